This is an optimization exercise on Yosys and OpenROAD, whose aim is small area, not a production implementation.
RTL that was checked went through simulation tests only; none was proved equivalent to the original.
Runs are listed by start time; runs that overlapped did not see each other's results, and the first one shown may already differ from the original design.
Not every run is shown, and edits may drop behaviour that the tests do not exercise.
Function not checked in run 2: the RTL went through the layout flow alone.
Power figures rest on the tool's default switching activity, not on a simulated workload.

==> design/flow/design.v <==
module regfile_mp #(
  parameter int XLEN = 32,
  parameter int NREG = 32,
  parameter int NRD  = 2,
  localparam int AW  = $clog2(NREG)
) (
  input  logic                iClk,
  input  logic                iRstN,
  input  logic                iWriteEn,
  input  logic [AW-1:0]       iRdAddr,
  input  logic [XLEN-1:0]     iWriteData,
  input  logic                iIssueEn,
  input  logic [AW-1:0]       iIssueRd,
  input  logic [NRD-1:0]      iReadEn,
  input  logic [NRD*AW-1:0]   iRsAddr,
  output logic [NRD*XLEN-1:0] oRsData,
  output logic [NRD-1:0]      oRsBusy,
  output logic [NREG-1:0]     oBusyVec
);
  logic [XLEN-1:0] regs_reg [NREG];
  logic [NREG-1:0] busy_reg;
  logic [NREG-1:0] busy_next;
  logic            wr_valid;
  logic            iss_valid;
  assign wr_valid  = iWriteEn && (iRdAddr != '0);
  assign iss_valid = iIssueEn && (iIssueRd != '0);
  always_ff @(posedge iClk or negedge iRstN) begin
    if (!iRstN) begin
      for (int i = 0; i < NREG; i++) begin
        regs_reg[i] <= '0;
      end
    end else if (wr_valid) begin
      regs_reg[iRdAddr] <= iWriteData;
    end
  end
  always_comb begin
    busy_next = busy_reg;
    if (wr_valid) begin
      busy_next[iRdAddr] = 1'b0;
    end
    if (iss_valid) begin
      busy_next[iIssueRd] = 1'b1;
    end
    busy_next[0] = 1'b0;
  end
  always_ff @(posedge iClk or negedge iRstN) begin
    if (!iRstN) begin
      busy_reg <= '0;
    end else begin
      busy_reg <= busy_next;
    end
  end
  assign oBusyVec = iRstN ? busy_reg : '0;
  genvar gi;
  generate
    for (gi = 0; gi < NRD; gi++) begin : g_rd
      logic [AW-1:0]   rd_addr;
      logic            rd_hit;
      logic [XLEN-1:0] rd_data;
      logic            rd_busy;
      assign rd_addr = iRsAddr[gi*AW +: AW];
      assign rd_hit  = iRstN && iReadEn[gi] && (rd_addr != '0);
      logic byp_hit;
      assign byp_hit = wr_valid && (iRdAddr == rd_addr);
      always_comb begin
        rd_data = '0;
        rd_busy = 1'b0;
        if (rd_hit) begin
          if (byp_hit) begin
            rd_data = iWriteData;
            rd_busy = iss_valid && (iIssueRd == rd_addr);
          end else begin
            rd_data = regs_reg[rd_addr];
            rd_busy = busy_reg[rd_addr];
          end
        end
      end
      assign oRsData[gi*XLEN +: XLEN] = rd_data;
      assign oRsBusy[gi]              = rd_busy;
    end
  endgenerate
endmodule
==> design/flow/run.sh <==
#!/bin/bash
# synth_recipe.tcl (not shown) runs the flow's synth.tcl, then flattens the netlist and writes it again
# the make line also repeats each setting of config.mk as NAME=value (left out here)
make -C /OpenROAD-flow-scripts/flow DESIGN_CONFIG=/design/flow/config.mk WORK_HOME=/design/flow/orfs CLKGATE_MAP_FILE= SYNTH_SCRIPT=/design/flow/synth_recipe.tcl finish
==> design/flow/config.mk <==
export PLATFORM = sky130hd
export DESIGN_NAME = regfile_mp
export DESIGN_NICKNAME = regfile_mp
export VERILOG_FILES = /design/flow/design.v
export SDC_FILE = /design/flow/constraint.sdc
export NUM_CORES = 4
export LEC_CHECK = 0
export CAP_MARGIN = 20
export CORE_MARGIN = 2
export CORE_UTILIZATION = 40
export SETUP_SLACK_MARGIN = 0.3
export SLEW_MARGIN = 20
==> design/flow/constraint.sdc <==
create_clock -name core_clock -period 6.0 [get_ports {iClk}]
set_input_delay 1.2000 -clock core_clock [delete_from_list [all_inputs] [get_ports {iClk}]]
set_output_delay 1.2000 -clock core_clock [all_outputs]
set_load 0.01 [all_outputs]
==> results of run 1 <==
-- per-layer routing --
| metal | global-route usage (%) | routed length, um |
|---|---|---|
| met1 | 52.2 | 103000 |
| met2 | 56.5 | 114000 |
| met3 | 19.4 | 46800 |
| met4 | 26.8 | 25500 |
| met5 | 0.463 | 322 |
-- power groups by stage --
stage          clock (W)  combinational, W  sequential [W]
6_report         0.00756           0.00313         0.00973
5_1_grt          0.00783           0.00329         0.00981
4_1_cts          0.00755           0.00302         0.00962
3_5_place_dp           0           0.00301         0.00972
3_3_place_gp           0           0.00293         0.00970
2_1_floorplan          0           0.00194         0.00914
-- worst max path at each step --
stage	endpoint	slack [ns]	cells after the start
6_report	oRsData[13]	0.20	11
3_3_place_gp	oRsData[54]	-0.18	11
4_1_cts	oRsData[54]	0.16	15
3_5_place_dp	oRsData[54]	-0.12	11
2_1_floorplan	oRsData[0]	1.19	14
5_1_grt	oRsData[62]	0.30	13
-- worst max-delay path: stages --
cell,delay (ns)
clkdlybuf4s50_1,0.40
buf_4,0.22
nand2b_1,0.21
buf_12,0.19
nor2_4,0.71
buf_4,0.42
a22oi_1,0.11
nand4_1,0.11
nor4_1,0.06
a21oi_1,0.32
clkdlybuf4s50_1,0.61
-- final cells by class --
class	count	area (um2)
inverters	13	48.8
multi-input cells	3114	26100
fillers	11900	68100
clock buffers	154	3270
repair buffers	527	5350
clock inverters	52	684
well taps	1755	2200
flip-flops and latches	1023	25600
diodes	27	67.6
-- cells in the final DEF, fill, tap and decap left out, types with 108 or more instances in the layout --
| cell type | Yosys | routed |
|---|---|---|
| and3_1 | 112 | 108 |
| clkbuf_16 | 0 | 115 |
| clkdlybuf4s50_1 | 0 | 130 |
| a22oi_1 | 712 | 712 |
| o21ai_0 | 143 | 142 |
| dfrtp_1 | 1023 | 1023 |
| nand4_1 | 113 | 113 |
| buf_4 | 27 | 289 |
| nand2_1 | 201 | 198 |
| mux2_2 | 995 | 995 |
-- cells in the mapped netlist, types with 12 or more instances --
master and number:
xor2_1 16, dfrtp_1 1023, and4_1 12, a21oi_1 81, a222oi_1 14, buf_4 27, a32oi_1 14, nand2b_1 14
and3_1 112, mux2_2 995, o21ai_0 143, xnor2_1 14, clkbuf_1 193, a31oi_1 17, nor2_1 98, and2_1 34
nor2b_1 17, nand2_1 201, a22o_1 78, mux2i_1 21, nand4_1 113, nor3_1 42, nor4_1 44, buf_1 43
a2111oi_0 30, buf_2 189, a22oi_1 712, a221oi_1 52, inv_1 13, nor2_2 21, nand3_1 98
-- what timing repair did --
item                                   4_1_cts  5_1_grt
gates cloned                                 0        2
pin swaps                                   11        3
setup buffers                                4        1
resized for setup                           39       29
setup endpoints to repair                   40       36
endpoints found under the hold margin        0        0
-- logic make-up (layout without fill, tap and decap cells) --
kind of cell,Yosys count,after routing
adder cells (fa/ha/maj),10,10
other,1,28
multiplexers,1025,1025
flip-flops,1023,1023
XOR/XNOR,30,30
buffers and inverters,474,746
AND/OR/NAND/NOR,869,869
AO/OA/AOI/OAI,1179,1179
-- stage by stage --
step / hold WS, ns / utilization (%) / worst slack, ns
after CTS: 0.408 / 48.0 / 0.164
after detailed placement: 0.496 / 44.9 / -0.120
final: 0.369 / 48.2 / 0.196
after floorplan: 0.479 / - / 1.19
after global routing: 0.414 / 48.2 / 0.300
after global placement: 0.487 / 44.9 / -0.181
==> metrics.md, run 1 <==
| Metric | Value |
|---|---|
| Final Cell Area | `63400 um2` |
| IO Pins | `156` |
| CTS max path bufs | `3` |
| Synth Instances | `4611` |
| R2r worst-path depth | `1` |
| Final hold viol count | `0` |
| CP startpoint | `iRsAddr[4]` |
| # clock sinks | `1023` |
| Via density | `7.46` |
| Sequential cell area fraction in the yosys report | `48.3%` |
| Initial core utilization | `40.3%` |
| Synthesized flop and latch total | `around 1000` |
| Share of layout cells above drive strength 1 | `between 30 and 40%` |
| Nets | `around 5000` |
| Finished Layout Cells | `6665` |
| Total grt overflow | `0` |
| Gr usage total | `41.4%` |
| Adder-cell share of the synthesized area | `0.236%` |
| Fin crit period | `about 5.8 ns` |
| Endpoints failing setup | `0` |
| Final WL | `about 290 mm` |
| Cts hold-fix bufs | `0` |
| Least-Margin Pin Slew | `1.28 ns` |
| YS warnings | `2` |
| Core area | `around 130000 um2` |
| Tcrit/Tclk final | `96.7%` |
| Largest family of logic cells by synthesized area | `multiplexers` |
| Max reg flops | `992` |
| Post-synthesis compound-gate area fraction | `between 15 and 20%` |
| Row count | `around 130` |
| Post-DP Area | `approximately 59000 um2` |
| Post-synth EDFFs | `0` |
| TritonCTS clock tree | `done` |
| Net Sw Frac | `30.0%` |
| Type of origin of the critical path | `input pin` |
| Proportion of power drawn by the clock network | `37.0%` |
| Pwr/cell area | `322 nW/um2` |
| Die X-Extent | `368 um` |
| Cell Int Power | `0.0143 W` |
| Ys flop type | `dfrtp_1` |
| Syn Nets | `4679` |
| Crit path kind | `input pin to primary output` |
| Ys async rst share | `100%` |
| Area Overhead vs Synth | `19.5%` |
| Synth top area cells | `dfrtp_1 (48%), mux2_2 (21%), a22oi_1 (10%), buf_2 (1.8%), nand2_1 (1.4%)` |
| Critical R2R Capture | `regs_reg[28][14]$_DFFE_PN0P_` |
| Critical Path RT | `4.80 ns` |
| Dpl cells | `6425` |
| Synth top area share | `roughly half` |
| Clock buffer count from CTS | `111` |
| Sw power | `0.00612 W` |
| Number of max-cap violations | `0` |
| Number of I/O port buffers | `154` |
| Pin count of the biggest net entering global routing | `~180` |
| Status | `finished clean` |
| Power share of the sequential group | `47.7%` |
| Slew margin rel. | `14.5%` |
| RD Place Congestion | `roughly 1.0` |
| Detail Route Antenna Nets | `0` |
| Post-synthesis simple-gate area fraction | `8.75%` |
| Drt initial violations | `a little under 10000` |
| Root Driver | `clkbuf_16` |
| Drt pass-1 iters | `14` |
| Mux contribution to synthesized area | `21.9%` |
| HPWL after DPL | `178 mm` |
| CTS clk-pin slew, worst paths | `0.06 ns` |
| Gate power share | `15.3%` |
| Max Fclk | `0.172 GHz` |
| Initial antenna violation count | `25` |
| Flop2flop setup slack | `5.10 ns` |
| Worst Path Arrival | `4.60 ns` |
| Clk latency of the worst-skew pair | `between 0.7 and 0.8 ns` |
| Worst VDD drop | `around 0.23 mV` |
| Die area | `roughly 140000 um2` |
| Tot Pwr | `0.0204 W` |
| Mapped Avg Cell Area | `11.5 um2` |
| R2R Path Start | `regs_reg[28][14]$_DFFE_PN0P_` |
| First-pass GRT wire length | `392 mm` |
| Hold WC Path Type | `input pin to asynchronous set/reset pin` |
| Area leader, netlist | `dfrtp_1` |
| RSZ-0062 raised after global routing | `false` |
| Synth Cell Area | `53000 um2` |
| Leak Pwr | `27.3 nW` |
| Die Height | `368 um` |
| Total negative slack | `0 ns` |
| Distinct cells, synth | `70` |
| Post-synthesis xor/xnor area fraction | `0.496%` |
| Max Fanout on Critical Path | `13` |
| Pins Over Slew Limit | `0` |
| CP endpoint kind | `primary output` |
| Drt wl/cell | `43.4 um` |
| Drt drc | `0` |
| CTS H-Tree Depth | `3` |
| Skew final | `0 ns` |
| Vias in the first global route | `46500` |
| Vias | `~50000` |
==> inputs of run 2 (changes only) <==
==> design/flow/design.v (replaced) <==
module regfile_mp #(
  parameter int XLEN = 32,
  parameter int NREG = 32,
  parameter int NRD  = 2,
  localparam int AW  = $clog2(NREG)
) (
  input  logic                iClk,
  input  logic                iRstN,
  input  logic                iWriteEn,
  input  logic [AW-1:0]       iRdAddr,
  input  logic [XLEN-1:0]     iWriteData,
  input  logic                iIssueEn,
  input  logic [AW-1:0]       iIssueRd,
  input  logic [NRD-1:0]      iReadEn,
  input  logic [NRD*AW-1:0]   iRsAddr,
  output logic [NRD*XLEN-1:0] oRsData,
  output logic [NRD-1:0]      oRsBusy,
  output logic [NREG-1:0]     oBusyVec
);
  logic [XLEN-1:0] regs_reg [NREG];
  logic [NREG-1:0] busy_reg;
  logic [NREG-1:0] valid_reg;
  logic [NREG-1:0] wr_dec;
  logic [NREG-1:0] iss_dec;
  always_comb begin
    for (int r = 0; r < NREG; r++) begin
      wr_dec[r]  = iWriteEn && (iRdAddr == AW'(r)) && (r != 0);
      iss_dec[r] = iIssueEn && (iIssueRd == AW'(r)) && (r != 0);
    end
  end
  always_ff @(posedge iClk) begin
    for (int r = 1; r < NREG; r++) begin
      if (wr_dec[r]) regs_reg[r] <= iWriteData;
    end
  end
  always_ff @(posedge iClk or negedge iRstN) begin
    if (!iRstN) begin
      busy_reg  <= '0;
      valid_reg <= '0;
    end else begin
      busy_reg  <= (busy_reg & ~wr_dec) | iss_dec;
      valid_reg <= valid_reg | wr_dec;
    end
  end
  assign oBusyVec = iRstN ? {busy_reg[NREG-1:1], 1'b0} : '0;
  genvar gi, gb;
  generate
    for (gi = 0; gi < NRD; gi++) begin : g_rd
      logic [AW-1:0]   rd_addr;
      logic            rd_en;
      logic            byp;
      logic [NREG-1:0] sel;
      logic [NREG-1:0] dsel;
      logic            rd_busy;
      assign rd_addr = iRsAddr[gi*AW +: AW];
      assign rd_en   = iRstN && iReadEn[gi];
      assign byp     = rd_en && iWriteEn && (iRdAddr == rd_addr) && (rd_addr != '0);
      always_comb begin
        for (int r = 0; r < NREG; r++) begin
          sel[r]  = rd_en && !byp && (rd_addr == AW'(r)) && (r != 0);
          dsel[r] = sel[r] && valid_reg[r];
        end
      end
      always_comb begin
        rd_busy = byp && iIssueEn && (iIssueRd == rd_addr);
        for (int r = 1; r < NREG; r++) begin
          rd_busy = rd_busy | (sel[r] && busy_reg[r]);
        end
      end
      for (gb = 0; gb < XLEN; gb++) begin : g_bit
        logic [NREG-1:0] col;
        for (genvar r = 1; r < NREG; r++) begin : g_col
          assign col[r] = regs_reg[r][gb];
        end
        assign col[0] = iWriteData[gb];
        rf_rdbit u_bit (
          .sel ({dsel[NREG-1:1], byp}),
          .d   (col),
          .y   (oRsData[gi*XLEN + gb])
        );
      end
      assign oRsBusy[gi] = rd_busy;
    end
  endgenerate
endmodule
module rf_rdbit (
  input  logic [31:0] sel,
  input  logic [31:0] d,
  output logic        y
);
  logic [9:0] p;
  for (genvar g = 0; g < 10; g++) begin : g_aoi
    rf_aoi222 u (.a1(sel[3*g]), .a2(d[3*g]), .b1(sel[3*g+1]), .b2(d[3*g+1]),
                 .c1(sel[3*g+2]), .c2(d[3*g+2]), .y(p[g]));
  end
  logic [1:0] t;
  rf_nand2 u_t0 (.a(sel[30]), .b(d[30]), .y(t[0]));
  rf_nand2 u_t1 (.a(sel[31]), .b(d[31]), .y(t[1]));
  logic [2:0] q;
  rf_nand4 u_n0 (.a(p[0]), .b(p[1]), .c(p[2]), .d(p[3]), .y(q[0]));
  rf_nand4 u_n1 (.a(p[4]), .b(p[5]), .c(p[6]), .d(p[7]), .y(q[1]));
  rf_nand4 u_n2 (.a(p[8]), .b(p[9]), .c(t[0]), .d(t[1]), .y(q[2]));
  rf_or3   u_o  (.a(q[0]), .b(q[1]), .c(q[2]), .y(y));
endmodule
module rf_aoi222 (input logic a1, a2, b1, b2, c1, c2, output logic y);
  assign y = ~((a1 & a2) | (b1 & b2) | (c1 & c2));
endmodule
module rf_nand4 (input logic a, b, c, d, output logic y);
  assign y = ~(a & b & c & d);
endmodule
module rf_nand2 (input logic a, b, output logic y);
  assign y = ~(a & b);
endmodule
module rf_or3 (input logic a, b, c, output logic y);
  assign y = a | b | c;
endmodule
--- a/design/flow/config.mk
+++ b/design/flow/config.mk
@@ -12 +12,2 @@
 export SLEW_MARGIN = 20
+export SYNTH_HIERARCHICAL = 1
==> run 2 against run 1 <==
Compared with the run above:
- area after synthesis decreased by 19%
- count of clock-buffer cells in the layout is 20 lower
- utilization is 3.1 points higher
- setup slack gained 0.17 ns
- via count decreased by 31%
- global-route usage shrank 9.5 points
- synthesized cell count decreased by 45%
- first-iteration DRC count decreased by 16%
- die area is 19% lower
==> metrics.md, run 2 <==
| Metric | Value |
|---|---|
| Ys async rst share | `under 10%` |
| Finished Layout Cells | `between 4000 and 5000` |
| Mapped Avg Cell Area | `16.7 um2` |
| CTS H-Tree Depth | `3` |
| Drt initial violations | `~8300` |
| RD Place Congestion | `0.954` |
| Nets | `about 3200` |
| Initial antenna violation count | `7` |
| Critical Path RT | `4.80 ns` |
| Root Driver | `clkbuf_16` |
| Adder-cell share of the synthesized area | `0%` |
| Type of origin of the critical path | `input pin` |
| Final hold viol count | `0` |
| Drt pass-1 iters | `14` |
| Die area | `109000 um2` |
| Sequential cell area fraction in the yosys report | `73.4%` |
| Pins Over Slew Limit | `0` |
| Tcrit/Tclk final | `93.9%` |
| RSZ-0062 raised after global routing | `false` |
| Distinct cells, synth | `62` |
| Multi-input logic area | `11700 um2` |
| Slowest CP cell | `or3_4` |
| Clock buffer count from CTS | `107` |
| Skew final | `0 ns` |
| Max Fclk | `roughly 0.18 GHz` |
| Syn Nets | `about 2600` |
| Post-synth EDFFs | `992` |
| Slowest cell delay on critical path | `0.45 ns` |
| Endpoints failing setup | `0` |
| Core area | `106000 um2` |
| CTS max path bufs | `3` |
| HPWL after DPL | `114 mm` |
| Worst Path Arrival | `4.43 ns` |
| Tot Pwr | `between 0.015 and 0.02 W` |
| CTS clk-pin slew, worst paths | `0.06 ns` |
| Pwr/cell area | `296 nW/um2` |
| Die Height | `331 um` |
| Dominant cell by count in the synthesized netlist | `edfxtp_1` |
| TritonCTS clock tree | `done` |
| Commonest cells after routing, fill and taps aside | `edfxtp_1 (992), a222oi_1 (640), buf_4 (244)` |
| Ys flop type | `edfxtp_1` |
| Critical path, cell by cell | `dlygate4sd2_1, xnor2_1, nand3_2, o41ai_4, buf_4, nor3_1, buf_4, and3_4, bufbuf_16, a222oi_1, nand4_1, or3_4, clkdlybuf4s15_2` |
| Synth Instances | `between 2000 and 3000` |
| Number of I/O port buffers | `154` |
| Status | `finished clean` |
| Synth Cell Area | `42700 um2` |
| Commonest non-fill, non-tap cell in the layout | `edfxtp_1` |
| Area Overhead vs Synth | `26.8%` |
| Hold WC Path Type | `input pin to asynchronous set/reset pin` |
| Least-Margin Pin Slew | `1.23 ns` |
| YS warnings | `8` |
| Total grt overflow | `0` |
| Share of layout cells above drive strength 1 | `22.4%` |
| Row count | `119` |
| Area leader, netlist | `edfxtp_1` |
| Vias in the first global route | `about 34000` |
| First-pass GRT wire length | `248 mm` |
| Post-synthesis xor/xnor area fraction | `0.369%` |
| Vias | `approximately 34000` |
| Most frequent cells after synthesis | `edfxtp_1 (992), a222oi_1 (640), nand4_1 (198)` |
| Fillers | `8501` |
| Cts hold-fix bufs | `0` |
| Number of max-cap violations | `0` |
| Via density | `7.41` |
| Mux contribution to synthesized area | `less than 1%` |
| Initial core utilization | `between 40% and 50%` |
| Max reg flops | `992` |
| Worst VDD drop | `0.262 mV` |
| IO Pins | `156` |
| Register Area | `31300 um2` |
| # clock sinks | `1054` |
| Dpl cells | `4407` |
| Synth top area cells | `edfxtp_1 (70%), a222oi_1 (15%), dfrtp_1 (3.6%), nand4_1 (2.9%), nand2_1 (1.5%)` |
| Leak Pwr | `17.9 nW` |
| Post-synthesis simple-gate area fraction | `8.61%` |
| Post-synthesis compound-gate area fraction | `between 15 and 20%` |
| CP most frequent cell | `buf_4` |
| Max Fanout on Critical Path | `7` |
| Buf+Inv Stages, Crit Path | `5` |
| Clk latency of the worst-skew pair | `between 0.6 and 0.7 ns` |
| CP endpoint kind | `primary output` |
| Pin count of the biggest net entering global routing | `56` |
| Top delay family on crit path | `simple AND/OR/NAND/NOR gates` |
| Drt wl/cell | `38.6 um` |
| Slew margin rel. | `17.9%` |
| Synth top area share | `a little over two thirds` |
| Detail Route Antenna Nets | `0` |
| Fin crit period | `5.63 ns` |
| Crit path kind | `input pin to primary output` |
| Largest family of logic cells by synthesized area | `compound AO/OA/AOI/OAI gates` |
| Drt drc | `0` |
| Synthesized flop and latch total | `1054` |
| Gr usage total | `a little under a third` |
| Final WL | `roughly 180 mm` |
| Die X-Extent | `between 300 and 400 um` |
[run 2: changes by cell type in the layout (fill, tap and decap cells not counted), sizes merged, moves of 78 or more]
cell,delta
a222oi,+626
mux2,-987
dfrtp,-961
nand4,+85
a22oi,-707
edfxtp,+992
nor2,-78
nand3,-79
o21ai,-112
[run 2: metal layers]
metal | vias to the layer above | GRT usage, % | share of wire (%)
li1 | 13300 | - | -
met4 | 8 | 19.9 | 7.1
met3 | 736 | 9.12 | 14
met2 | 3249 | 49.4 | 45
met5 | - | 0 | 0.032
met1 | 17000 | 39.7 | 34
[run 2: logic make-up after synthesis]
family,count (synthesis)
buf+inv,63
compound gates,731
xor+xnor,18
simple gates,672
mux,14
other cells,1
flops,1054
[run 2: cell type report]
| type | count | area share (%) |
|---|---|---|
| Sequential cell | 1054 | 57.9 |
| Multi-Input combinational cell | 1436 | 21.7 |
| Timing Repair Buffer | 517 | 10.5 |
| Clock buffer | 134 | 5.25 |
| Tap cell | 1391 | 3.22 |
| Clock inverter | 67 | 1.29 |
| Inverter | 24 | 0.169 |
| Antenna cell | 3 | 0.0139 |
[run 2: timing repair]
item	4_1_cts	5_1_grt
pin swaps	186	69
resized for setup	227	46
hold endpoints to repair	0	0
endpoints found under the setup margin	63	64
setup buffers	9	4
cloned	1	1
[run 2: stage by stage]
step                worst slack (ns)  hold WS, ns  cell area, um2  util, %  TNS, ns
CTS                            0.124        0.351           54000     51.1        0
floorplan                      0.459        0.440           42700        -        0
finish                         0.367        0.379           54100     51.3        0
global route                   0.302        0.376           54100     51.3        0
detailed placement            -0.258        0.463           50000     47.4    -6.28
global placement              -0.357        0.457           50000     47.4    -8.59
[run 2: modules after synthesis (local to each module, per instance), a selection]
module / flops+latches / cell area [um2] / copies in the design / cells
regfile_mp: 1054 / 34200 / 1 / 1529
rf_aoi222: 0 / 10.0 / 640 / 1
rf_nand4: 0 / 6.26 / 192 / 1
rf_or3: 0 / 6.26 / 64 / 1
rf_nand2: 0 / 3.75 / 128 / 1
[run 2: path summary, 6_finish.rpt]
| kind | startpoint | end | slack (ns) | cells past startpoint |
|---|---|---|---|---|
| setup / recovery | iRdAddr[2] | oRsData[20] | 0.37 | 13 |
| hold / removal | iRstN | valid_reg[21]$_DFF_PN0_ | 0.38 | 1 |
| setup reg to reg | valid_reg[18]$_DFF_PN0_ | valid_reg[18]$_DFF_PN0_ | 5.16 | 1 |
| hold reg to reg | valid_reg[5]$_DFF_PN0_ | valid_reg[5]$_DFF_PN0_ | 0.49 | 1 |
| max in group asynchronous | iRstN | valid_reg[22]$_DFF_PN0_ | 4.71 | 2 |
| min in group core_clock | valid_reg[5]$_DFF_PN0_ | valid_reg[5]$_DFF_PN0_ | 0.49 | 1 |
[run 2: where the power goes]
part | leakage (nW) | switching (W) | internal, W
logic | 6.51 | 0.000519 | 0.000365
clock network | 1.73 | 0.00289 | 0.00384
registers | 9.67 | 0.000157 | 0.00822
==> inputs of run 3 (changes only) <==
--- a/design/flow/design.v
+++ b/design/flow/design.v
@@ -24,2 +24,3 @@
   logic [NREG-1:0] iss_dec;
+  logic [NREG-1:0] rd_ok;
   always_comb begin
@@ -44,3 +45,4 @@
   end
-  assign oBusyVec = iRstN ? {busy_reg[NREG-1:1], 1'b0} : '0;
+  assign oBusyVec = {busy_reg[NREG-1:1], 1'b0};
+  assign rd_ok = valid_reg & ~wr_dec;
   genvar gi, gb;
@@ -49,22 +51,15 @@
       logic [AW-1:0]   rd_addr;
-      logic            rd_en;
+      logic            rd_hit;
       logic            byp;
-      logic [NREG-1:0] sel;
       logic [NREG-1:0] dsel;
-      logic            rd_busy;
       assign rd_addr = iRsAddr[gi*AW +: AW];
-      assign rd_en   = iRstN && iReadEn[gi];
-      assign byp     = rd_en && iWriteEn && (iRdAddr == rd_addr) && (rd_addr != '0);
+      assign rd_hit  = iReadEn[gi] && (rd_addr != '0);
+      assign byp     = iRstN && rd_hit && iWriteEn && (iRdAddr == rd_addr);
       always_comb begin
         for (int r = 0; r < NREG; r++) begin
-          sel[r]  = rd_en && !byp && (rd_addr == AW'(r)) && (r != 0);
-          dsel[r] = sel[r] && valid_reg[r];
+          dsel[r] = iReadEn[gi] && (rd_addr == AW'(r)) && rd_ok[r];
         end
       end
-      always_comb begin
-        rd_busy = byp && iIssueEn && (iIssueRd == rd_addr);
-        for (int r = 1; r < NREG; r++) begin
-          rd_busy = rd_busy | (sel[r] && busy_reg[r]);
-        end
-      end
+      assign oRsBusy[gi] = rd_hit && (byp ? (iIssueEn && (iIssueRd == rd_addr))
+                                          : busy_reg[rd_addr]);
       for (gb = 0; gb < XLEN; gb++) begin : g_bit
@@ -81,3 +76,2 @@
       end
-      assign oRsBusy[gi] = rd_busy;
     end
--- a/design/flow/config.mk
+++ b/design/flow/config.mk
@@ -9,4 +9,6 @@
 export CORE_MARGIN = 2
-export CORE_UTILIZATION = 40
-export SETUP_SLACK_MARGIN = 0.3
+export CORE_UTILIZATION = 60
+export CTS_BUF_LIST = sky130_fd_sc_hd__clkbuf_4 sky130_fd_sc_hd__clkbuf_8
+export PLACE_DENSITY = 0.7
+export SETUP_SLACK_MARGIN = 0
 export SLEW_MARGIN = 20
==> run 3 against run 2 <==
Compared with the run above:
- the layout now fails its checks (setup timing)
- worst hold slack improved by 0.088 ns
- routed wire length decreased by 10%
- setup slack got worse by 0.43 ns
- sequential share of layout area increased by 2.7 points
- global-route usage increased by 12 points
==> metrics.md, run 3 <==
| Metric | Value |
|---|---|
| Critical path, cell by cell | `clkdlybuf4s50_1, buf_4, nand2_1, nor3_2, buf_4, nand2_1, nand4_1, or3_1, clkdlybuf4s50_1` |
| IO Pins | `around 160` |
| Gr usage total | `43.5%` |
| Post-synth EDFFs | `992` |
| Pins Over Slew Limit | `0` |
| RD Place Congestion | `a little under 1` |
| Leak Pwr | `17.1 nW` |
| Post-synthesis xor/xnor area fraction | `0.414%` |
| Vias | `33900` |
| Sequential cell area fraction in the yosys report | `74.1%` |
| Finished Layout Cells | `4153` |
| Post-synthesis simple-gate area fraction | `7.97%` |
| Initial core utilization | `approximately three fifths` |
| Final WL | `between 150 and 200 mm` |
| Fin crit period | `around 6 ns` |
| Drt pass-1 iters | `12` |
| Hold WC Path Type | `flip-flop to flip-flop` |
| Max Fanout on Critical Path | `19` |
| Clock buffer count from CTS | `165` |
| Dominant cell by count in the synthesized netlist | `edfxtp_1` |
| Initial antenna violation count | `18` |
| Mapped Avg Cell Area | `approximately 17 um2` |
| CP endpoint kind | `primary output` |
| Root Driver | `clkbuf_8` |
| Max Fclk | `0.165 GHz` |
| Distinct cells, synth | `50` |
| Slowest CP cell | `nor3_2` |
| Largest family of logic cells by synthesized area | `compound AO/OA/AOI/OAI gates` |
| RSZ-0062 raised after global routing | `false` |
| Area leader, netlist | `edfxtp_1` |
| Drt initial violations | `slightly below 10000` |
| # clock sinks | `approximately 1100` |
| Vias in the first global route | `between 30000 and 40000` |
| Total grt overflow | `0` |
| Die X-Extent | `270 um` |
| CTS H-Tree Depth | `4` |
| Crit path kind | `input pin to primary output` |
| Tot Pwr | `around 0.016 W` |
| Max reg flops | `992` |
| Commonest non-fill, non-tap cell in the layout | `edfxtp_1` |
| Drt drc | `0` |
| HPWL after DPL | `98.2 mm` |
| Worst Path Arrival | `between 4 and 5 ns` |
| Number of max-cap violations | `0` |
| Flop2flop setup slack | `5.22 ns` |
| Pin count of the biggest net entering global routing | `39` |
| Endpoints failing setup | `9` |
| Ys async rst share | `approximately 5.9%` |
| Die area | `between 70000 and 80000 um2` |
| Commonest cells after routing, fill and taps aside | `edfxtp_1 (992), a222oi_1 (640), buf_4 (235)` |
| Synth top area cells | `edfxtp_1 (70%), a222oi_1 (15%), dfrtp_1 (3.7%), nand4_1 (2.9%), nand2_1 (2.0%)` |
| Nets | `around 3100` |
| Mux contribution to synthesized area | `0.881%` |
| Failing Checks | `setup timing` |
| Number of I/O port buffers | `154` |
| Via density | `between 8 and 9` |
| Detail Route Antenna Nets | `0` |
| Pwr/cell area | `around 300 nW/um2` |
| Ys flop type | `edfxtp_1` |
| Least-Margin Pin Slew | `1.23 ns` |
| Area Overhead vs Synth | `22.1%` |
| CTS clk-pin slew, worst paths | `0.06 ns` |
| Type of origin of the critical path | `input pin` |
| YS warnings | `8` |
| Die Height | `270 um` |
| Critical Path RT | `4.80 ns` |
| Slack of the critical path | `-0.0658 ns` |
| Row count | `97` |
| Most frequent cells after synthesis | `edfxtp_1 (992), a222oi_1 (640), nand2_1 (223)` |
| Skew final | `0 ns` |
| Synth Cell Area | `about 42000 um2` |
| Synth Instances | `2493` |
| First-pass GRT wire length | `227 mm` |
| Drt wl/cell | `38.6 um` |
| Syn Nets | `2551` |
| Synth top area share | `70.4%` |
| Hold WS | `0.467 ns` |
| Tcrit/Tclk final | `101%` |
| Synthesized flop and latch total | `1054` |
| Post-synthesis compound-gate area fraction | `16.0%` |
| Core area | `69900 um2` |
| Adder-cell share of the synthesized area | `0%` |
| Share of layout cells above drive strength 1 | `20.8%` |
| CTS max path bufs | `3` |
| Post-Route Utilization | `about 74%` |
| TritonCTS clock tree | `done` |
| Dpl cells | `3852` |
| Final hold viol count | `0` |
| Slew margin rel. | `between 15 and 20%` |
| Status | `complete, but fails checks` |
| Clk latency of the worst-skew pair | `0.82 ns` |
| Pre-CTS WS | `-0.169 ns` |
| Worst VDD drop | `0.237 mV` |
| Slowest cell delay on critical path | `approximately 0.97 ns` |
| Cts hold-fix bufs | `0` |
run 3: cell types whose count changed after synthesis, sizes merged, moves of 13 or more:
cell,delta
and2,-34
nor2,-25
nor3,+51
inv,+14
buf,-13
nand2,+53
o21ai,-19
and3,-53
run 3: repair_timing:
action                     4_1_cts  5_1_grt
setup endpoints to repair       34       59
setup buffers                    0        1
resized for setup                2       27
pin swaps                        3        5
run 3: modules after synthesis (local to each module, per instance), excerpt:
module / cells / area (um2) / times used / flops+latches
regfile_mp: 1469 / 33800 / 1 / 1054
rf_aoi222: 1 / 10.0 / 640 / 0
rf_nand2: 1 / 3.75 / 128 / 0
rf_nand4: 1 / 6.26 / 192 / 0
rf_or3: 1 / 6.26 / 64 / 0
run 3: where the power goes:
group	switching (W)	leakage [nW]	internal (W)
Combinational	0.000700	5.74	0.000484
Sequential	0.000128	9.67	0.00823
Clock	0.00283	1.74	0.00332
run 3: layout make-up:
class	instances	area [um2]
sequential	1054	31300
fill	4333	18200
multi-input combinational	1374	11200
timing repair buffer	450	4520
clock buffer	225	2740
tap	940	1180
clock inverter	68	564
inverter	38	143
antenna	4	10.0
run 3: cells by family (layout without fill, tap and decap cells):
family	count (synthesis)	after routing
flip-flops	1054	1054
XOR/XNOR	20	20
other	1	5
AND/OR/NAND/NOR	647	647
buffers and inverters	65	781
AO/OA/AOI/OAI	687	687
multiplexers	19	19
run 3: path summary, 6_finish.rpt:
kind                                   startpoint                       to  depth (start not counted)
max in group asynchronous                   iRstN  valid_reg[27]$_DFF_PN0_                          2
min in group asynchronous                   iRstN  valid_reg[20]$_DFF_PN0_                          2
max                                    iRsAddr[5]              oRsData[50]                          9
min reg2reg                valid_reg[9]$_DFF_PN0_   valid_reg[9]$_DFF_PN0_                          1
min                        valid_reg[9]$_DFF_PN0_   valid_reg[9]$_DFF_PN0_                          1
max reg2reg                 busy_reg[1]$_DFF_PN0_    busy_reg[1]$_DFF_PN0_                          1
run 3: worst max-delay path: cells and delay by family:
kind	cells	cell delay, ns
buf+inv	4	1.93
simple gates	5	1.70
run 3: metal layers:
| layer | vias to the layer above | track usage [%] | part of all wire [%] | wire (um) |
|---|---|---|---|---|
| met5 | - | 0.197 | 0.041 | 65 |
| met3 | 661 | 18.0 | 19 | 30600 |
| met2 | 3735 | 63.0 | 43 | 69000 |
| met1 | 16400 | 57.8 | 33 | 52700 |
| met4 | 12 | 20.0 | 5.1 | 8110 |
| li1 | 13000 | - | - | - |
run 3: stage by stage:
step | setup TNS (ns) | cell area [um2]
detailed placement | -1.54 | 48200
CTS | -0.0145 | 51500
global route | 0 | 51700
floorplan | 0 | 42300
global placement | -2.36 | 48100
finish | -0.302 | 51700
==> inputs of run 4 (changes only) <==
--- a/design/flow/config.mk
+++ b/design/flow/config.mk
@@ -7,3 +7,3 @@
 export LEC_CHECK = 0
-export CAP_MARGIN = 20
+export CAP_MARGIN = 10
 export CORE_MARGIN = 2
@@ -11,5 +11,6 @@
 export CTS_BUF_LIST = sky130_fd_sc_hd__clkbuf_4 sky130_fd_sc_hd__clkbuf_8
+export GPL_TIMING_DRIVEN = 0
 export PLACE_DENSITY = 0.7
 export SETUP_SLACK_MARGIN = 0
-export SLEW_MARGIN = 20
+export SLEW_MARGIN = 10
 export SYNTH_HIERARCHICAL = 1
==> run 4 against run 3 <==
Compared with the run above:
- still fails the layout checks on setup timing
- count of clock-buffer cells in the layout grew 6
- non-clock buffer count is the same
- global-route usage shrank 2.1 points
- power shrank 0.55%
- flip-flop and latch count is the same
- clock power shrank 1%
- clock skew is the same
- first-iteration DRC count shrank 11%
- sequential share of layout area shrank 0.25 points
- largest power group unchanged
- via count shrank 1.2%
- largest cell class unchanged
==> metrics.md, run 4 <==
| Metric | Value |
|---|---|
| CTS H-Tree Depth | `4` |
| YS warnings | `8` |
| Leak Pwr | `17.5 nW` |
| Number of I/O port buffers | `149` |
| Tot Pwr | `approximately 0.016 W` |
| HPWL after DPL | `107 mm` |
| CTS clk-pin slew, worst paths | `0.06 ns` |
| Syn Nets | `~2600` |
| Drt wl/cell | `37.0 um` |
| RSZ-0062 raised after global routing | `true` |
| Distinct cells, synth | `50` |
| Ys async rst share | `under 10%` |
| Nets | `3142` |
| Final WL | `154 mm` |
| Synth top area cells | `edfxtp_1 (70%), a222oi_1 (15%), dfrtp_1 (3.7%), nand4_1 (2.9%), nand2_1 (2.0%)` |
| Type of origin of the critical path | `input pin` |
| Slowest cell delay on critical path | `about 0.52 ns` |
| Critical path, cell by cell | `clkdlybuf4s50_1, clkbuf_2, nor2b_2, nand3b_1, buf_12, nor3_4, buf_4, buf_4, a222oi_1, nand4_1, or3_1, clkdlybuf4s50_1` |
| Total negative slack | `-0.0486 ns` |
| Area Overhead vs Synth | `22.6%` |
| Fin crit period | `6.04 ns` |
| # clock sinks | `1054` |
| Clock buffer count from CTS | `approximately 170` |
| CTS max path bufs | `3` |
| Least-Margin Pin Slew | `about 1.3 ns` |
| Vias | `around 33000` |
| Drt pass-1 iters | `13` |
| Pwr/cell area | `~300 nW/um2` |
| Post-synth EDFFs | `992` |
| R2r worst-path depth | `1` |
| Max Fclk | `0.165 GHz` |
| Row count | `97` |
| Ys flop type | `edfxtp_1` |
| Synth Cell Area | `~42000 um2` |
| Cts hold-fix bufs | `0` |
| Detail Route Antenna Nets | `0` |
| Drt initial violations | `approximately 8600` |
| Critical Path RT | `4.80 ns` |
| Pin count of the biggest net entering global routing | `60` |
| Area leader, netlist | `edfxtp_1` |
| DR WL met2 | `roughly 69 mm` |
| Skew final | `0 ns` |
| Clk latency of the worst-skew pair | `a little over 0.8 ns` |
| Dominant cell by count in the synthesized netlist | `edfxtp_1` |
| Crit path depth | `12` |
| Worst VDD drop | `0.280 mV` |
| TritonCTS clock tree | `done` |
| Post-Route Utilization | `74.2%` |
| IO Pins | `between 150 and 200` |
| Slew margin rel. | `roughly a tenth` |
| Synthesized flop and latch total | `between 1000 and 1500` |
| RD Place Congestion | `1.04` |
| Drt drc | `0` |
| Status | `complete, but fails checks` |
| Cell Int Power | `0.0119 W` |
| Pins Over Slew Limit | `0` |
| Slack of the critical path | `-0.0433 ns` |
| Share of layout cells above drive strength 1 | `between 20% and 30%` |
| Net Sw Frac | `23.7%` |
| Commonest non-fill, non-tap cell in the layout | `edfxtp_1` |
| Buf+Inv Stages, Crit Path | `6` |
| Gate power share | `between 7 and 8%` |
| Worst Path Arrival | `between 4 and 5 ns` |
| Core area | `69900 um2` |
| Metal3 WL | `approximately 25 mm` |
| Most frequent cells after synthesis | `edfxtp_1 (992), a222oi_1 (640), nand2_1 (223)` |
| Crit path kind | `input pin to primary output` |
| Synth top area share | `roughly 70%` |
| Max Fanout on Critical Path | `10` |
| Initial core utilization | `60.5%` |
| Endpoints failing setup | `2` |
| Synth Instances | `2493` |
| Proportion of power drawn by the clock network | `38.9%` |
| Max reg flops | `992` |
| Tcrit/Tclk final | `101%` |
| Commonest cells after routing, fill and taps aside | `edfxtp_1 (992), a222oi_1 (640), nand2_1 (210)` |
| Mapped Avg Cell Area | `approximately 17 um2` |
| First-pass GRT wire length | `217 mm` |
| CP endpoint kind | `primary output` |
| Top Layer Used | `met5` |
| Root Driver | `clkbuf_8` |
| Failing Checks | `setup timing` |
| Hold WC Path Type | `input pin to asynchronous set/reset pin` |
| Gr usage total | `between 40 and 50%` |
| Die X-Extent | `270 um` |
| Die area | `72700 um2` |
| Final hold viol count | `0` |
| Total grt overflow | `0` |
| Via density | `~8` |
| Met1 Wirelength | `50.1 mm` |
| Top delay family on crit path | `buffers and inverters` |
| Power share of the sequential group | `between 50% and 60%` |
| Number of max-cap violations | `0` |
| Sequential cell area fraction in the yosys report | `between 70% and 80%` |
| Die Height | `270 um` |
| Sw power | `between 0.003 and 0.004 W` |
| Vias in the first global route | `32500` |
| Initial antenna violation count | `11` |
| Slowest CP cell | `or3_1` |
run 4: logic make-up (layout without fill, tap and decap cells):
logic type | Yosys count | after routing | share of synthesized area (%)
xor gates and xnor gates | 20 | 20 | 0.414
muxes | 19 | 19 | 0.881
other | 1 | 2 | 0.00886
buffers and inverters | 65 | 784 | 0.654
DFF | 1054 | 1054 | 74.1
AOI/OAI and AO/OA | 687 | 687 | 16.0
and+or+nand+nor | 647 | 647 | 7.97
run 4: metal layers:
metal	track usage, %	vias to the layer above
met5	0	-
met3	13.6	678
met2	63.3	3476
li1	-	13000
met1	53.6	16300
met4	20.7	4
run 4: worst paths after layout:
check                                        startpoint                       to  slack, ns
max in group asynchronous                         iRstN  valid_reg[16]$_DFF_PN0_       5.29
worst min register to register  valid_reg[10]$_DFF_PN0_  valid_reg[10]$_DFF_PN0_       0.47
worst max register to register    busy_reg[1]$_DFF_PN0_    busy_reg[1]$_DFF_PN0_       5.11
worst min-delay path                              iRstN    busy_reg[4]$_DFF_PN0_       0.16
min in group core_clock         valid_reg[10]$_DFF_PN0_  valid_reg[10]$_DFF_PN0_       0.47
worst max-delay path                         iRsAddr[4]              oRsData[26]      -0.04
run 4: layout make-up:
| cell class | count | area (um2) |
|---|---|---|
| inverter | 38 | 143 |
| timing repair buffer | 427 | 4260 |
| sequential | 1054 | 31300 |
| clock inverter | 65 | 495 |
| clock buffer | 231 | 2800 |
| tap | 940 | 1180 |
| antenna | 1 | 2.50 |
| fill | 4294 | 18000 |
| multi-input combinational | 1374 | 11500 |
| buffer | 23 | 155 |
run 4: per-module statistics from Yosys, one instance, submodules excluded, excerpt:
module      cells inside  flops+latches  times used
regfile_mp          1469           1054           1
rf_aoi222              1              0         640
rf_nand4               1              0         192
rf_or3                 1              0          64
rf_nand2               1              0         128
run 4: stage by stage:
step	setup WS [ns]	std cells	instance area, um2	hold WS, ns
floorplan	0.00771	2493	42300	0.433
global placement	-5.61	3582	45000	0.449
detailed placement	-0.607	3826	47800	0.452
CTS	0.00491	4138	51600	0.127
global route	-0.00855	4153	51900	0.142
finish	-0.0433	4153	51900	0.161
run 4: what timing repair did:
item / in CTS / in global routing
gates resized for setup: 86 / 48
pin swaps: 24 / 27
setup buffers: 18 / 15
endpoints found under the setup margin: 62 / 55
run 4: power groups by stage:
| stage | Sequential, W | Clock [W] | Combinational, W |
|---|---|---|---|
| detailed placement | 0.00851 | 0 | 0.00106 |
| finish | 0.00837 | 0.00607 | 0.00116 |
| global route | 0.00838 | 0.00643 | 0.00120 |
| global placement | 0.00850 | 0 | 0.000981 |
| CTS | 0.00836 | 0.00608 | 0.00110 |
| floorplan | 0.00848 | 0 | 0.000401 |
==> inputs of run 5 (changes only) <==
==> design/flow/flow/run.sh (new file) <==
#!/bin/bash
set -euo pipefail
CTS="-sink_clustering_enable -repair_clock_nets -dont_use_dummy_load"
CTS="$CTS -sink_clustering_size 30 -sink_clustering_max_diameter 80"
CTS="$CTS -buf_list {sky130_fd_sc_hd__clkbuf_8 sky130_fd_sc_hd__clkbuf_16}"
bash standard.sh \
  "BUFFER_PORTS_ARGS=-buffer_cell sky130_fd_sc_hd__buf_1" \
  "CTS_ARGS=$CTS" \
  RECOVER_POWER=100 \
  finish > flow_make.log 2>&1
==> design/flow/standard.sh (new file) <==
#!/bin/bash
# synth_recipe.tcl (not shown) runs the flow's synth.tcl, then flattens the netlist and writes it again
# the make line also repeats each setting of config.mk as NAME=value (left out here)
make -C /OpenROAD-flow-scripts/flow DESIGN_CONFIG=/design/flow/config.mk WORK_HOME=/design/flow/orfs CLKGATE_MAP_FILE= SYNTH_SCRIPT=/design/flow/synth_recipe.tcl "${@:-finish}"
==> design/flow/config.mk (replaced) <==
export PLATFORM = sky130hd
export DESIGN_NAME = regfile_mp
export DESIGN_NICKNAME = regfile_mp
export VERILOG_FILES = /design/flow/design.v
export SDC_FILE = /design/flow/constraint.sdc
export NUM_CORES = 4
export LEC_CHECK = 0
export CAP_MARGIN = 20
export CORE_MARGIN = 2
export CORE_UTILIZATION = 60
export PLACE_DENSITY = 0.7
export SETUP_SLACK_MARGIN = 0.2
export SLEW_MARGIN = 20
export SYNTH_HIERARCHICAL = 1
removed: design/flow/run.sh
==> run 5 against run 4 <==
Compared with the run above:
- the layout fails its checks (capacitance limit, slew limit)
- sequential power about the same
- utilization decreased by 7.5 points
- non-clock buffer count fell by 131
- global-route usage fell by 2.1 points
- register-to-register slack improved by 0.10 ns
- largest cell class unchanged
- largest power group unchanged
- highest routed layer unchanged
==> metrics.md, run 5 <==
| Metric | Value |
|---|---|
| Adder-cell share of the synthesized area | `0%` |
| Cts hold-fix bufs | `0` |
| Drt wl/cell | `38.8 um` |
| Clk latency of the worst-skew pair | `0.60 ns` |
| Failing Checks | `capacitance limit, slew limit` |
| Max reg flops | `about 1000` |
| Critical Path RT | `approximately 4.8 ns` |
| Clock buffer count from CTS | `46` |
| YS warnings | `8` |
| # clock sinks | `around 1100` |
| Pre-CTS WS | `0.475 ns` |
| Post-synthesis simple-gate area fraction | `7.97%` |
| Distinct cells, synth | `50` |
| Buf+Inv Stages, Crit Path | `4` |
| Ys flop type | `edfxtp_1` |
| Sequential cell area fraction in the yosys report | `74.1%` |
| Synth top area cells | `edfxtp_1 (70%), a222oi_1 (15%), dfrtp_1 (3.7%), nand4_1 (2.9%), nand2_1 (2.0%)` |
| CTS H-Tree Depth | `2` |
| Mapped Avg Cell Area | `between 15 and 20 um2` |
| Number of max-cap violations | `between 50 and 60` |
| Leak Pwr | `14.5 nW` |
| Ys async rst share | `5.88%` |
| Synth top area share | `70.4%` |
| Initial core utilization | `about three fifths` |
| Commonest non-fill, non-tap cell in the layout | `edfxtp_1` |
| Most frequent cells after synthesis | `edfxtp_1 (992), a222oi_1 (640), nand2_1 (223)` |
| Core area | `69900 um2` |
| Gr usage total | `39.2%` |
| Mux contribution to synthesized area | `less than 1%` |
| Worst VDD drop | `around 0.34 mV` |
| CTS clk-pin slew, worst paths | `0.07 ns` |
| Root Driver | `clkbuf_16` |
| Number of I/O port buffers | `154` |
| Final WL | `about 150 mm` |
| Drt drc | `0` |
| Total negative slack | `0 ns` |
| Vias | `~32000` |
| Endpoints failing setup | `0` |
| Pin count of the biggest net entering global routing | `37` |
| Die X-Extent | `270 um` |
| Slowest cell delay on critical path | `0.99 ns` |
| Proportion of power drawn by the clock network | `27.4%` |
| Pwr/cell area | `274 nW/um2` |
| Type of origin of the critical path | `input pin` |
| Status | `complete, but fails checks` |
| Hold WC Path Type | `flip-flop to flip-flop` |
| Share of layout cells above drive strength 1 | `8.30%` |
| IO Pins | `156` |
| Area Overhead vs Synth | `10.2%` |
| Sw power | `0.00291 W` |
| Max Fclk | `0.172 GHz` |
| Power share of the sequential group | `65.3%` |
| First-pass GRT wire length | `207 mm` |
| Vias in the first global route | `roughly 30000` |
| Post-synthesis xor/xnor area fraction | `0.414%` |
| Fin crit period | `about 6 ns` |
| Cell Int Power | `0.00988 W` |
| Slack of the critical path | `0.169 ns` |
| Post-synth EDFFs | `992` |
| Syn Nets | `around 2600` |
| Tcrit/Tclk final | `97.2%` |
| CTS max path bufs | `3` |
| Drt pass-1 iters | `13` |
| Initial antenna violation count | `19` |
| Drt initial violations | `8614` |
| CP endpoint kind | `primary output` |
| TritonCTS clock tree | `done` |
| CP most frequent cell | `clkbuf_1` |
| Final hold viol count | `0` |
| Total grt overflow | `0` |
| Post-synthesis compound-gate area fraction | `roughly 16%` |
| Dominant cell by count in the synthesized netlist | `edfxtp_1` |
| Synth Cell Area | `approximately 42000 um2` |
| Crit path kind | `input pin to primary output` |
| Synth Instances | `2493` |
| Top delay family on crit path | `simple AND/OR/NAND/NOR gates` |
| Least-Margin Pin Slew | `around 3.0 ns` |
| RSZ-0062 raised after global routing | `false` |
| Slowest CP cell | `nor3_2` |
| Largest family of logic cells by synthesized area | `compound AO/OA/AOI/OAI gates` |
| Commonest cells after routing, fill and taps aside | `edfxtp_1 (992), a222oi_1 (640), nand2_1 (223)` |
| RD Place Congestion | `about 1` |
| Worst Path Arrival | `4.63 ns` |
| Area leader, netlist | `edfxtp_1` |
| Gate power share | `7.3%` |
| Max Fanout on Critical Path | `17` |
| Hold WS | `0.472 ns` |
| Die area | `72700 um2` |
| HPWL after DPL | `89.1 mm` |
| Pins Over Slew Limit | `around 1700` |
| Row count | `97` |
| Synthesized flop and latch total | `1054` |
| Die Height | `270 um` |
| Nets | `slightly below 3000` |
| Detail Route Antenna Nets | `0` |
| Net Sw Frac | `22.7%` |
| Via density | `between 8 and 9` |
| Critical path, cell by cell | `clkbuf_1, clkbuf_1, nor2b_1, nand3b_1, nor3_2, buf_4, a222oi_1, nand4_1, or3_1, buf_1` |
| Slew margin rel. | `-103%` |
| Skew final | `0 ns` |
-- run 5: cell count changes in the layout (fill, tap and decap cells not counted), moves of 61 or more --
| cell | delta |
|---|---|
| clkdlybuf4s50_1 | -128 |
| clkbuf_4 | -61 |
| clkbuf_1 | +68 |
| clkbuf_8 | -170 |
| buf_1 | +131 |
| buf_6 | -73 |
-- run 5: stage by stage --
step | power [W] | std cells | util, % | area, um2
after floorplan | 0.00889 | 2493 | - | 42300
after global placement | 0.00938 | 3725 | 65.3 | 45700
after detailed placement | 0.00941 | 3725 | 65.3 | 45700
after CTS | 0.0127 | 3771 | 67.0 | 46800
after global routing | 0.0131 | 3771 | 66.7 | 46600
final | 0.0128 | 3775 | 66.7 | 46600
-- run 5: logic make-up (layout without fill, tap and decap cells) --
logic type	count (synthesis)	count (layout)
muxes	19	19
buffers and inverters	65	403
DFF	1054	1054
other	1	5
and+or+nand+nor	647	647
xor gates and xnor gates	20	20
AOI/OAI and AO/OA	687	687
-- run 5: worst paths after layout --
path	from	endpoint	slack (ns)	depth (start not counted)
max	iRsAddr[9]	oRsData[51]	0.17	10
min	valid_reg[2]$_DFF_PN0_	valid_reg[2]$_DFF_PN0_	0.47	1
max reg2reg	busy_reg[18]$_DFF_PN0_	busy_reg[18]$_DFF_PN0_	5.21	2
min reg2reg	valid_reg[2]$_DFF_PN0_	valid_reg[2]$_DFF_PN0_	0.47	1
max in group asynchronous	iRstN	busy_reg[29]$_DFF_PN0_	3.18	2
min in group asynchronous	iRstN	valid_reg[6]$_DFF_PN0_	1.20	2
-- run 5: power by group through the flow --
| stage | registers (W) | logic (W) | clock network [W] |
|---|---|---|---|
| floorplan | 0.00848 | 0.000403 | 0 |
| global route | 0.00837 | 0.000975 | 0.00374 |
| CTS | 0.00833 | 0.000915 | 0.00350 |
| global placement | 0.00849 | 0.000894 | 0 |
| detailed placement | 0.00850 | 0.000912 | 0 |
| finish | 0.00835 | 0.000934 | 0.00350 |
-- run 5: final cells by class --
type                    instances  area (um2)
clock buffers                  46        1150
repair buffers                319        1750
diodes                          4        10.0
fillers                      4897       23300
multi-input cells            1374       11100
well taps                     940        1180
inverters                      38         144
flip-flops and latches       1054       31300
-- run 5: modules after synthesis (local to each module, per instance), a selection --
module      times used  cell area [um2]  cells
rf_or3              64             6.26      1
rf_aoi222          640             10.0      1
regfile_mp           1            33800   1469
rf_nand4           192             6.26      1
rf_nand2           128             3.75      1
-- run 5: repair_timing --
item / CTS / global route
endpoints found under the setup margin: 0 / 5
gates resized for setup: 0 / 2
setup buffers: 0 / 0
-- run 5: layer usage --
| layer | part of all wire [%] | track usage, % | up-vias |
|---|---|---|---|
| li1 | - | - | 12400 |
| met1 | 34 | 54.4 | 15600 |
| met2 | 44 | 58.1 | 3186 |
| met3 | 18 | 12.9 | 484 |
| met4 | 4.3 | 15.1 | 16 |
| met5 | 0.13 | 1.12 | - |
==> inputs of run 6 (changes only) <==
--- a/design/flow/config.mk
+++ b/design/flow/config.mk
@@ -9,4 +9,4 @@
 export CORE_MARGIN = 2
-export CORE_UTILIZATION = 60
-export PLACE_DENSITY = 0.7
+export CORE_UTILIZATION = 70
+export PLACE_DENSITY = 0.8
 export SETUP_SLACK_MARGIN = 0.2
==> run 6 against run 5 <==
Compared with the run above:
- the layout still fails its checks (capacitance limit, slew limit)
- clock skew is the same
- area after synthesis is the same
- count of clock-buffer cells in the layout shrank 2
- cell count shrank 3.8%
- routed wire length shrank 0.15%
- design area shrank 0.40%
- largest power group unchanged
- highest routed layer unchanged
==> metrics.md, run 6 <==
| Metric | Value |
|---|---|
| Nets | `2902` |
| Endpoints failing setup | `0` |
| CTS clk-pin slew, worst paths | `0.08 ns` |
| Top delay family on crit path | `simple AND/OR/NAND/NOR gates` |
| Sequential cell area fraction in the yosys report | `between 70 and 80%` |
| Post-CTS Setup Bufs | `0` |
| Status | `complete, but fails checks` |
| Critical Path RT | `between 4 and 5 ns` |
| Sw power | `between 0.002 and 0.003 W` |
| IO Pins | `156` |
| GRT busiest layer | `met2` |
| Clk latency of the worst-skew pair | `0.61 ns` |
| Commonest cells after routing, fill and taps aside | `edfxtp_1 (992), a222oi_1 (640), nand2_1 (223)` |
| Net Sw Frac | `23.0%` |
| Failing Checks | `capacitance limit, slew limit` |
| Slew margin rel. | `-94.8%` |
| Worst Path Arrival | `4.68 ns` |
| Synth Cell Area | `roughly 42000 um2` |
| Cts repair resizes | `0` |
| Via density | `9.05` |
| Grt met1 use | `62.0%` |
| RSZ-0062 raised after global routing | `false` |
| RD Place Congestion | `1.07` |
| Synth top area cells | `edfxtp_1 (70%), a222oi_1 (15%), dfrtp_1 (3.7%), nand4_1 (2.9%), nand2_1 (2.0%)` |
| CP endpoint kind | `primary output` |
| Power share of the sequential group | `65.5%` |
| Area leader, netlist | `edfxtp_1` |
| Hold Path Sink | `valid_reg[5]$_DFF_PN0_` |
| Commonest non-fill, non-tap cell in the layout | `edfxtp_1` |
| GRT met3 Usage | `16.6%` |
| Cell Int Power | `0.00983 W` |
| Vias | `between 30000 and 40000` |
| Hold WS | `0.470 ns` |
| Drt wl/cell | `40.3 um` |
| Finished Layout Cells | `3630` |
| CTS H-Tree Depth | `2` |
| Hold WC Path Type | `flip-flop to flip-flop` |
| Root Driver | `clkbuf_16` |
| Pwr/cell area | `between 200 and 300 nW/um2` |
| Distinct cells, synth | `50` |
| Skew final | `0 ns` |
| Die area | `62400 um2` |
| Row count | `90` |
| Clock buffer count from CTS | `44` |
| Max Fanout on Critical Path | `11` |
| Syn Nets | `between 2000 and 3000` |
| Ys flop type | `edfxtp_1` |
| Dominant cell by count in the synthesized netlist | `edfxtp_1` |
| HPWL after DPL | `about 90 mm` |
| Synth top area share | `70.4%` |
| Mapped Avg Cell Area | `around 17 um2` |
| Proportion of power drawn by the clock network | `27.0%` |
| Pins Over Slew Limit | `approximately 1700` |
| Pin count of the biggest net entering global routing | `40` |
| Total grt overflow | `0` |
| CP startpoint | `iRsAddr[3]` |
| Most frequent cells after synthesis | `edfxtp_1 (992), a222oi_1 (640), nand2_1 (223)` |
| Fin crit period | `a little under 6 ns` |
| Final WL | `146 mm` |
| Core area | `between 60000 and 70000 um2` |
| Number of I/O port buffers | `154` |
| Total negative slack | `0 ns` |
| Worst VDD drop | `~0.4 mV` |
| Critical R2R Capture | `busy_reg[1]$_DFF_PN0_` |
| Hold depth | `1` |
| Drt drc | `0` |
| Share of layout cells above drive strength 1 | `8.30%` |
| CTS max path bufs | `3` |
| Initial core utilization | `70.5%` |
| Drt initial violations | `9175` |
| Gate power share | `7.5%` |
| Buf+Inv Stages, Crit Path | `4` |
| Worst Hold Launch | `valid_reg[5]$_DFF_PN0_` |
| Tcrit/Tclk final | `98.0%` |
| Die X-Extent | `250 um` |
| Max reg flops | `992` |
| Max Fclk | `0.170 GHz` |
| Slowest CP cell | `nor2_2` |
| Slowest cell delay on critical path | `0.83 ns` |
| Final hold viol count | `0` |
| First-pass GRT wire length | `208 mm` |
| Dpl cells | `3580` |
| Leak Pwr | `14.5 nW` |
| YS warnings | `8` |
| Flop2flop setup slack | `5.12 ns` |
| Synth Instances | `2493` |
| Least-Margin Pin Slew | `2.92 ns` |
| Area Overhead vs Synth | `9.77%` |
| Crit path kind | `input pin to primary output` |
| # clock sinks | `1054` |
| R2r worst-path depth | `1` |
| Post-synth EDFFs | `992` |
| Detail Route Antenna Nets | `0` |
| Critical path, cell by cell | `clkbuf_1, buf_4, xor2_1, nor4_1, nand4_1, nor2_2, buf_4, a222oi_1, nand4_1, or3_1, buf_1` |
| Ys async rst share | `5.88%` |
| Vias in the first global route | `31700` |
| Synthesized flop and latch total | `approximately 1100` |
| Met2 usage | `between 60 and 70%` |
| Die Height | `250 um` |
| Gr usage total | `a little under half` |
| Number of max-cap violations | `50` |
| Type of origin of the critical path | `input pin` |
| Initial antenna violation count | `20` |
| R2R Path Start | `busy_reg[1]$_DFF_PN0_` |
| TritonCTS clock tree | `done` |
| Drt pass-1 iters | `15` |
| Tot Pwr | `0.0128 W` |
| Cts hold-fix bufs | `0` |
## run 6: cell counts after synthesis
No cell type changed its count.
## run 6: logic make-up (layout without fill, tap and decap cells)
family	Yosys count	in the layout	synth area share, %
flops	1054	1054	74.1
compound gates	687	687	16.0
simple gates	647	647	7.97
buf+inv	65	414	0.654
xor+xnor	20	20	0.414
mux	19	19	0.881
other cells	1	7	0.00886
## run 6: final cells by class
class / count / area, um2
Sequential cell: 1054 / 31300
Fill cell: 3457 / 13600
Multi-Input combinational cell: 1374 / 11100
Timing Repair Buffer: 332 / 1780
Clock buffer: 44 / 1100
Tap cell: 782 / 978
Inverter: 38 / 143
Antenna cell: 6 / 15.0
## run 6: per-module statistics from Yosys, one instance, submodules excluded, a selection
| module | flip-flops and latches | times used | cell area (um2) |
|---|---|---|---|
| rf_or3 | 0 | 64 | 6.26 |
| rf_nand2 | 0 | 128 | 3.75 |
| regfile_mp | 1054 | 1 | 33800 |
| rf_aoi222 | 0 | 640 | 10.0 |
| rf_nand4 | 0 | 192 | 6.26 |
## run 6: through the flow
stage               cell area [um2]  worst slack (ns)  utilization, %
floorplan                     42300             0.244               -
global placement              45500             0.633            75.9
detailed placement            45600             0.630            75.9
CTS                           46700             0.614            77.7
global route                  46400             0.197            77.3
finish                        46400             0.121            77.4
## run 6: worst max-delay path by stage
stage                       end  slack, ns  depth (start not counted)
floorplan            oRsData[0]       0.24                          8
global placement    oRsData[50]       0.63                          9
detailed placement   oRsData[4]       0.63                         11
CTS                 oRsData[23]       0.61                         11
global route        oRsData[13]       0.20                         11
finish               oRsData[7]       0.12                         11
## run 6: power by group through the flow
stage          clock [W]  combinational (W)  sequential, W
3_5_place_dp           0           0.000908        0.00850
6_report         0.00345           0.000950        0.00836
2_1_floorplan          0           0.000403        0.00848
5_1_grt          0.00364           0.000975        0.00837
4_1_cts          0.00340           0.000911        0.00834
3_3_place_gp           0           0.000884        0.00849
## run 6: per-layer routing
metal	vias to the layer above	share of wire [%]
met5	-	0.053
met4	12	6.6
met3	823	20
met2	4049	43
met1	15500	30
li1	12400	-
==> inputs of run 7 (changes only) <==
--- a/design/flow/flow/run.sh
+++ b/design/flow/flow/run.sh
@@ -8,3 +8,2 @@
   "CTS_ARGS=$CTS" \
-  RECOVER_POWER=100 \
   finish > flow_make.log 2>&1
==> run 7 against run 6 <==
Compared with the run above:
- the run now finishes clean
- register-to-register slack about the same
- first-iteration DRC count increased by 4.7%
- maximum frequency increased by 4.0%
- routed wire length about the same
- sequential share of layout area decreased by 0.38 points
- area after synthesis unchanged
- cell count unchanged
- non-clock buffer count unchanged
- critical path depth unchanged
- critical path type unchanged
- largest cell class unchanged
==> metrics.md, run 7 <==
| Metric | Value |
|---|---|
| Hold WC Path Type | `flip-flop to flip-flop` |
| Total grt overflow | `0` |
| Post-CTS Setup Bufs | `0` |
| Leak Pwr | `around 15 nW` |
| Commonest non-fill, non-tap cell in the layout | `edfxtp_1` |
| Die area | `between 60000 and 70000 um2` |
| Endpoints failing setup | `0` |
| Core area | `60000 um2` |
| Flop2flop setup slack | `between 5 and 6 ns` |
| Least-Margin Pin Slew | `1.12 ns` |
| Root Driver | `clkbuf_16` |
| Worst Hold Launch | `valid_reg[5]$_DFF_PN0_` |
| Ys flop type | `edfxtp_1` |
| Final WL | `around 150 mm` |
| Ys async rst share | `5.88%` |
| Max reg flops | `992` |
| Sw power | `0.00294 W` |
| Syn Nets | `2551` |
| Vias in the first global route | `approximately 32000` |
| Register Area | `between 30000 and 40000 um2` |
| Synth top area share | `70.4%` |
| Status | `finished clean` |
| Worst VDD drop | `0.410 mV` |
| Slowest CP cell | `or3_1` |
| Pwr/cell area | `273 nW/um2` |
| Final hold viol count | `0` |
| Net Sw Frac | `23.0%` |
| Cts hold-fix bufs | `0` |
| Clk latency of the worst-skew pair | `0.62 ns` |
| Fillers | `3363` |
| Gate power share | `7.5%` |
| R2r worst-path depth | `1` |
| Cell Int Power | `0.00983 W` |
| Gr usage total | `46.0%` |
| Area Overhead vs Synth | `10.4%` |
| Share of layout cells above drive strength 1 | `10.8%` |
| Dominant cell by count in the synthesized netlist | `edfxtp_1` |
| Post-synth EDFFs | `992` |
| Pins Over Slew Limit | `0` |
| CP endpoint kind | `primary output` |
| Number of I/O port buffers | `154` |
| Proportion of power drawn by the clock network | `a little over a quarter` |
| CP startpoint | `iRdAddr[4]` |
| Total negative slack | `0 ns` |
| Detail Route Antenna Nets | `0` |
| Drt pass-1 iters | `14` |
| Critical Path RT | `4.80 ns` |
| Slowest cell delay on critical path | `0.55 ns` |
| Via density | `9.05` |
| RD Place Congestion | `1.07` |
| Power share of the sequential group | `about two thirds` |
| Commonest cells after routing, fill and taps aside | `edfxtp_1 (992), a222oi_1 (640), nand2_1 (223)` |
| Post-DP Area | `about 46000 um2` |
| Vias | `32800` |
| Multi-input logic area | `11100 um2` |
| Critical path, cell by cell | `buf_1, nand2b_1, nor3_1, nand2_1, nand2_1, nor3_2, buf_4, a222oi_1, nand4_1, or3_1, buf_1` |
| RSZ-0062 raised after global routing | `false` |
| First-pass GRT wire length | `around 210 mm` |
| HPWL after DPL | `89.7 mm` |
| Synth Instances | `about 2500` |
| Initial antenna violation count | `20` |
| Fin crit period | `5.65 ns` |
| Top delay family on crit path | `simple AND/OR/NAND/NOR gates` |
| Final Cell Area | `46700 um2` |
| Die X-Extent | `250 um` |
| Drt initial violations | `9610` |
| Distinct cells, synth | `50` |
| Cts repair resizes | `0` |
| Crit path kind | `input pin to primary output` |
| Nets | `2902` |
| Row count | `90` |
| Synth top area cells | `edfxtp_1 (70%), a222oi_1 (15%), dfrtp_1 (3.7%), nand4_1 (2.9%), nand2_1 (2.0%)` |
| IO Pins | `156` |
| Tcrit/Tclk final | `between 90 and 100%` |
| Type of origin of the critical path | `input pin` |
| Synth Cell Area | `42300 um2` |
| Drt wl/cell | `40.3 um` |
| Pin count of the biggest net entering global routing | `40` |
| CTS max path bufs | `3` |
| R2R Path Start | `busy_reg[1]$_DFF_PN0_` |
| Skew final | `0 ns` |
| Slew margin rel. | `25.2%` |
| CTS clk-pin slew, worst paths | `0.08 ns` |
| YS warnings | `8` |
| Max Fclk | `0.177 GHz` |
| Buf+Inv Stages, Crit Path | `3` |
| Area leader, netlist | `edfxtp_1` |
| # clock sinks | `between 1000 and 1500` |
| Crit path depth | `11` |
| Clock buffer count from CTS | `44` |
| Mapped Avg Cell Area | `17.0 um2` |
| TritonCTS clock tree | `done` |
| Drt drc | `0` |
| Initial core utilization | `70.5%` |
| Max Fanout on Critical Path | `32` |
| Worst Setup EP | `oRsData[7]` |
| Die Height | `250 um` |
| Worst Path Arrival | `4.45 ns` |
| Sequential cell area fraction in the yosys report | `74.1%` |
| Critical R2R Capture | `busy_reg[1]$_DFF_PN0_` |
| CTS H-Tree Depth | `2` |
| Number of max-cap violations | `0` |
| Synthesized flop and latch total | `between 1000 and 1500` |
| Most frequent cells after synthesis | `edfxtp_1 (992), a222oi_1 (640), nand2_1 (223)` |
==> run 7: cell counts after synthesis <==
No cell type changed its count.
==> run 7: cells by family (layout without fill, tap and decap cells) <==
kind of cell	Yosys count	after routing	synth area share [%]
AO/OA/AOI/OAI	687	687	16.0
XOR/XNOR	20	20	0.414
buffers and inverters	65	414	0.654
flip-flops	1054	1054	74.1
multiplexers	19	19	0.881
other	1	7	0.00886
AND/OR/NAND/NOR	647	647	7.97
==> run 7: power groups by stage <==
stage	combinational, W	clock (W)	sequential, W
floorplan	0.000403	0	0.00848
global placement	0.000884	0	0.00849
detailed placement	0.000908	0	0.00850
CTS	0.000911	0.00340	0.00834
global route	0.000989	0.00364	0.00836
finish	0.000963	0.00345	0.00835
==> run 7: worst min-delay path by stage <==
stage                         endpoint  cells after the start  slack (ns)
6_report        valid_reg[5]$_DFF_PN0_                      1        0.47
5_1_grt        valid_reg[24]$_DFF_PN0_                      1        0.48
4_1_cts         valid_reg[6]$_DFF_PN0_                      1        0.47
3_5_place_dp   valid_reg[23]$_DFF_PN0_                      1        0.45
3_3_place_gp   valid_reg[17]$_DFF_PN0_                      1        0.45
2_1_floorplan  valid_reg[23]$_DFF_PN0_                      1        0.43
==> run 7: final cells by class <==
class,instances,share of cell area [%]
clock buffers,44,2.36
diodes,6,0.0322
inverters,38,0.305
well taps,782,2.10
repair buffers,332,4.36
multi-input cells,1374,23.7
flip-flops and latches,1054,67.1
==> run 7: metrics by stage <==
| stage | total power, W | hold slack (ns) | setup WS [ns] | util [%] | std cells |
|---|---|---|---|---|---|
| 2_1_floorplan | 0.00889 | 0.433 | 0.244 | - | 2493 |
| 3_3_place_gp | 0.00937 | 0.449 | 0.633 | 75.9 | 3578 |
| 3_5_place_dp | 0.00941 | 0.452 | 0.630 | 75.9 | 3580 |
| 4_1_cts | 0.0126 | 0.473 | 0.614 | 77.7 | 3624 |
| 5_1_grt | 0.0130 | 0.477 | 0.321 | 77.8 | 3624 |
| 6_report | 0.0128 | 0.470 | 0.349 | 77.8 | 3630 |
==> run 7: metal layers <==
layer | track usage (%) | up-vias | routed length (um)
met5 | 0 | - | 77
met4 | 22.1 | 12 | 9830
met3 | 16.6 | 842 | 28900
met2 | 67.5 | 3974 | 62900
met1 | 62.0 | 15600 | 44500
li1 | - | 12400 | -
==> run 7: modules after synthesis (local to each module, per instance), excerpt <==
module	cells inside	area, um2
rf_aoi222	1	10.0
regfile_mp	1469	33800
rf_or3	1	6.26
rf_nand2	1	3.75
rf_nand4	1	6.26
==> inputs of run 8 (changes only) <==
--- a/design/flow/config.mk
+++ b/design/flow/config.mk
@@ -9,4 +9,4 @@
 export CORE_MARGIN = 2
-export CORE_UTILIZATION = 70
-export PLACE_DENSITY = 0.8
+export CORE_UTILIZATION = 60
+export PLACE_DENSITY = 0.7
 export SETUP_SLACK_MARGIN = 0.2
==> run 8 against run 7 <==
Compared with the run above:
- still clean on timing, DRC and antenna
- clock power increased by 1%
- non-clock buffer count is 13 lower
- setup slack got worse by 0.10 ns
- area after synthesis stayed put
- critical path type unchanged
==> metrics.md, run 8 <==
| Metric | Value |
|---|---|
| Critical path, cell by cell | `buf_1, nor2b_1, nand3b_1, nor3_2, buf_4, a222oi_1, nand4_1, or3_1, buf_1` |
| # clock sinks | `1054` |
| Max Fclk | `between 0.15 and 0.2 GHz` |
| Via density | `8.35` |
| Crit path kind | `input pin to primary output` |
| Mapped Avg Cell Area | `17.0 um2` |
| Drt initial violations | `8655` |
| First-pass GRT wire length | `207 mm` |
| Number of max-cap violations | `0` |
| Vias in the first global route | `30000` |
| Post-synthesis compound-gate area fraction | `around 16%` |
| Nets | `between 2000 and 3000` |
| R2r worst-path depth | `1` |
| Die area | `roughly 73000 um2` |
| Slew margin rel. | `roughly a fifth` |
| Area leader, netlist | `edfxtp_1` |
| Critical Path RT | `4.80 ns` |
| Pins Over Slew Limit | `0` |
| Drt drc | `0` |
| Hold Path Sink | `valid_reg[8]$_DFF_PN0_` |
| Vias | `31500` |
| Core area | `about 70000 um2` |
| Synth Instances | `2493` |
| Flop2flop setup slack | `5.21 ns` |
| Worst VDD drop | `0.340 mV` |
| CTS clk-pin slew, worst paths | `0.07 ns` |
| Endpoints failing setup | `0` |
| Gate power share | `7.4%` |
| Clk latency of the worst-skew pair | `0.60 ns` |
| Post-synthesis simple-gate area fraction | `7.97%` |
| Hold WC Path Type | `flip-flop to flip-flop` |
| Status | `finished clean` |
| Cell Int Power | `0.00988 W` |
| Worst Path Arrival | `roughly 4.6 ns` |
| Post-Route Utilization | `roughly two thirds` |
| HPWL after DPL | `89.1 mm` |
| Dominant cell by count in the synthesized netlist | `edfxtp_1` |
| CP endpoint kind | `primary output` |
| Root Driver | `clkbuf_16` |
| Post-CTS Setup Bufs | `0` |
| Commonest cells after routing, fill and taps aside | `edfxtp_1 (992), a222oi_1 (640), nand2_1 (223)` |
| Gr usage total | `39.2%` |
| Net Sw Frac | `a little under a quarter` |
| Sequential cell area fraction in the yosys report | `between 70 and 80%` |
| RD Place Congestion | `approximately 1.0` |
| Worst Hold Launch | `valid_reg[8]$_DFF_PN0_` |
| Area Overhead vs Synth | `10.7%` |
| Drt pass-1 iters | `15` |
| Critical R2R Capture | `busy_reg[1]$_DFF_PN0_` |
| Ys async rst share | `5.88%` |
| Initial antenna violation count | `20` |
| Post-synth EDFFs | `a little under 1000` |
| Initial core utilization | `60.5%` |
| Commonest non-fill, non-tap cell in the layout | `edfxtp_1` |
| CP startpoint | `iRsAddr[4]` |
| R2R Path Start | `busy_reg[1]$_DFF_PN0_` |
| Sw power | `0.00290 W` |
| Row count | `97` |
| RSZ-0062 raised after global routing | `false` |
| Total negative slack | `0 ns` |
| Skew final | `0 ns` |
| Synth Cell Area | `42300 um2` |
| Final WL | `147 mm` |
| Mux contribution to synthesized area | `0.881%` |
| Slowest cell delay on critical path | `roughly 1.1 ns` |
| CTS max path bufs | `3` |
| Share of layout cells above drive strength 1 | `roughly 11%` |
| Post-synthesis xor/xnor area fraction | `0.414%` |
| Drt wl/cell | `38.8 um` |
| Total grt overflow | `0` |
| Clock buffer count from CTS | `46` |
| CTS H-Tree Depth | `2` |
| Detail Route Antenna Nets | `0` |
| Cts repair resizes | `0` |
| Final hold viol count | `0` |
| Proportion of power drawn by the clock network | `27.3%` |
| Max reg flops | `992` |
| Type of origin of the critical path | `input pin` |
| Most frequent cells after synthesis | `edfxtp_1 (992), a222oi_1 (640), nand2_1 (223)` |
| TritonCTS clock tree | `done` |
| Pin count of the biggest net entering global routing | `37` |
| IO Pins | `156` |
| Pwr/cell area | `273 nW/um2` |
| Least-Margin Pin Slew | `around 1.2 ns` |
| Distinct cells, synth | `50` |
| Tcrit/Tclk final | `95.9%` |
| Fillers | `4845` |
| Ys flop type | `edfxtp_1` |
| Hold depth | `1` |
| Slowest CP cell | `nor3_2` |
| Synthesized flop and latch total | `1054` |
| Largest family of logic cells by synthesized area | `compound AO/OA/AOI/OAI gates` |
| Cts hold-fix bufs | `0` |
| Syn Nets | `2551` |
| Slack of the critical path | `~0.25 ns` |
| Leak Pwr | `about 15 nW` |
| Pre-CTS WS | `0.475 ns` |
| Synth top area share | `70.4%` |
| Number of I/O port buffers | `154` |
| Fin crit period | `5.75 ns` |
| Power share of the sequential group | `between 60 and 70%` |
| YS warnings | `8` |
| Die X-Extent | `270 um` |
| Adder-cell share of the synthesized area | `0%` |
| Die Height | `270 um` |
| Max Fanout on Critical Path | `16` |
| Synth top area cells | `edfxtp_1 (70%), a222oi_1 (15%), dfrtp_1 (3.7%), nand4_1 (2.9%), nand2_1 (2.0%)` |
| CP most frequent cell | `buf_1` |
[run 8: cell counts after synthesis]
Identical to the previous run, type by type.
[run 8: kinds of logic after synthesis]
group	Yosys count
multiplexers	19
XOR/XNOR	20
AND/OR/NAND/NOR	647
AO/OA/AOI/OAI	687
buffers and inverters	65
other	1
flip-flops	1054
[run 8: power by group through the flow]
stage	sequential (W)	clock, W	combinational [W]
after floorplan	0.00848	0	0.000403
after global placement	0.00849	0	0.000894
after detailed placement	0.00850	0	0.000912
after CTS	0.00833	0.00350	0.000915
after global routing	0.00836	0.00374	0.000989
final	0.00834	0.00349	0.000949
[run 8: per-layer routing]
layer	vias to the layer above	wire, um	global-route usage [%]
met1	15500	49100	54.4
met2	3137	64400	58.1
met3	480	26400	12.9
met4	20	6360	15.1
met5	-	222	1.12
li1	12400	-	-
[run 8: final cells by class]
cell class	count	area, um2	share of cell area (%)
flip-flops and latches	1054	31300	66.9
multi-input cells	1374	11100	23.6
repair buffers	319	1950	4.15
well taps	940	1180	2.51
clock buffers	46	1150	2.46
inverters	38	144	0.307
diodes	2	5.00	0.0107
[run 8: worst max-delay path by stage]
stage / endpoint / slack, ns / depth (start not counted)
2_1_floorplan: oRsData[0] / 0.24 / 8
3_3_place_gp: oRsData[51] / 0.43 / 10
3_5_place_dp: oRsData[51] / 0.48 / 10
4_1_cts: oRsData[15] / 0.46 / 9
5_1_grt: oRsData[61] / 0.21 / 11
6_report: oRsData[15] / 0.25 / 9
[run 8: stage by stage]
step	hold WS, ns	instances	total power (W)	area [um2]
final	0.472	3773	0.0128	46800
after global routing	0.482	3771	0.0131	46800
after CTS	0.472	3771	0.0127	46800
after detailed placement	0.451	3725	0.00941	45700
after global placement	0.449	3725	0.00938	45700
after floorplan	0.433	2493	0.00889	42300
[run 8: worst max-delay path: cells and delay by family]
kind | cells | cell delay [ns]
buffers and inverters | 3 | 0.79
AND/OR/NAND/NOR | 5 | 2.37
AO/OA/AOI/OAI | 1 | 0.18
[run 8: per-module statistics from Yosys, one instance, submodules excluded, a selection]
| module | times used | flops+latches | cells inside | area (um2) |
|---|---|---|---|---|
| rf_nand4 | 192 | 0 | 1 | 6.26 |
| rf_nand2 | 128 | 0 | 1 | 3.75 |
| rf_or3 | 64 | 0 | 1 | 6.26 |
| regfile_mp | 1 | 1054 | 1469 | 33800 |
| rf_aoi222 | 640 | 0 | 1 | 10.0 |
==> inputs of run 9 (changes only) <==
--- a/design/flow/design.v
+++ b/design/flow/design.v
@@ -31,6 +31,16 @@
   end
-  always_ff @(posedge iClk) begin
-    for (int r = 1; r < NREG; r++) begin
-      if (wr_dec[r]) regs_reg[r] <= iWriteData;
+  logic [NREG-1:0] wr_dec_n;
+  assign wr_dec_n = ~wr_dec;
+  assign regs_reg[0] = '0;
+  for (genvar r = 1; r < NREG; r++) begin : g_reg
+    logic [XLEN-1:0] data_reg;
+    logic [XLEN-1:0] d;
+    for (genvar b = 0; b < XLEN; b++) begin : g_b
+      rf_hold u_hold (.q(data_reg[b]), .keep(wr_dec_n[r]), .wd(iWriteData[b]),
+                      .we(wr_dec[r]), .d(d[b]));
     end
+    always_ff @(posedge iClk) begin
+      data_reg <= d;
+    end
+    assign regs_reg[r] = data_reg;
   end
@@ -107,2 +117,5 @@
 endmodule
+module rf_hold (input logic q, keep, wd, we, output logic d);
+  assign d = (q & keep) | (wd & we);
+endmodule
 module rf_or3 (input logic a, b, c, output logic y);
==> run 9 against run 8 <==
Compared with the run above:
- count of clock-buffer cells in the layout decreased by 1
- non-clock buffer count increased by 34
- setup slack got worse by 0.083 ns
- critical path depth unchanged
- first-iteration DRC count increased by 20%
- utilization increased by 0.98 points
- die area decreased by 2.9%
- sequential share of layout area decreased by 20 points
- maximum frequency decreased by 1.4%
- flip-flop and latch count unchanged
- design area decreased by 2.2%
- clock skew unchanged
- highest routed layer unchanged
==> metrics.md, run 9 <==
| Metric | Value |
|---|---|
| Die area | `70500 um2` |
| Pins Over Slew Limit | `0` |
| Leak Pwr | `about 17 nW` |
| Gate power share | `~15%` |
| Pin count of the biggest net entering global routing | `63` |
| Die X-Extent | `266 um` |
| RSZ-0062 raised after global routing | `false` |
| Nets | `slightly below 4000` |
| Sw power | `0.00440 W` |
| Post-synth EDFFs | `0` |
| Drt initial violations | `10400` |
| Pwr/cell area | `339 nW/um2` |
| Tcrit/Tclk final | `a little over nine tenths` |
| Type of origin of the critical path | `input pin` |
| Slew margin rel. | `16.7%` |
| Via density | `9.03` |
| TritonCTS clock tree | `done` |
| Number of I/O port buffers | `154` |
| Max Fclk | `0.171 GHz` |
| Vias | `approximately 43000` |
| HPWL after DPL | `117 mm` |
| Endpoints failing setup | `0` |
| Post-synthesis compound-gate area fraction | `37.7%` |
| Post-CTS Setup Bufs | `0` |
| Critical Path RT | `4.80 ns` |
| IO Pins | `156` |
| # clock sinks | `between 1000 and 1500` |
| Fin crit period | `5.84 ns` |
| Clock buffer count from CTS | `45` |
| Final WL | `190 mm` |
| Drt drc | `0` |
| Adder-cell share of the synthesized area | `0%` |
| CTS H-Tree Depth | `2` |
| Post-synthesis simple-gate area fraction | `8.23%` |
| YS warnings | `8` |
| Ys flop type | `dfxtp_1` |
| Post-synthesis xor/xnor area fraction | `0.427%` |
| Row count | `95` |
| Power share of the sequential group | `61.8%` |
| Distinct cells, synth | `49` |
| Status | `finished clean` |
| Gr usage total | `approximately 51%` |
| Skew final | `0 ns` |
| Area leader, netlist | `dfxtp_1` |
| Total negative slack | `0 ns` |
| CP endpoint kind | `primary output` |
| Worst VDD drop | `0.295 mV` |
| Detail Route Antenna Nets | `0` |
| First-pass GRT wire length | `270 mm` |
| Ys async rst share | `about 5.9%` |
| Crit path kind | `input pin to primary output` |
| Sequential cell area fraction in the yosys report | `52.2%` |
| Tot Pwr | `0.0155 W` |
| Commonest non-fill, non-tap cell in the layout | `a22o_1` |
| Synth Cell Area | `41000 um2` |
| Synth Instances | `around 3500` |
| CTS max path bufs | `3` |
| Synth top area cells | `dfxtp_1 (48%), a22o_1 (21%), a222oi_1 (16%), dfrtp_1 (3.8%), nand4_1 (3.0%)` |
| Max Fanout on Critical Path | `32` |
| Core area | `67400 um2` |
| Net Sw Frac | `28.4%` |
| Total grt overflow | `0` |
| Worst Path Arrival | `4.64 ns` |
| Clk latency of the worst-skew pair | `0.63 ns` |
| RD Place Congestion | `1.04` |
| Synth top area share | `48.4%` |
| Number of max-cap violations | `0` |
| Syn Nets | `3539` |
| Flop2flop setup slack | `roughly 5.2 ns` |
| Max reg flops | `approximately 1000` |
| Initial antenna violation count | `5` |
| Most frequent cells after synthesis | `a22o_1 (1001), dfxtp_1 (992), a222oi_1 (640)` |
| Commonest cells after routing, fill and taps aside | `a22o_1 (1001), dfxtp_1 (992), a222oi_1 (640)` |
| Drt wl/cell | `40.1 um` |
| Area Overhead vs Synth | `11.6%` |
| Least-Margin Pin Slew | `1.25 ns` |
| Synthesized flop and latch total | `1054` |
| Final hold viol count | `0` |
| Mapped Avg Cell Area | `11.8 um2` |
| Share of layout cells above drive strength 1 | `8.67%` |
| Hold WC Path Type | `flip-flop to flip-flop` |
| Initial core utilization | `60.9%` |
| Die Height | `266 um` |
| Dpl cells | `4680` |
| Drt pass-1 iters | `14` |
| Vias in the first global route | `40900` |
| Cts hold-fix bufs | `0` |
| Finished Layout Cells | `4730` |
| Largest family of logic cells by synthesized area | `compound AO/OA/AOI/OAI gates` |
| Dominant cell by count in the synthesized netlist | `a22o_1` |
| Pre-CTS WS | `0.243 ns` |
| Mux contribution to synthesized area | `less than 1%` |
| Cell Int Power | `0.0111 W` |
| Proportion of power drawn by the clock network | `23.0%` |
| CTS clk-pin slew, worst paths | `0.04 ns` |
| Slack of the critical path | `0.163 ns` |
| Root Driver | `clkbuf_16` |
==> run 9: cell count changes after synthesis, sizes merged, moves of 4 or more <==
cell and delta:
edfxtp -992, a22o +993, nor2b -5, or2 -4
nor4 -4, nand2 -4, dfxtp +992, xor2 -6
mux2 -4, nand2b +11, xnor2 +6
==> run 9: repair_timing <==
item	in CTS	in global routing
endpoints found under the hold margin	0	0
resized for setup	0	3
endpoints found under the setup margin	0	23
==> run 9: power groups by stage <==
| stage | Clock [W] | Combinational [W] | Sequential (W) |
|---|---|---|---|
| after CTS | 0.00350 | 0.00229 | 0.00950 |
| after floorplan | 0 | 0.00161 | 0.00935 |
| final | 0.00357 | 0.00235 | 0.00958 |
| after global routing | 0.00376 | 0.00246 | 0.00971 |
| after detailed placement | 0 | 0.00228 | 0.00965 |
| after global placement | 0 | 0.00218 | 0.00953 |
==> run 9: layout make-up <==
type | count | area (um2)
inverter | 35 | 131
clock buffer | 45 | 1130
antenna | 5 | 12.5
sequential | 1054 | 21400
tap | 873 | 1090
fill | 5064 | 21600
timing repair buffer | 353 | 2140
multi-input combinational | 2365 | 19900
==> run 9: Yosys stat by module (local to each module, per instance), excerpt <==
module | cells | cell area (um2)
regfile_mp | 1465 | 23900
rf_aoi222 | 1 | 10.0
rf_hold | 1 | 8.76
rf_nand2 | 1 | 3.75
rf_nand4 | 1 | 6.26
rf_or3 | 1 | 6.26
==> run 9: path summary, 6_finish.rpt <==
path,to,start,cells past startpoint
max in group asynchronous,busy_reg[19]$_DFF_PN0_,iRstN,2
max,oRsData[14],iRsAddr[1],9
min reg2reg,valid_reg[2]$_DFF_PN0_,valid_reg[2]$_DFF_PN0_,1
max reg2reg,busy_reg[2]$_DFF_PN0_,busy_reg[2]$_DFF_PN0_,1
min,valid_reg[2]$_DFF_PN0_,valid_reg[2]$_DFF_PN0_,1
min in group asynchronous,valid_reg[30]$_DFF_PN0_,iRstN,2
==> run 9: metrics by stage <==
stage	area [um2]	utilization, %	hold slack, ns
after floorplan	41200	-	0.435
after global placement	44600	66.2	0.449
after detailed placement	44700	66.3	0.452
after CTS	45800	67.9	0.464
after global routing	45800	68.0	0.483
final	45800	68.0	0.462
==> run 9: cell families (layout without fill, tap and decap cells) <==
logic type	after synthesis	in the layout
compound gates	1681	1681
flops	1054	1054
simple gates	645	645
buf+inv	62	433
xor+xnor	20	20
mux	18	18
other cells	1	6
==> run 9: worst max-delay path, stage by stage <==
cell and delay [ns]:
buf_1 0.24, nand2b_1 0.49, nand2b_1 0.39, nor3_2 0.10, buf_4 0.32, a222oi_1 0.50
nand4_1 0.62, or3_1 0.59, buf_1 0.17
==> run 9: per-layer routing <==
metal  track usage (%)  routed length [um]  vias to the layer above
met1              63.0               61500                    20300
met4              41.7               20000                        4
met2              72.1               75200                     4828
met5             0.416                  28                        -
met3              18.1               33000                     1138
li1                  -                   -                    16500
==> inputs of run 10 (changes only) <==
--- a/design/flow/config.mk
+++ b/design/flow/config.mk
@@ -11,3 +11,3 @@
 export PLACE_DENSITY = 0.7
-export SETUP_SLACK_MARGIN = 0.2
+export SETUP_SLACK_MARGIN = 0.1
 export SLEW_MARGIN = 20
==> run 10 against run 9 <==
Compared with the run above:
- still clean
- clock power about the same
- first-iteration DRC count increased by 17%
- routed wire length increased by 4.9%
- area after synthesis unchanged
- non-clock buffer count decreased by 7
- utilization decreased by 0.20 points
- die area unchanged
- clock skew unchanged
- largest cell class unchanged
- largest power group unchanged
==> metrics.md, run 10 <==
| Metric | Value |
|---|---|
| Via density | `9.24` |
| YS warnings | `8` |
| Worst VDD drop | `between 0.3 and 0.4 mV` |
| Fillers | `5121` |
| Post-CTS Setup Bufs | `0` |
| Final WL | `199 mm` |
| Synthesized flop and latch total | `~1100` |
| Worst Path Arrival | `approximately 4.6 ns` |
| Most frequent cells after synthesis | `a22o_1 (1001), dfxtp_1 (992), a222oi_1 (640)` |
| Gr usage total | `53.8%` |
| Die X-Extent | `266 um` |
| Slowest cell delay on critical path | `around 0.68 ns` |
| Detail Route Antenna Nets | `0` |
| Synth top area share | `48.4%` |
| Type of origin of the critical path | `input pin` |
| Critical path, cell by cell | `buf_1, or2_1, o31ai_2, nor4_4, buf_4, a222oi_1, nand4_1, or3_1, buf_1` |
| TritonCTS clock tree | `done` |
| Clk latency of the worst-skew pair | `0.62 ns` |
| Clock buffer count from CTS | `44` |
| Hold WC Path Type | `flip-flop to flip-flop` |
| Cts hold-fix bufs | `0` |
| Pwr/cell area | `~340 nW/um2` |
| Pin count of the biggest net entering global routing | `63` |
| Status | `finished clean` |
| Register Area | `21400 um2` |
| Sw power | `0.00440 W` |
| CP startpoint | `iRsAddr[5]` |
| Leak Pwr | `~17 nW` |
| Core area | `67400 um2` |
| Share of layout cells above drive strength 1 | `~9%` |
| Die Height | `266 um` |
| Nets | `slightly below 4000` |
| HPWL after DPL | `116 mm` |
| Net Sw Frac | `~28%` |
| Dominant cell by count in the synthesized netlist | `a22o_1` |
| Pins Over Slew Limit | `0` |
| Vias | `43700` |
| Drt pass-1 iters | `17` |
| Least-Margin Pin Slew | `about 1.4 ns` |
| CTS clk-pin slew, worst paths | `0.07 ns` |
| RSZ-0062 raised after global routing | `false` |
| Finished Layout Cells | `4733` |
| Proportion of power drawn by the clock network | `22.9%` |
| Syn Nets | `3539` |
| Drt drc | `0` |
| Final hold viol count | `0` |
| R2R Path Start | `busy_reg[9]$_DFF_PN0_` |
| Endpoints failing setup | `0` |
| Tcrit/Tclk final | `between 90% and 100%` |
| RD Place Congestion | `1.03` |
| CP endpoint kind | `primary output` |
| Commonest non-fill, non-tap cell in the layout | `a22o_1` |
| Cell Int Power | `0.0111 W` |
| Worst Hold Launch | `valid_reg[11]$_DFF_PN0_` |
| Distinct cells, synth | `49` |
| Commonest cells after routing, fill and taps aside | `a22o_1 (1001), dfxtp_1 (992), a222oi_1 (640)` |
| Total grt overflow | `0` |
| Mapped Avg Cell Area | `11.8 um2` |
| Area leader, netlist | `dfxtp_1` |
| Drt initial violations | `12200` |
| Max reg flops | `992` |
| Number of I/O port buffers | `154` |
| Buf+Inv Stages, Crit Path | `3` |
| Sequential cell area fraction in the yosys report | `52.2%` |
| Max Fanout on Critical Path | `32` |
| Multi-input logic area | `19800 um2` |
| Ys flop type | `dfxtp_1` |
| Synth Cell Area | `41000 um2` |
| Critical Path RT | `4.80 ns` |
| Power share of the sequential group | `62.1%` |
| IO Pins | `156` |
| Cts repair resizes | `0` |
| Slowest CP cell | `nand4_1` |
| Fin crit period | `roughly 5.7 ns` |
| Vias in the first global route | `42100` |
| Total negative slack | `0 ns` |
| Ys async rst share | `5.88%` |
| Synth Instances | `about 3500` |
| Initial core utilization | `around 61%` |
| # clock sinks | `roughly 1100` |
| Die area | `70500 um2` |
| Root Driver | `clkbuf_16` |
| CTS max path bufs | `3` |
| Gate power share | `15.0%` |
| Dpl cells | `4672` |
| Initial antenna violation count | `14` |
| Post-Route Utilization | `67.8%` |
| Post-synth EDFFs | `0` |
| Area Overhead vs Synth | `11.3%` |
| First-pass GRT wire length | `281 mm` |
| Crit path kind | `input pin to primary output` |
| Skew final | `0 ns` |
| Slew margin rel. | `8.70%` |
| CTS H-Tree Depth | `2` |
| CP most frequent cell | `buf_1` |
| Max Fclk | `0.174 GHz` |
| Synth top area cells | `dfxtp_1 (48%), a22o_1 (21%), a222oi_1 (16%), dfrtp_1 (3.8%), nand4_1 (3.0%)` |
| Row count | `95` |
| Drt wl/cell | `roughly 42 um` |
| Top delay family on crit path | `simple AND/OR/NAND/NOR gates` |
| Number of max-cap violations | `0` |
==> run 10: cell type report <==
type / count / area share (%)
multi-input combinational: 2365 / 43.4
sequential: 1054 / 46.9
clock buffer: 44 / 2.41
timing repair buffer: 346 / 4.60
tap: 873 / 2.39
inverter: 35 / 0.288
antenna: 16 / 0.0876
==> run 10: kinds of logic after synthesis <==
group	count (synthesis)	synth area share, %
AOI/OAI and AO/OA	1681	37.7
xor gates and xnor gates	20	0.427
muxes	18	0.884
DFF	1054	52.2
buffers and inverters	62	0.637
other	1	0.00914
and+or+nand+nor	645	8.23
==> run 10: per-stage QoR <==
step | worst slack (ns) | total power (W) | area (um2) | hold WS, ns
global route | 0.128 | 0.0159 | 45600 | 0.475
global placement | 0.568 | 0.0117 | 44500 | 0.449
floorplan | 0.0922 | 0.0110 | 41100 | 0.435
CTS | 0.490 | 0.0153 | 45600 | 0.472
finish | 0.251 | 0.0155 | 45700 | 0.471
detailed placement | 0.514 | 0.0119 | 44500 | 0.452
==> run 10: Yosys stat by module, one instance, submodules excluded, excerpt <==
| module | cells | flip-flops and latches |
|---|---|---|
| rf_nand2 | 1 | 0 |
| rf_hold | 1 | 0 |
| rf_or3 | 1 | 0 |
| regfile_mp | 1465 | 1054 |
| rf_aoi222 | 1 | 0 |
| rf_nand4 | 1 | 0 |
==> run 10: layer usage <==
| layer | vias to the layer above | wire length (um) | track usage, % |
|---|---|---|---|
| li1 | 16400 | - | - |
| met2 | 5147 | 77000 | 72.9 |
| met3 | 1446 | 37100 | 23.4 |
| met5 | - | 188 | 1.87 |
| met4 | 16 | 20100 | 42.7 |
| met1 | 20700 | 64700 | 66.0 |
==> run 10: worst paths after layout <==
kind | end | slack, ns | depth (start not counted)
max in group asynchronous | busy_reg[15]$_DFF_PN0_ | 4.61 | 2
min | valid_reg[11]$_DFF_PN0_ | 0.47 | 1
max reg2reg | busy_reg[9]$_DFF_PN0_ | 5.18 | 1
max | oRsData[44] | 0.25 | 9
min reg2reg | valid_reg[11]$_DFF_PN0_ | 0.47 | 1
min in group asynchronous | busy_reg[21]$_DFF_PN0_ | 0.76 | 2
==> run 10: power groups by stage <==
stage | Clock [W] | Sequential [W] | Combinational (W)
floorplan | 0 | 0.00935 | 0.00161
global placement | 0 | 0.00956 | 0.00215
detailed placement | 0 | 0.00967 | 0.00225
CTS | 0.00349 | 0.00953 | 0.00225
global route | 0.00372 | 0.00974 | 0.00244
finish | 0.00354 | 0.00961 | 0.00232
==> inputs of run 11 (changes only) <==
--- a/design/flow/config.mk
+++ b/design/flow/config.mk
@@ -9,4 +9,4 @@
 export CORE_MARGIN = 2
-export CORE_UTILIZATION = 60
-export PLACE_DENSITY = 0.7
+export CORE_UTILIZATION = 65
+export PLACE_DENSITY = 0.75
 export SETUP_SLACK_MARGIN = 0.1
==> run 11 against run 10 <==
Compared with the run above:
- clock power about the same
- combinational power grew 2%
- synthesized cell count stayed put
- global-route usage grew 2.8 points
- power is essentially flat
- utilization rose by 5.2 points
- via count barely moved
- non-clock buffer count increased by 24
- sequential power about the same
- die area shrank 7.6%
- largest cell class unchanged
==> metrics.md, run 11 <==
| Metric | Value |
|---|---|
| Status | `finished clean` |
| Fillers | `4481` |
| Gr usage total | `56.6%` |
| Synth top area cells | `dfxtp_1 (48%), a22o_1 (21%), a222oi_1 (16%), dfrtp_1 (3.8%), nand4_1 (3.0%)` |
| Root Driver | `clkbuf_16` |
| Share of layout cells above drive strength 1 | `under 10%` |
| IO Pins | `156` |
| Via density | `9.25` |
| Sequential cell area fraction in the yosys report | `52.2%` |
| Commonest cells after routing, fill and taps aside | `a22o_1 (1001), dfxtp_1 (992), a222oi_1 (640)` |
| Flop2flop setup slack | `5.21 ns` |
| Total grt overflow | `0` |
| Syn Nets | `3539` |
| CTS clk-pin slew, worst paths | `0.08 ns` |
| Most frequent cells after synthesis | `a22o_1 (1001), dfxtp_1 (992), a222oi_1 (640)` |
| YS warnings | `8` |
| Critical Path RT | `4.80 ns` |
| Distinct cells, synth | `49` |
| Post-synthesis xor/xnor area fraction | `0.427%` |
| Adder-cell share of the synthesized area | `0%` |
| Detail Route Antenna Nets | `0` |
| CP endpoint kind | `primary output` |
| Clk latency of the worst-skew pair | `0.63 ns` |
| Post-synthesis simple-gate area fraction | `8.23%` |
| Mapped Avg Cell Area | `11.8 um2` |
| Nets | `3928` |
| Total negative slack | `0 ns` |
| Skew final | `0 ns` |
| Core area | `around 63000 um2` |
| Type of origin of the critical path | `input pin` |
| Drt pass-1 iters | `19` |
| Hold WC Path Type | `flip-flop to flip-flop` |
| Cts hold-fix bufs | `0` |
| R2r worst-path depth | `1` |
| Slew margin rel. | `13.9%` |
| # clock sinks | `~1100` |
| Tcrit/Tclk final | `roughly 94%` |
| Clock buffer count from CTS | `44` |
| Ys async rst share | `5.88%` |
| Mux contribution to synthesized area | `less than 1%` |
| First-pass GRT wire length | `between 200 and 300 mm` |
| Synth top area share | `48.4%` |
| Final WL | `194 mm` |
| Number of I/O port buffers | `between 150 and 200` |
| Leak Pwr | `17.4 nW` |
| Synth Instances | `3481` |
| Area leader, netlist | `dfxtp_1` |
| Least-Margin Pin Slew | `1.29 ns` |
| Commonest non-fill, non-tap cell in the layout | `a22o_1` |
| Initial core utilization | `65.4%` |
| Synthesized flop and latch total | `1054` |
| Drt drc | `0` |
| Largest family of logic cells by synthesized area | `compound AO/OA/AOI/OAI gates` |
| Pin count of the biggest net entering global routing | `63` |
| Fin crit period | `5.63 ns` |
| CTS max path bufs | `3` |
| Worst VDD drop | `0.332 mV` |
| Row count | `92` |
| RD Place Congestion | `0.983` |
| Endpoints failing setup | `0` |
| Ys flop type | `dfxtp_1` |
| Vias in the first global route | `roughly 42000` |
| Pins Over Slew Limit | `0` |
| Worst Path Arrival | `4.43 ns` |
| Area Overhead vs Synth | `11.6%` |
| Die Height | `255 um` |
| TritonCTS clock tree | `done` |
| Drt initial violations | `11600` |
| Max Fclk | `0.178 GHz` |
| HPWL after DPL | `118 mm` |
| Max reg flops | `around 990` |
| Post-synth EDFFs | `0` |
| CTS H-Tree Depth | `2` |
| Post-Route Utilization | `between 70% and 80%` |
| Drt wl/cell | `41.0 um` |
| Hold depth | `1` |
| Initial antenna violation count | `13` |
| Synth Cell Area | `41000 um2` |
| Final hold viol count | `0` |
| Pwr/cell area | `338 nW/um2` |
| Die area | `65200 um2` |
| Max Fanout on Critical Path | `8` |
| Number of max-cap violations | `0` |
| Crit path kind | `input pin to primary output` |
| Cts repair resizes | `0` |
| Post-synthesis compound-gate area fraction | `37.7%` |
| Dominant cell by count in the synthesized netlist | `a22o_1` |
| Post-CTS Setup Bufs | `0` |
| Vias | `43700` |
| RSZ-0062 raised after global routing | `false` |
| Die X-Extent | `255 um` |
[run 11: cell counts after synthesis]
No cell type changed its count.
[run 11: Yosys stat by module, one instance, submodules excluded, excerpt]
module	flip-flops and latches	cells
rf_nand4	0	1
rf_nand2	0	1
rf_hold	0	1
regfile_mp	1054	1465
rf_aoi222	0	1
rf_or3	0	1
[run 11: path summary, 6_finish.rpt]
check	startpoint	end
max	iRsAddr[6]	oRsData[53]
max reg2reg	busy_reg[7]$_DFF_PN0_	busy_reg[7]$_DFF_PN0_
max in group asynchronous	iRstN	busy_reg[17]$_DFF_PN0_
min reg2reg	valid_reg[6]$_DFF_PN0_	valid_reg[6]$_DFF_PN0_
min	valid_reg[6]$_DFF_PN0_	valid_reg[6]$_DFF_PN0_
min in group asynchronous	iRstN	busy_reg[5]$_DFF_PN0_
[run 11: stage by stage]
step	total power (W)	hold slack, ns	cells	worst slack [ns]	area [um2]
after floorplan	0.0110	0.435	3481	0.0922	41100
after global placement	0.0117	0.449	4668	0.594	44600
after detailed placement	0.0119	0.452	4669	0.599	44700
after CTS	0.0152	0.473	4713	0.598	45800
after global routing	0.0159	0.494	4714	0.205	45800
final	0.0155	0.473	4729	0.366	45800
[run 11: cell type report]
type | instances | area, um2 | area share [%]
sequential | 1054 | 21400 | 46.7
timing repair buffer | 370 | 2280 | 4.97
multi-input combinational | 2365 | 19800 | 43.2
antenna | 15 | 37.5 | 0.0819
clock buffer | 44 | 1100 | 2.40
tap | 846 | 1060 | 2.31
inverter | 35 | 131 | 0.287
[run 11: kinds of logic after synthesis]
kind of cell           count (synthesis)
other                                  1
AND/OR/NAND/NOR                      645
flip-flops                          1054
XOR/XNOR                              20
AO/OA/AOI/OAI                       1681
multiplexers                          18
buffers and inverters                 62
[run 11: metal layers]
layer	share of wire, %	global-route usage [%]	vias up
met3	19	26.9	1604
li1	-	-	16500
met5	0.065	0.731	-
met2	39	77.0	5082
met1	31	66.8	20500
met4	11	48.1	8
[run 11: report_power, final]
group | leakage [nW] | internal, W | switching (W) | total (W)
logic | 7.89 | 0.00134 | 0.00102 | 0.00236
clock network | 0.542 | 0.00132 | 0.00222 | 0.00354
registers | 8.99 | 0.00841 | 0.00118 | 0.00959
total | 17.4 | 0.0111 | 0.00442 | 0.0155
[run 11: critical path: stages]
cell and delay [ns]:
buf_1 0.19, nand2b_1 0.45, nand2b_1 0.34, nor3_2 0.21, buf_4 0.25, a222oi_1 0.43, nand4_1 0.63, or3_1 0.58
buf_1 0.14

## re-timing with driven ports
How much do the figures lean on ideal ports? The routed layouts below were timed once more, with nothing changed but the port constraints.
Step 1, drivers: a clkbuf_16 drives iClk and a buf_2 each remaining input, both assumed.
Step 2 also shifts input and output timing later by t, the mid clock arrival at the registers, as if the neighbouring blocks saw the same clock.
Slacks: ideal / step 1 / step 2; pairs: ideal / step 1.
| run | t (ns) | slack for setup (ns) | slew at the worst register clock pin (ns) | worst data-port slew with drivers (ns) |
|---|---|---|---|---|
| run 1 | 0.855 | 0.196 / 0.104 / 0.104 | 0.07 / 0.07 | 0.17 |
| run 2 | 0.758 | 0.367 / 0.348 / 0.348 | 0.07 / 0.07 | 0.26 |
| run 3 | 0.879 | -0.066 / -0.099 / -0.099 | 0.07 / 0.07 | 0.17 |
| run 4 | 0.891 | -0.043 / -0.072 / -0.072 | 0.07 / 0.07 | 0.06 |
| run 5 | 0.680 | 0.169 / 0.144 / 0.144 | 0.11 / 0.11 | 0.07 |
| run 6 | 0.688 | 0.121 / 0.097 / 0.097 | 0.12 / 0.12 | 0.05 |
| run 7 | 0.689 | 0.349 / 0.327 / 0.327 | 0.12 / 0.12 | 0.05 |
| run 8 | 0.681 | 0.246 / 0.220 / 0.220 | 0.11 / 0.11 | 0.07 |
| run 9 | 0.702 | 0.163 / 0.130 / 0.130 | 0.12 / 0.12 | 0.12 |
| run 10 | 0.718 | 0.251 / 0.228 / 0.228 | 0.12 / 0.12 | 0.13 |
| run 11 | 0.718 | 0.366 / 0.345 / 0.345 | 0.12 / 0.12 | 0.14 |
The setup slack of run 1, which loses most, moves by -0.092 ns with the drivers and by -0.092 ns with both steps.
